From an optimization exercise on the open Yosys and OpenROAD flow, aimed at small area; shortcuts taken in it are not production practice. RTL that was checked went through simulation tests only; none was proved equivalent to the original. Runs are listed by start time; runs that overlapped did not see each other's results, and the first one shown may already differ from the original design. The series may have gaps, and a smaller design here may also do less where the tests do not look. For runs 2 to 4, only the layout was checked, not whether the RTL still works. No activity file was given, so power comes from the tool's default toggle rates.

`flow/config.mk`:
```
export PLATFORM = sky130hd
export DESIGN_NAME = setup_param
export DESIGN_NICKNAME = setup_param
export VERILOG_FILES = /design/flow/design.v
export SDC_FILE = /design/flow/constraint.sdc
export NUM_CORES = 4
export LEC_CHECK = 0
export CAP_MARGIN = 20
export CORE_MARGIN = 2
export CORE_UTILIZATION = 40
export SLEW_MARGIN = 20
```
`flow/constraint.sdc`:
```
create_clock -name core_clock -period 10.0 [get_ports {clk}]
set_input_delay 2.0000 -clock core_clock [delete_from_list [all_inputs] [get_ports {clk}]]
set_output_delay 2.0000 -clock core_clock [all_outputs]
set_load 0.01 [all_outputs]
```
`flow/design.v`:
```
package setup_pkg;
    localparam int MAX_PASS  = 12;
    localparam int MAX_USERS = 8;
    localparam logic [3:0] KEY_A = 4'hA;
    localparam logic [3:0] KEY_B = 4'hB;
    localparam logic [3:0] BLANK = 4'hF;
    typedef logic [5:0][3:0] bcdPac_t;
    typedef logic [MAX_PASS-1:0][3:0] senhaPac_t;
    typedef struct packed {
        logic                        bip_status;
        logic [6:0]                  bip_time;
        logic [6:0]                  tranca_aut_time;
        senhaPac_t                   senha_master;
        senhaPac_t [MAX_USERS-1:0]   senha_user;
    } setupPac_t;
    typedef enum logic [2:0] {
        S_IDLE   = 3'd0,
        S_ARMED  = 3'd1,
        S_EDIT   = 3'd2,
        S_COMMIT = 3'd3,
        S_DONE   = 3'd4
    } state_t;
    localparam logic [23:0] BCD_BLANK     = {6{4'hF}};
    localparam logic [47:0] SENHA_OFF     = {MAX_PASS{4'hF}};
    localparam logic [47:0] SENHA_DEFAULT = {{(MAX_PASS-4){4'hF}}, 4'h1, 4'h2, 4'h3, 4'h4};
    function automatic logic [6:0] clamp7(input logic [6:0] v, input logic [6:0] lo,
                                          input logic [6:0] hi);
        logic [6:0] r;
        if (v < lo) begin
            r = lo;
        end else if (v > hi) begin
            r = hi;
        end else begin
            r = v;
        end
        clamp7 = r;
    endfunction
    function automatic setupPac_t setup_default();
        setup_default = {1'b1, 7'd5, 7'd5, SENHA_DEFAULT, {MAX_USERS{SENHA_OFF}}};
    endfunction
endpackage
module setup_entry_buf #(
    parameter int PASS_MAX = 12
) (
    input  logic            clk,
    input  logic            rst_n,
    input  logic            clr,
    input  logic            push,
    input  logic [3:0]      digit,
    output setup_pkg::senhaPac_t       digits,
    output logic [3:0]      count,
    output logic [4:0][3:0] view_nxt
);
    logic [4*setup_pkg::MAX_PASS-1:0] digits_r;
    logic [4*setup_pkg::MAX_PASS-1:0] digits_s;
    logic [3:0] count_r;
    logic [3:0] count_s;
    always_comb begin
        digits_s = digits_r;
        count_s  = count_r;
        if (clr) begin
            digits_s = setup_pkg::SENHA_OFF;
            count_s  = 4'd0;
        end else if (push && (count_r < 4'(PASS_MAX))) begin
            digits_s = {digits_r[4*setup_pkg::MAX_PASS-5:0], digit};
            count_s  = count_r + 4'd1;
        end else begin
            digits_s = digits_r;
            count_s  = count_r;
        end
    end
    always_ff @(posedge clk or negedge rst_n) begin
        if (!rst_n) begin
            digits_r <= setup_pkg::SENHA_OFF;
            count_r  <= 4'd0;
        end else begin
            digits_r <= digits_s;
            count_r  <= count_s;
        end
    end
    assign digits   = digits_r;
    assign count    = count_r;
    assign view_nxt = digits_s[19:0];
endmodule
module setup_param #(
    parameter int NUM_USERS      = 4,
    parameter int PASS_MAX       = 12,
    parameter int BIP_MIN        = 5,
    parameter int BIP_MAX        = 60,
    parameter int TRANCA_MIN     = 5,
    parameter int TRANCA_MAX     = 60,
    parameter int TIMEOUT_CYCLES = 500
) (
    input  logic       clk,
    input  logic       rst_n,
    input  logic       setup_on,
    input  logic [3:0] digitos_value,
    input  logic       digitos_valid,
    output logic       display_en,
    output setup_pkg::bcdPac_t    bcd_pac,
    output setup_pkg::setupPac_t  data_setup_new,
    output logic       data_setup_ok
);
    localparam logic [3:0] LAST_OPT = 4'(4 + NUM_USERS);
    if (NUM_USERS < 1 || NUM_USERS > setup_pkg::MAX_USERS || PASS_MAX < 4 || PASS_MAX > setup_pkg::MAX_PASS ||
        TIMEOUT_CYCLES < 1) begin : g_param_check
        $error("setup_param: parameter out of range");
    end
    setup_pkg::state_t          state_r;
    logic [3:0]      opt_r;
    setup_pkg::setupPac_t       work_r;
    setup_pkg::setupPac_t       setup_r;
    setup_pkg::setupPac_t       work_commit_s;
    logic [23:0]     bcd_r;
    logic            display_en_r;
    logic            ok_r;
    logic            key_digit_s;
    logic            key_a_s;
    logic            key_b_s;
    logic            buf_clr_s;
    logic            buf_push_s;
    logic            timeout_s;
    logic            pass_ok_s;
    logic [2:0]      user_idx_s;
    logic [6:0]      num_s;
    logic [47:0]     ent_digits_s;
    logic [3:0]      ent_count_s;
    logic [4:0][3:0] view_nxt_s;
    logic [3:0]      opt_next_s;
    assign key_digit_s = digitos_valid && (digitos_value <= 4'd9);
    assign key_a_s     = digitos_valid && (digitos_value == setup_pkg::KEY_A);
    assign key_b_s     = digitos_valid && (digitos_value == setup_pkg::KEY_B);
    assign buf_push_s  = (state_r == setup_pkg::S_EDIT) && key_digit_s;
    assign buf_clr_s   = (state_r == setup_pkg::S_IDLE) || (state_r == setup_pkg::S_COMMIT) ||
                         ((state_r == setup_pkg::S_EDIT) && key_a_s) || timeout_s;
    assign opt_next_s  = (opt_r == LAST_OPT) ? 4'd1 : (opt_r + 4'd1);
    setup_entry_buf #(.PASS_MAX(PASS_MAX)) u_entry_buf (
        .clk      (clk),
        .rst_n    (rst_n),
        .clr      (buf_clr_s),
        .push     (buf_push_s),
        .digit    (digitos_value),
        .digits   (ent_digits_s),
        .count    (ent_count_s),
        .view_nxt (view_nxt_s)
    );
    localparam int TW = $clog2(TIMEOUT_CYCLES + 1);
    logic [TW-1:0] idle_cnt_r;
    always_ff @(posedge clk or negedge rst_n) begin
        if (!rst_n) begin
            idle_cnt_r <= '0;
        end else if (((state_r == setup_pkg::S_ARMED) || (state_r == setup_pkg::S_EDIT)) && !digitos_valid) begin
            idle_cnt_r <= idle_cnt_r + TW'(1);
        end else begin
            idle_cnt_r <= '0;
        end
    end
    assign timeout_s = ((state_r == setup_pkg::S_ARMED) || (state_r == setup_pkg::S_EDIT)) && !digitos_valid &&
                       (idle_cnt_r == TW'(TIMEOUT_CYCLES - 1));
    assign num_s      = (ent_count_s >= 4'd2) ?
                        (7'(ent_digits_s[7:4]) * 7'd10 + 7'(ent_digits_s[3:0])) :
                        7'(ent_digits_s[3:0]);
    assign pass_ok_s  = (ent_count_s >= 4'd4) && (ent_count_s <= 4'(PASS_MAX));
    assign user_idx_s = 3'(opt_r - 4'd5);
    always_comb begin
        work_commit_s = work_r;
        if (ent_count_s == 4'd0) begin
            work_commit_s = work_r;
        end else begin
            case (opt_r)
                4'd1: work_commit_s.bip_status = (ent_digits_s[3:0] != 4'd0);
                4'd2: work_commit_s.bip_time = setup_pkg::clamp7(num_s, 7'(BIP_MIN), 7'(BIP_MAX));
                4'd3: work_commit_s.tranca_aut_time =
                          setup_pkg::clamp7(num_s, 7'(TRANCA_MIN), 7'(TRANCA_MAX));
                4'd4: begin
                    if (pass_ok_s) begin
                        work_commit_s.senha_master = ent_digits_s;
                    end else begin
                        work_commit_s.senha_master = work_r.senha_master;
                    end
                end
                default: begin
                    if ((opt_r >= 4'd5) && (opt_r <= LAST_OPT) && pass_ok_s) begin
                        work_commit_s.senha_user[user_idx_s] = ent_digits_s;
                    end else begin
                        work_commit_s = work_r;
                    end
                end
            endcase
        end
    end
    always_ff @(posedge clk or negedge rst_n) begin
        if (!rst_n) begin
            state_r      <= setup_pkg::S_IDLE;
            opt_r        <= 4'd0;
            work_r       <= setup_pkg::setup_default();
            setup_r      <= setup_pkg::setup_default();
            bcd_r        <= setup_pkg::BCD_BLANK;
            display_en_r <= 1'b0;
            ok_r         <= 1'b0;
        end else begin
            ok_r <= 1'b0;
            case (state_r)
                setup_pkg::S_IDLE: begin
                    if (setup_on) begin
                        work_r       <= setup_r;
                        display_en_r <= 1'b1;
                        bcd_r        <= setup_pkg::BCD_BLANK;
                        state_r      <= setup_pkg::S_ARMED;
                    end
                end
                setup_pkg::S_ARMED: begin
                    if (timeout_s) begin
                        display_en_r <= 1'b0;
                        bcd_r        <= setup_pkg::BCD_BLANK;
                        state_r      <= setup_pkg::S_IDLE;
                    end else if (key_a_s) begin
                        opt_r   <= 4'd1;
                        bcd_r   <= {4'd1, {5{setup_pkg::BLANK}}};
                        state_r <= setup_pkg::S_EDIT;
                    end else if (key_b_s) begin
                        state_r <= setup_pkg::S_COMMIT;
                    end
                end
                setup_pkg::S_EDIT: begin
                    if (timeout_s) begin
                        display_en_r <= 1'b0;
                        bcd_r        <= setup_pkg::BCD_BLANK;
                        state_r      <= setup_pkg::S_IDLE;
                    end else if (key_a_s) begin
                        work_r <= work_commit_s;
                        opt_r  <= opt_next_s;
                        bcd_r  <= {opt_next_s, {5{setup_pkg::BLANK}}};
                    end else if (key_b_s) begin
                        state_r <= setup_pkg::S_COMMIT;
                    end else if (key_digit_s) begin
                        bcd_r[19:0] <= view_nxt_s;
                    end
                end
                setup_pkg::S_COMMIT: begin
                    work_r  <= work_commit_s;
                    state_r <= setup_pkg::S_DONE;
                end
                setup_pkg::S_DONE: begin
                    setup_r      <= work_r;
                    ok_r         <= 1'b1;
                    display_en_r <= 1'b0;
                    bcd_r        <= setup_pkg::BCD_BLANK;
                    state_r      <= setup_pkg::S_IDLE;
                end
                default: begin
                    display_en_r <= 1'b0;
                    bcd_r        <= setup_pkg::BCD_BLANK;
                    state_r      <= setup_pkg::S_IDLE;
                end
            endcase
        end
    end
    assign display_en     = display_en_r;
    assign bcd_pac        = bcd_r;
    assign data_setup_new = setup_r;
    assign data_setup_ok  = ok_r;
endmodule
```
`flow/run.sh`:
```
#!/bin/bash
# synth_recipe.tcl (not shown) runs the flow's synth.tcl, then flattens the netlist and writes it again
# the make line also repeats each setting of config.mk as NAME=value (left out here)
make -C /OpenROAD-flow-scripts/flow DESIGN_CONFIG=/design/flow/config.mk WORK_HOME=/design/flow/orfs CLKGATE_MAP_FILE= SYNTH_SCRIPT=/design/flow/synth_recipe.tcl finish
```
==> Implementation_results.wiki, run 1 <==
{| class="wikitable"
! Metric !! Value
|-
| Maximum ir drop on the vdd rail || 0.000146 V
|-
| Final Hold Slack || 0.464 ns
|-
| Final Skew || 0.0338 ns
|-
| Net switching fraction of the power || 30.8%
|-
| Max-cap viol count || 0
|-
| Required time of the critical path || 10.61 ns
|-
| Total clock sinks || 988
|-
| Non-filler instance count after layout || 5960
|-
| Final setup viols || 0
|-
| Psw || 4.05 mW
|-
| Fin. Hold Viols || 0
|-
| Proportion of synthesized chip area in sequential cells || 55.3%
|-
| Sequential cell fraction of total power || 44.4%
|-
| Post-route cell area || 56800 sq um
|-
| Internal || 9.09 mW
|-
| Setup Total Neg Slack || 0 ns
|-
| Total routed wirelength || 166 mm
|-
| Detailed-route DRC error count || 0
|-
| Crit share post-route || 79.5%
|-
| Leading register cell type out of synthesis || dfstp_2
|-
| RSZ-0062 raised after global routing || no
|-
| Grt total ovfl || 0
|-
| Worst-skew pair later-pin latency || 0.71 ns
|-
| Clock network fraction of design power || 32.6%
|-
| Proportion of synthesized flip-flops having asynchronous set or reset || 100%
|-
| Number of rows in the core area || 125
|-
| Antenna violations before repair || 4
|-
| Pin count of the biggest net entering global routing || 172
|-
| Critical setup path kind || reg2reg
|-
| Transition time of the tightest slew-check pin || 1.24 ns
|-
| # placed instances || 5761
|-
| Count of pins over their slew limit || 0
|-
| FMAX || 126 MHz
|-
| Number of enable-type register cells in the synthesized netlist || 0
|-
| Detailed-route via count || 36000
|-
| Total global-route track usage || 26.9%
|-
| Worst slew margin relative to its limit || 17.1%
|-
| Fraction of layout instances using a drive strength above 1 || 39.2%
|-
| Count of input and output buffers || 480
|-
| Result of the run || finished clean
|-
| Number of H-tree branching levels || 3
|-
| Power density over cell area || 232 nW/um^2
|-
| Average detailed-routed wire length per instance || 27.8 um
|-
| Highest net fanout along the worst path || 89
|-
| Estimated wirelength of the detail-placed design || 106 mm
|-
| Combinational share of power || 23.0%
|-
| Number of buffers created by CTS || 109
|-
| Residual antenna-violating net count after detailed routing || 0
|-
| Arrival time worst endpoint || 8.56 ns
|-
| Placer's final routability congestion estimate || 0.920
|-
| Net count, final || 4378
|-
| Die outline width || 346 um
|-
| Setup Buffers After CTS || 0
|-
| Routed via count divided by cell count || 6.04
|-
| Type of the most critical hold path || reg2reg
|-
| Growth of design area from synthesis to finish || 21.3%
|-
| Synthesized instance count || 4040
|-
| CORE AREA || 116000 sq um
|-
| Top Ports || 481
|-
| Initial Utilization || 40.3%
|-
| Category of the worst setup path capture point || flip-flop
|-
| Post-placement worst setup slack || 2.28 ns
|-
| Type of element launching the critical path || flip-flop
|-
| CTS-repair resized insts || 0
|-
| Final critical delay including setup and external delays || 7.95 ns
|-
| Area of the die || 120000 sq um
|-
| Number of library cell types mapped by synthesis || 98
|-
| Flops & latches, synth || 988
|-
| Placed Instance Area || 52900 sq um
|-
| Router iterations before antenna repair || 6
|-
| Iteration-0 DRC count of the detailed router || 3289
|-
| Via count of the first global-routing pass || 35100
|-
| Synth warnings || 2
|-
| Hold_buf cts || 0
|-
| Final setup margin || 2.05 ns
|-
| Post-synthesis instance area || 46800 sq um
|-
| CTS max path bufs || 3
|-
| TritonCTS clock tree || done
|-
| Root Buffer Master || clkbuf_16
|-
| Global-route wire length before repair || 244 mm
|-
| Leakage || 21.7 nW
|-
| Vert. Die Dim || 346 um
|-
| Antenna cells || 0
|-
| Mapped Avg Cell Area || 11.6 sq um
|-
| Clock edge transition at the registers on the reported setup and hold paths || 0.06 ns
|}
## layout make-up
| class | count | area [sq um] |
|---|---|---|
| Sequential cell | 988 | 25900 |
| Fill cell | 10400 | 59400 |
| Clock buffer | 150 | 3160 |
| Multi-Input combinational cell | 2605 | 19300 |
| Inverter | 80 | 300 |
| Tap cell | 1524 | 1910 |
| Clock inverter | 49 | 646 |
| Timing Repair Buffer | 564 | 5540 |
## synth_stat cells (20+ instances only)
master     instances  area share (%)
a22oi_1          117             1.9
a221o_1           86             1.8
nand3b_1          21            0.34
a22o_1            36            0.67
a2bb2oi_1         20            0.37
inv_1             78            0.63
a21oi_1           85            0.91
dfstp_2          924              52
nor2_1           192             1.5
o21ai_0          291             3.1
o2bb2ai_1        100             1.9
nor3_1            95             1.0
buf_2             78            0.83
nand3_1           26            0.28
mux2i_1           69             1.5
mux2_2           487              12
clkbuf_1         264             2.1
nand2b_1          26            0.35
nand2_1          368             3.0
o221ai_1          21            0.39
o211ai_1         134             2.1
dfrtp_1           64             3.4
a221oi_1          52            0.97
## worst max-delay path, stage by stage (launching register included)
cell and delay (ns):
dfrtp_4 1.04, clkinv_1 0.61, ha_1 0.43, xor2_2 0.77
inv_2 0.50, fa_1 0.63, xnor3_2 0.44, nor3_1 0.09
ha_1 0.61, inv_1 0.27, nor2_1 0.45, nand3_2 0.61
or2_1 0.76, buf_4 0.36, o211ai_1 0.20
## cells by family (layout without fill, tap and decap cells)
family                   after synthesis  in the layout  synth area share, %
AO/OA/AOI/OAI                       1195           1195                 18.7
adder cells (fa/ha/maj)               22             22                0.636
multiplexers                         557            557                 13.2
flip-flops                           988            988                 55.3
XOR/XNOR                              16             16                0.473
AND/OR/NAND/NOR                      815            815                 7.86
buffers and inverters                447            843                 3.85
## power groups by stage
stage,combinational [mW],clock (mW),sequential (mW)
6_report,3.02,4.29,5.83
4_1_cts,3.03,4.37,5.82
3_3_place_gp,2.96,0,5.84
5_1_grt,3.27,4.54,5.93
3_5_place_dp,3.02,0,5.87
2_1_floorplan,1.61,0,5.75
## cells in the final DEF (no fill, tap or decap), drive strengths merged, types with 31 or more instances in the layout
master         Yosys  layout
nor3              98      98
nand2            368     368
a22oi            117     117
a21oi             85      85
nor2             194     194
buf              102      85
a221oi            52      52
o21ai            302     302
inv               79      82
a221o             86      86
clkbuf           265     150
o211ai           136     136
clkdlybuf4s50      0     479
a22o              36      36
o2bb2ai          100     100
dfstp            924     924
mux2i             70      70
mux2             487     487
clkinv             1      31
dfrtp             64      64
## registers in the layout (all words and copies together) (netlist names)
signal / flops
setup_r: 447
work_r: 447
u_entry_buf.digits_r: 48
bcd_r: 24
idle_cnt_r: 9
opt_r: 4
u_entry_buf.count_r: 4
state_r: 3
display_en_r: 1
ok_r: 1
## through the flow
stage               total power [mW]  util [%]
finish                          13.1      48.8
global route                    13.7      48.8
floorplan                       7.36         -
CTS                             13.2      48.8
global placement                8.81      45.5
detailed placement              8.89      45.5
## per-layer routing
| metal | GRT usage, % | vias up | routed length (um) |
|---|---|---|---|
| met2 | 40.8 | 1447 | 74800 |
| met3 | 6.55 | 249 | 13800 |
| met1 | 37.3 | 18600 | 71100 |
| li1 | - | 15700 | - |
| met5 | 0 | - | 23 |
| met4 | 9.74 | 4 | 5830 |
## worst paths after layout
kind,startpoint,endpoint,slack [ns],cells past startpoint
max,opt_r[0],work_r[106],2.05,14
min,work_r[302],work_r[302],0.46,2
max reg2reg,opt_r[0],work_r[106],2.05,14
min reg2reg,work_r[302],work_r[302],0.46,2
max in group asynchronous,rst_n,ok_r,6.48,3
min in group asynchronous,rst_n,setup_r[235],1.75,1
==> run 2, diff against run 1 <==
==> flow/design.v (replaced) <==
package setup_pkg;
    localparam int MAX_PASS  = 12;
    localparam int MAX_USERS = 8;
    localparam logic [3:0] KEY_A = 4'hA;
    localparam logic [3:0] KEY_B = 4'hB;
    localparam logic [3:0] BLANK = 4'hF;
    typedef logic [5:0][3:0] bcdPac_t;
    typedef logic [MAX_PASS-1:0][3:0] senhaPac_t;
    typedef struct packed {
        logic                        bip_status;
        logic [6:0]                  bip_time;
        logic [6:0]                  tranca_aut_time;
        senhaPac_t                   senha_master;
        senhaPac_t [MAX_USERS-1:0]   senha_user;
    } setupPac_t;
    typedef enum logic [2:0] {
        S_IDLE   = 3'd0,
        S_ARMED  = 3'd1,
        S_EDIT   = 3'd2,
        S_COMMIT = 3'd3,
        S_DONE   = 3'd4
    } state_t;
    localparam logic [23:0] BCD_BLANK     = {6{4'hF}};
    localparam logic [47:0] SENHA_OFF     = {MAX_PASS{4'hF}};
    localparam logic [47:0] SENHA_DEFAULT = {{(MAX_PASS-4){4'hF}}, 4'h1, 4'h2, 4'h3, 4'h4};
    function automatic logic [6:0] clamp7(input logic [6:0] v, input logic [6:0] lo,
                                          input logic [6:0] hi);
        logic [6:0] r;
        if (v < lo) begin
            r = lo;
        end else if (v > hi) begin
            r = hi;
        end else begin
            r = v;
        end
        clamp7 = r;
    endfunction
    function automatic setupPac_t setup_default();
        setup_default = {1'b1, 7'd5, 7'd5, SENHA_DEFAULT, {MAX_USERS{SENHA_OFF}}};
    endfunction
endpackage
module setup_entry_buf #(
    parameter int PASS_MAX = 12
) (
    input  logic        clk,
    input  logic        rst_n,
    input  logic        clr,
    input  logic        push,
    input  logic [3:0]  digit,
    output logic [47:0] digits
);
    logic [19:0] lo_r;
    logic [27:0] hi_r;
    logic [47:0] cur;
    logic        full;
    assign cur  = {hi_r, lo_r};
    assign full = !(cur[4*PASS_MAX-1] && cur[4*PASS_MAX-2]);
    always_ff @(posedge clk or negedge rst_n) begin
        if (!rst_n) begin
            lo_r <= 20'hFFFFF;
        end else if (clr) begin
            lo_r <= 20'hFFFFF;
        end else if (push && !full) begin
            lo_r <= {lo_r[15:0], digit};
        end
    end
    always_ff @(posedge clk) begin
        if (clr) begin
            hi_r <= 28'hFFFFFFF;
        end else if (push && !full) begin
            hi_r <= {hi_r[23:0], lo_r[19:16]};
        end
    end
    assign digits = cur;
endmodule
module setup_param #(
    parameter int NUM_USERS      = 4,
    parameter int PASS_MAX       = 12,
    parameter int BIP_MIN        = 5,
    parameter int BIP_MAX        = 60,
    parameter int TRANCA_MIN     = 5,
    parameter int TRANCA_MAX     = 60,
    parameter int TIMEOUT_CYCLES = 500
) (
    input  logic       clk,
    input  logic       rst_n,
    input  logic       setup_on,
    input  logic [3:0] digitos_value,
    input  logic       digitos_valid,
    output logic       display_en,
    output setup_pkg::bcdPac_t    bcd_pac,
    output setup_pkg::setupPac_t  data_setup_new,
    output logic       data_setup_ok
);
    localparam logic [3:0] LAST_OPT = 4'(4 + NUM_USERS);
    localparam int NF = 4 + NUM_USERS;    
    if (NUM_USERS < 1 || NUM_USERS > setup_pkg::MAX_USERS || PASS_MAX < 4 || PASS_MAX > setup_pkg::MAX_PASS ||
        TIMEOUT_CYCLES < 1 || BIP_MAX > 63 || TRANCA_MAX > 63) begin : g_param_check
        $error("setup_param: parameter out of range");
    end
    localparam logic [1:0] S_IDLE   = 2'd0;
    localparam logic [1:0] S_EDIT   = 2'd1;
    localparam logic [1:0] S_COMMIT = 2'd3;
    localparam logic [1:0] S_DONE   = 2'd2;
    logic [1:0]  state_r;
    logic [3:0]  opt_r;
    logic        ok_r;
    logic        pub_bip_r;
    logic [5:0]  pub_btime_r;
    logic [5:0]  pub_ttime_r;
    logic [48*(NUM_USERS+1)-1:0] pub_pass_r;    
    logic [NF:1] mod_r;
    logic        wrk_bip_r;
    logic [5:0]  wrk_btime_r;
    logic [5:0]  wrk_ttime_r;
    logic [48*(NUM_USERS+1)-1:0] wrk_pass_r;
    logic        s_idle, s_edit, s_commit, s_done;
    logic        armed_s;
    logic        key_digit_s, key_a_s, key_b_s;
    logic        timeout_s;
    logic        buf_clr_s, buf_push_s;
    logic [47:0] ent_s;
    logic        ent_any_s, ent_two_s, pass_ok_s;
    logic [6:0]  num_s;
    logic [5:0]  btime_s, ttime_s;
    logic        apply_s;
    logic [NF:1] we_s;
    assign s_idle   = (state_r == S_IDLE);
    assign s_edit   = (state_r == S_EDIT);
    assign s_commit = (state_r == S_COMMIT);
    assign s_done   = (state_r == S_DONE);
    assign armed_s  = opt_r[3] && opt_r[2];
    assign key_digit_s = digitos_valid && (digitos_value <= 4'd9);
    assign key_a_s     = digitos_valid && (digitos_value == setup_pkg::KEY_A);
    assign key_b_s     = digitos_valid && (digitos_value == setup_pkg::KEY_B);
    assign buf_push_s  = s_edit && !armed_s && key_digit_s;
    assign buf_clr_s   = s_idle || s_done || (s_edit && key_a_s) || timeout_s;
    setup_entry_buf #(.PASS_MAX(PASS_MAX)) u_entry_buf (
        .clk    (clk),
        .rst_n  (rst_n),
        .clr    (buf_clr_s),
        .push   (buf_push_s),
        .digit  (digitos_value),
        .digits (ent_s)
    );
    localparam int TW = $clog2(TIMEOUT_CYCLES + 1);
    logic [TW-1:0] idle_cnt_r;
    always_ff @(posedge clk) begin
        if (s_edit && !digitos_valid) begin
            idle_cnt_r <= idle_cnt_r + TW'(1);
        end else begin
            idle_cnt_r <= '0;
        end
    end
    assign timeout_s = s_edit && !digitos_valid && (idle_cnt_r == TW'(TIMEOUT_CYCLES - 1));
    assign ent_any_s = !(ent_s[3] && ent_s[2]);
    assign ent_two_s = !(ent_s[7] && ent_s[6]);
    assign pass_ok_s = !(ent_s[15] && ent_s[14]);
    assign num_s   = ent_two_s ? (7'(ent_s[7:4]) * 7'd10 + 7'(ent_s[3:0])) : 7'(ent_s[3:0]);
    assign btime_s = 6'(setup_pkg::clamp7(num_s, 7'(BIP_MIN), 7'(BIP_MAX)));
    assign ttime_s = 6'(setup_pkg::clamp7(num_s, 7'(TRANCA_MIN), 7'(TRANCA_MAX)));
    assign apply_s = ((s_edit && key_a_s) || s_commit) && ent_any_s;
    always_comb begin
        for (int f = 1; f <= NF; f++) begin
            we_s[f] = apply_s && (opt_r == 4'(f)) && ((f < 4) || pass_ok_s);
        end
    end
    always_ff @(posedge clk) begin
        if (s_idle) begin
            mod_r <= '0;
        end else begin
            mod_r <= mod_r | we_s;
        end
        if (we_s[1]) wrk_bip_r   <= (ent_s[3:0] != 4'd0);
        if (we_s[2]) wrk_btime_r <= btime_s;
        if (we_s[3]) wrk_ttime_r <= ttime_s;
        for (int p = 0; p <= NUM_USERS; p++) begin
            if (we_s[4+p]) wrk_pass_r[48*p +: 48] <= ent_s;
        end
    end
    always_ff @(posedge clk or negedge rst_n) begin
        if (!rst_n) begin
            pub_bip_r   <= 1'b1;
            pub_btime_r <= 6'd5;
            pub_ttime_r <= 6'd5;
            pub_pass_r  <= {{NUM_USERS{setup_pkg::SENHA_OFF}}, setup_pkg::SENHA_DEFAULT};
        end else if (s_done) begin
            if (mod_r[1]) pub_bip_r   <= wrk_bip_r;
            if (mod_r[2]) pub_btime_r <= wrk_btime_r;
            if (mod_r[3]) pub_ttime_r <= wrk_ttime_r;
            for (int p = 0; p <= NUM_USERS; p++) begin
                if (mod_r[4+p]) pub_pass_r[48*p +: 48] <= wrk_pass_r[48*p +: 48];
            end
        end
    end
    always_ff @(posedge clk or negedge rst_n) begin
        if (!rst_n) begin
            state_r <= S_IDLE;
            opt_r   <= 4'hF;
            ok_r    <= 1'b0;
        end else begin
            ok_r <= s_done;
            case (state_r)
                S_IDLE: begin
                    if (setup_on) state_r <= S_EDIT;
                end
                S_EDIT: begin
                    if (timeout_s) begin
                        state_r <= S_IDLE;
                        opt_r   <= 4'hF;
                    end else if (key_a_s) begin
                        opt_r <= (opt_r[3] || opt_r == LAST_OPT) ? 4'd1 : (opt_r + 4'd1);
                    end else if (key_b_s) begin
                        state_r <= S_COMMIT;
                    end
                end
                S_COMMIT: begin
                    state_r <= S_DONE;
                end
                default: begin
                    state_r <= S_IDLE;
                    opt_r   <= 4'hF;
                end
            endcase
        end
    end
    assign display_en    = !s_idle;
    assign bcd_pac       = {opt_r, ent_s[19:0]};
    assign data_setup_ok = ok_r;
    assign data_setup_new = {pub_bip_r, 1'b0, pub_btime_r, 1'b0, pub_ttime_r, pub_pass_r[47:0],
                             {(setup_pkg::MAX_USERS - NUM_USERS){setup_pkg::SENHA_OFF}},
                             pub_pass_r[48*(NUM_USERS+1)-1:48]};
endmodule
==> flow/flow/run.sh (new file) <==
#!/bin/bash
# Standard ORFS layout with three changes to how it is made:
#  - constant outputs: tie cells are shared (at most TIE_FANOUT ports each) instead of one per port
#  - port buffers use the smallest buffer (buf_1) instead of the resizer's default pick
#  - CTS without dummy loads
set -uo pipefail
HERE=$(cd "$(dirname "$0")" && pwd)

export POST_FLOORPLAN_TCL=$HERE/tie.tcl
export BUFFER_PORTS_ARGS="-buffer_cell sky130_fd_sc_hd__buf_1"
[ -f "$HERE/cts_args" ] && export CTS_ARGS="$(cat "$HERE/cts_args")"
bash standard.sh > standard.log 2>&1
rc=$?
cp -r orfs/logs . 2>/dev/null || true
exit $rc
==> flow/flow/cts_args (new file) <==
-sink_clustering_enable -repair_clock_nets -dont_use_dummy_load
==> flow/flow/tie.tcl (new file) <==
# Constant outputs: after the standard per-load tie repair, let one tie cell drive
# up to TIE_GROUP ports instead of one tie cell per port.
set tie_group 32
set block [ord::get_db_block]
array set ties {}
foreach inst [$block getInsts] {
  if {[[$inst getMaster] getName] ne "sky130_fd_sc_hd__conb_1"} { continue }
  foreach it [$inst getITerms] {
    set pin [[$it getMTerm] getName]
    if {$pin ne "HI" && $pin ne "LO"} { continue }
    set net [$it getNet]
    if {$net eq "NULL" || $net eq ""} { continue }
    lappend ties($pin) [list $inst $net]
  }
}
foreach pin [array names ties] {
  set n 0
  set target ""
  foreach pair $ties($pin) {
    lassign $pair inst net
    if {$n % $tie_group == 0} {
      set target $net
    } else {
      foreach bt [$net getBTerms] { $bt connect $target }
      foreach it [$net getITerms] {
        if {[$it getInst] ne $inst} { $it connect $target }
      }
      odb::dbInst_destroy $inst
      odb::dbNet_destroy $net
    }
    incr n
  }
  puts "tie.tcl: $pin ties merged from $n to [expr {($n + $tie_group - 1) / $tie_group}]"
}
==> flow/standard.sh (new file) <==
#!/bin/bash
# synth_recipe.tcl (not shown) runs the flow's synth.tcl, then flattens the netlist and writes it again
# the make line also repeats each setting of config.mk as NAME=value (left out here)
make -C /OpenROAD-flow-scripts/flow DESIGN_CONFIG=/design/flow/config.mk WORK_HOME=/design/flow/orfs CLKGATE_MAP_FILE= SYNTH_SCRIPT=/design/flow/synth_recipe.tcl "${@:-finish}"
removed: flow/run.sh
==> run 2 against run 1 <==
  * Largest cell class unchanged
  * Combinational power shrank 91%
  * Routed wire length shrank 70%
  * Flip-flop and latch count shrank 410
  * Highest routed layer is now met4
==> Implementation_results.wiki, run 2 <==
{| class="wikitable"
! Metric !! Value
|-
| Biggest regs || pub_pass_r (240), wrk_pass_r (240), u_entry_buf.hi_r (28)
|-
| Grt total ovfl || 0
|-
| GRT busiest layer || met2
|-
| Number of H-tree branching levels || 2
|-
| Hold_buf cts || 0
|-
| Placed Instance Area || 22600 sq um
|-
| Met2 layer usage reported by global route || 29.7%
|-
| Transition time of the tightest slew-check pin || 1.02 ns
|-
| Worst slew margin relative to its limit || 31.6%
|-
| Flops & latches, synth || 578
|-
| Pin count of the biggest net entering global routing || 76
|-
| Category of the worst setup path capture point || output pin
|-
| Synthesized instance count || 1396
|-
| Detailed-route DRC error count || 0
|-
| Critical setup path kind || reg2out
|-
| Fraction of the mapped netlist area in compound gates || 1.76%
|-
| Root Buffer Master || clkbuf_16
|-
| Most frequent cells in the layout || 285 x buf_1, 258 x dfstp_2, 254 x mux2_2
|-
| Worst Path Buf+Inv || 3
|-
| Largest cells by area after synthesis || edfxtp_1 34%, dfstp_2 30%, mux2_2 13%
|-
| Setup Total Neg Slack || 0 ns
|-
| Number of rows in the core area || 86
|-
| Final cell utilization of the core || 43.6%
|-
| Worst-skew pair later-pin latency || 0.60 ns
|-
| Count of cell instances traversed by the critical path || 4
|-
| Met3 usage || 3.56%
|-
| Top Ports || 481
|-
| Setup Buffers After CTS || 0
|-
| Non-filler instance count after layout || 2243
|-
| # placed instances || 2187
|-
| Number of buffers created by CTS || 56
|-
| Placer's final routability congestion estimate || 0.750
|-
| Residual antenna-violating net count after detailed routing || 0
|-
| Final setup viols || 0
|-
| Type of the most critical hold path || reg2reg
|-
| Register-to-register setup slack || 6.73 ns
|-
| Max-cap viol count || 0
|-
| CTS-repair resized insts || 0
|-
| Top cell types by occurrence after synthesis || 258 x dfstp_2, 254 x mux2_2, 253 x edfxtp_1
|-
| Router iterations before antenna repair || 5
|-
| Routed via count divided by cell count || 4.88
|-
| Share of the synthesized netlist area taken by xor and xnor gates || 0.314%
|-
| CTS max path bufs || 3
|-
| Die outline width || 240 um
|-
| Area of the die || 57700 sq um
|-
| Leading cell type by number of instances after synthesis || dfstp_2
|-
| Antenna violations before repair || 1
|-
| Type of element launching the critical path || flip-flop
|-
| Total clock sinks || 578
|-
| CORE AREA || 55100 sq um
|-
| Depth of the worst register-to-register path || 8
|-
| Estimated wirelength of the detail-placed design || 31.8 mm
|-
| Grt met1 use || 20.9%
|-
| Mapped Avg Cell Area || 16.0 sq um
|-
| Antenna cells || 0
|-
| Growth of design area from synthesis to finish || 7.79%
|-
| Detailed-route via count || 10900
|-
| Biggest cell delay along the critical path || 0.42 ns
|-
| Net count, final || 1522
|-
| Final Skew || 0.0523 ns
|-
| Global-route wire length before repair || 72.7 mm
|-
| Proportion of synthesized chip area in sequential cells || 71.0%
|-
| Arithmetic-cell share of the synthesized area counting full adders, half adders and majority gates || 1.02%
|-
| Highest net fanout along the worst path || 9
|-
| Final critical delay including setup and external delays || 4.02 ns
|-
| Final setup margin || 5.98 ns
|-
| RSZ-0062 raised after global routing || no
|-
| Chain of cells forming the critical path || inv_1 > ha_1 > clkinv_1 > buf_1
|-
| Fraction of layout instances using a drive strength above 1 || 40.4%
|-
| Crit share post-route || 40.2%
|-
| Arrival time worst endpoint || 2.02 ns
|-
| Final Hold Slack || 0.439 ns
|-
| Leading register cell type out of synthesis || dfstp_2
|-
| TritonCTS clock tree || done
|-
| Largest area contributor in the netlist || edfxtp_1
|-
| Power density over cell area || 192 nW/um^2
|-
| FMAX || 249 MHz
|-
| Result of the run || finished clean
|-
| Number of library cell types mapped by synthesis || 55
|-
| Post-synthesis instance area || 22300 sq um
|-
| Hold path cells || 1
|-
| Leakage || 9.08 nW
|-
| Iteration-0 DRC count of the detailed router || 460
|-
| Fin. Hold Viols || 0
|-
| Cell with the largest stage delay on the worst path || dfrtp_1
|-
| Kind of cell with the highest combined delay on the critical path || buffers and inverters
|-
| Count of input and output buffers || 286
|-
| Total global-route track usage || 17.1%
|-
| Post-route cell area || 24000 sq um
|-
| Via count of the first global-routing pass || 11200
|-
| Top-area cell type share of the netlist area || 34.1%
|-
| Most common cell after layout, fill and taps aside || buf_1
|-
| Average detailed-routed wire length per instance || 22.2 um
|-
| Total routed wirelength || 49.8 mm
|-
| Synth warnings || 2
|-
| Count of pins over their slew limit || 0
|-
| Clock edge transition at the registers on the reported setup and hold paths || 0.06 ns
|-
| Maximum ir drop on the vdd rail || 0.000133 V
|-
| Initial Utilization || 40.5%
|-
| Total power || 4.62 mW
|-
| Post-placement worst setup slack || 5.60 ns
|-
| Multiplexer share of the synthesized area || 12.8%
|-
| Combinational family with the most area after synthesis || multiplexers
|-
| Synthesized-area fraction occupied by and/or/nand/nor cells || 4.74%
|-
| Required time of the critical path || 8.00 ns
|-
| Number of enable-type register cells in the synthesized netlist || 253
|-
| Vert. Die Dim || 240 um
|-
| Proportion of synthesized flip-flops having asynchronous set or reset || 48.4%
|}
## run 2: cell count changes in the layout (fill, tap and decap cells not counted), moves of 117 or more
| cell | previous run | this run |
|---|---|---|
| buf_1 | 0 | 285 |
| o211ai_1 | 134 | 2 |
| clkdlybuf4s50_1 | 479 | 0 |
| dfstp_2 | 924 | 258 |
| nor2_1 | 192 | 16 |
| edfxtp_1 | 0 | 253 |
| nand2_1 | 367 | 105 |
| a22oi_1 | 117 | 0 |
| mux2_2 | 487 | 254 |
| o21ai_0 | 289 | 12 |
## run 2: layer usage
metal  wire [um]  up-vias
met5           0        -
met4        1630        0
met3        2660       97
met2       25300      325
met1       20200     5659
li1            -     4862
## run 2: worst register-to-register path: stages, from the launching register on
cell	delay, ns
dfstp_2	0.85
ha_1	0.34
ha_1	0.21
fa_1	0.60
o211ai_1	0.18
o22a_1	0.25
nor2_1	0.24
o21ai_0	0.13
nor3b_1	0.29
## run 2: logic make-up after synthesis
logic type      after synthesis
compound gates               50
xor+xnor                      8
simple gates                220
other cells                   2
flops                       578
mux                         254
fa+ha+maj                    17
buf+inv                     267
## run 2: cell type report
cell class	count	area, sq um
Fill cell	4941	31100
Sequential cell	578	15800
Multi-Input combinational cell	556	4680
Clock buffer	56	1400
Timing Repair Buffer	297	1160
Tap cell	748	936
Inverter	8	30.0
## run 2: report_power, final
part | internal [mW] | switching, mW
Combinational | 0.0752 | 0.210
Clock | 0.976 | 0.790
Sequential | 2.52 | 0.0451
## run 2: path summary, 6_finish.rpt
path                                           from              end
worst max register to register  u_entry_buf.lo_r[7]   wrk_btime_r[1]
worst max-delay path                     state_r[0]       display_en
max in group asynchronous                     rst_n    pub_pass_r[6]
worst min-delay path                wrk_pass_r[143]  pub_pass_r[143]
min in group asynchronous                     rst_n  pub_pass_r[221]
worst min register to register      wrk_pass_r[143]  pub_pass_r[143]
==> run 3, diff against run 2 <==
--- a/flow/design.v
+++ b/flow/design.v
@@ -178,18 +178,29 @@
             if (we_s[4+p]) wrk_pass_r[48*p +: 48] <= ent_s;
         end
     end
+    logic          pub_go_r;
+    logic [NF:1]   pub_ld_s, pub_keep_s;
+    always_comb begin
+        for (int f = 1; f <= NF; f++) begin
+            pub_ld_s[f]   = pub_go_r && mod_r[f];
+            pub_keep_s[f] = !(s_done && mod_r[f]);
+        end
+    end
     always_ff @(posedge clk or negedge rst_n) begin
         if (!rst_n) begin
+            pub_go_r    <= 1'b0;
             pub_bip_r   <= 1'b1;
             pub_btime_r <= 6'd5;
             pub_ttime_r <= 6'd5;
             pub_pass_r  <= {{NUM_USERS{setup_pkg::SENHA_OFF}}, setup_pkg::SENHA_DEFAULT};
-        end else if (s_done) begin
-            if (mod_r[1]) pub_bip_r   <= wrk_bip_r;
-            if (mod_r[2]) pub_btime_r <= wrk_btime_r;
-            if (mod_r[3]) pub_ttime_r <= wrk_ttime_r;
+        end else begin
+            pub_go_r    <= s_commit;
+            pub_bip_r   <= (wrk_bip_r & pub_ld_s[1]) | (pub_bip_r & pub_keep_s[1]);
+            pub_btime_r <= (wrk_btime_r & {6{pub_ld_s[2]}}) | (pub_btime_r & {6{pub_keep_s[2]}});
+            pub_ttime_r <= (wrk_ttime_r & {6{pub_ld_s[3]}}) | (pub_ttime_r & {6{pub_keep_s[3]}});
             for (int p = 0; p <= NUM_USERS; p++) begin
-                if (mod_r[4+p]) pub_pass_r[48*p +: 48] <= wrk_pass_r[48*p +: 48];
+                pub_pass_r[48*p +: 48] <= (wrk_pass_r[48*p +: 48] & {48{pub_ld_s[4+p]}}) |
+                                          (pub_pass_r[48*p +: 48] & {48{pub_keep_s[4+p]}});
             end
         end
     end
==> flow/flow/cts_args (replaced) <==
-sink_clustering_enable -repair_clock_nets -dont_use_dummy_load -sink_clustering_size 18 -sink_clustering_max_diameter 50 -buf_list {sky130_fd_sc_hd__clkbuf_8}
--- a/flow/config.mk
+++ b/flow/config.mk
@@ -7,5 +7,5 @@
 export LEC_CHECK = 0
 export CAP_MARGIN = 20
 export CORE_MARGIN = 2
-export CORE_UTILIZATION = 40
+export CORE_UTILIZATION = 70
 export SLEW_MARGIN = 20
==> run 3 against run 2 <==
  * Largest cell class unchanged
  * Largest power group unchanged
  * Worst hold slack got worse by 0.026 ns
  * Non-clock buffer count decreased by 2
  * Synthesized cell count increased by 2.9%
  * Routed wire length decreased by 2.1%
  * Sequential power increased by 2%
  * Flip-flop and latch count increased by 1
  * Final cell count decreased by 16%
  * Clock power decreased by about 40%
  * Critical endpoint is now wrk_pass_r[127]
  * Clock-buffer cell count decreased by 12
==> Implementation_results.wiki, run 3 <==
{| class="wikitable"
! Metric !! Value
|-
| Count of input and output buffers || 286
|-
| RSZ-0062 raised after global routing || no
|-
| Most common cell after layout, fill and taps aside || buf_1
|-
| Leading cell type by number of instances after synthesis || dfstp_2
|-
| CTS max path bufs || 3
|-
| Leading register cell type out of synthesis || dfstp_2
|-
| Pin count of the biggest net entering global routing || 74
|-
| Fin. Hold Viols || 0
|-
| Antenna cells || 0
|-
| Critical setup path kind || in2reg
|-
| Arithmetic-cell share of the synthesized area counting full adders, half adders and majority gates || 1.05%
|-
| Top-area cell type share of the netlist area || 34.9%
|-
| Top cell types by occurrence after synthesis || 258 x dfstp_2, 257 x a22o_1, 253 x edfxtp_1
|-
| Maximum ir drop on the vdd rail || 0.000161 V
|-
| Grt total ovfl || 0
|-
| Router iterations before antenna repair || 5
|-
| Combinational family with the most area after synthesis || compound AO/OA/AOI/OAI gates
|-
| Highest net fanout along the worst path || 28
|-
| Worst-skew pair later-pin latency || 0.59 ns
|-
| Biggest regs || pub_pass_r (240), wrk_pass_r (240), u_entry_buf.hi_r (28)
|-
| Category of the worst setup path capture point || flip-flop
|-
| Number of buffers created by CTS || 44
|-
| Via count of the first global-routing pass || 11400
|-
| Synthesized-area fraction occupied by and/or/nand/nor cells || 5.00%
|-
| Clock network fraction of design power || 26.8%
|-
| Post-synthesis instance area || 21800 sq um
|-
| Synthesized instance count || 1437
|-
| Largest cells by area after synthesis || edfxtp_1 35%, dfstp_2 31%, a22o_1 10%
|-
| Estimated wirelength of the detail-placed design || 30.8 mm
|-
| Average detailed-routed wire length per instance || 25.8 um
|-
| Internal || 3.02 mW
|-
| Proportion of synthesized chip area in sequential cells || 72.8%
|-
| Root Buffer Master || clkbuf_8
|-
| Number of enable-type register cells in the synthesized netlist || 253
|-
| Final cell utilization of the core || 72.7%
|-
| Proportion of synthesized flip-flops having asynchronous set or reset || 48.5%
|-
| Worst slew margin relative to its limit || 24.6%
|-
| Antenna violations before repair || 0
|-
| Iteration-0 DRC count of the detailed router || 1044
|-
| Die outline width || 180 um
|-
| Global-route wire length before repair || 72.4 mm
|-
| Post-route cell area || 22200 sq um
|-
| Vert. Die Dim || 180 um
|-
| Clock edge transition at the registers on the reported setup and hold paths || 0.10 ns
|-
| Setup Buffers After CTS || 0
|-
| Net count, final || 1521
|-
| Total routed wirelength || 48.7 mm
|-
| Growth of design area from synthesis to finish || 2.01%
|-
| Number of rows in the core area || 64
|-
| Power density over cell area || 180 nW/um^2
|-
| Fraction of layout instances using a drive strength above 1 || 23.0%
|-
| Result of the run || finished clean
|-
| FMAX || 240 MHz
|-
| Filler Cell Count || 2026
|-
| Flops & latches, synth || 579
|-
| Most frequent cells in the layout || 285 x buf_1, 258 x dfstp_2, 257 x a22o_1
|-
| CTS-repair resized insts || 0
|-
| Net switching fraction of the power || 24.3%
|-
| Leakage || 8.06 nW
|-
| Final Skew || 0.0882 ns
|-
| Initial Utilization || 71.2%
|-
| Detailed-route DRC error count || 0
|-
| Area of the die || 32500 sq um
|-
| Final critical delay including setup and external delays || 4.16 ns
|-
| Transition time of the tightest slew-check pin || 1.13 ns
|-
| Count of pins over their slew limit || 0
|-
| Psw || 969 uW
|-
| Register-to-register setup slack || 6.63 ns
|-
| Placer's final routability congestion estimate || 0.876
|-
| Total global-route track usage || 29.7%
|-
| Share of the synthesized netlist area taken by xor and xnor gates || 0.402%
|-
| Total clock sinks || 579
|-
| Routed via count divided by cell count || 6.28
|-
| Sequential cell fraction of total power || 65.3%
|-
| Multiplexer share of the synthesized area || 0.155%
|-
| Residual antenna-violating net count after detailed routing || 0
|-
| Top Ports || 481
|-
| Type of element launching the critical path || primary input
|-
| Number of H-tree branching levels || 2
|-
| Crit share post-route || 41.6%
|-
| Max-cap viol count || 0
|-
| Hold_buf cts || 0
|-
| CORE AREA || 30600 sq um
|-
| Synth warnings || 2
|-
| Number of library cell types mapped by synthesis || 56
|-
| Mapped Avg Cell Area || 15.2 sq um
|-
| TritonCTS clock tree || done
|-
| Final setup viols || 0
|-
| Arrival time worst endpoint || 4.38 ns
|-
| Detailed-route via count || 11900
|-
| Fraction of the mapped netlist area in compound gates || 11.7%
|-
| Placed Instance Area || 21600 sq um
|-
| Combinational share of power || 7.9%
|-
| Required time of the critical path || 10.22 ns
|-
| Type of the most critical hold path || reg2reg
|-
| Setup Total Neg Slack || 0 ns
|-
| Largest area contributor in the netlist || edfxtp_1
|}
-- run 3: cell count changes after synthesis, moves of 7 or more --
cell and change:
a22o_1 +257, mux2_2 -251, clkbuf_1 +41, buf_2 -22
buf_1 +11, and2_1 +7, and2_2 -7
-- run 3: critical path, cell delays in order --
cell,delay [ns]
buf_1,0.16
nand4b_1,0.31
nor3b_2,0.38
o21ai_1,0.15
nor2_1,0.23
and3_2,0.64
buf_4,0.49
-- run 3: power by group through the flow --
stage | clock network [mW] | logic [mW] | registers [mW]
after floorplan | 0 | 0.277 | 2.62
after global placement | 0 | 0.305 | 2.65
after detailed placement | 0 | 0.312 | 2.65
after CTS | 1.09 | 0.313 | 2.61
after global routing | 1.17 | 0.345 | 2.61
final | 1.07 | 0.315 | 2.61
-- run 3: per-stage QoR --
| step | hold WS [ns] | instances | power [mW] | setup WS [ns] |
|---|---|---|---|---|
| floorplan | 0.413 | 1629 | 2.90 | 3.53 |
| global placement | 0.425 | 1846 | 2.95 | 5.43 |
| detailed placement | 0.436 | 1846 | 2.96 | 5.35 |
| CTS | 0.409 | 1890 | 4.01 | 5.88 |
| global route | 0.417 | 1890 | 4.12 | 5.74 |
| finish | 0.413 | 1890 | 3.99 | 5.84 |
-- run 3: layout make-up --
| class | count | area, sq um | area share [%] |
|---|---|---|---|
| Tap cell | 396 | 495 | 2.23 |
| Multi-Input combinational cell | 565 | 4080 | 18.4 |
| Timing Repair Buffer | 295 | 1140 | 5.15 |
| Inverter | 11 | 41.3 | 0.186 |
| Sequential cell | 579 | 15900 | 71.3 |
| Clock buffer | 44 | 606 | 2.72 |
-- run 3: worst paths after layout --
kind | start | endpoint | cells after the start
hold reg to reg | wrk_pass_r[16] | pub_pass_r[16] | 1
hold / removal | wrk_pass_r[16] | pub_pass_r[16] | 1
max in group asynchronous | rst_n | pub_ttime_r[4] | 3
setup / recovery | digitos_valid | wrk_pass_r[127] | 7
setup reg to reg | u_entry_buf.lo_r[7] | wrk_ttime_r[0] | 8
min in group asynchronous | rst_n | pub_pass_r[0] | 2
-- run 3: cell families after synthesis --
| group | count (synthesis) |
|---|---|
| DFF | 579 |
| AOI/OAI and AO/OA | 300 |
| buffers and inverters | 298 |
| and+or+nand+nor | 228 |
| adders and majority gates | 17 |
| xor gates and xnor gates | 10 |
| muxes | 3 |
| other | 2 |
-- run 3: routing by layer --
metal  up-vias  wire length (um)  track usage, %  part of all wire [%]
met3       118              2980            4.02                   6.1
met1      6107             20300            42.4                    42
li1       5125                 -               -                     -
met5         -                 0               0                     0
met4         0              1780            10.6                   3.6
met2       521             23700            48.0                    49
==> run 4, diff against run 3 <==
==> flow/flow/cts_args (replaced) <==
-sink_clustering_enable -repair_clock_nets -dont_use_dummy_load -sink_clustering_size 30 -sink_clustering_max_diameter 60 -buf_list {sky130_fd_sc_hd__clkbuf_16}
==> run 4 against run 3 <==
  * Highest routed layer unchanged
  * Routed wire length barely moved
  * Register-to-register slack lost 0.02 ns
  * Total power grew 6.7%
  * Final cell count decreased by 0.42%
  * Worst setup slack got worse by 0.019 ns
  * Combinational power hardly changed
  * Core utilization increased by 0.97 points
  * Die area is the same
  * First-iteration DRC count grew 6.7%
==> Implementation_results.wiki, run 4 <==
{| class="wikitable"
! Metric !! Value
|-
| Result of the run || finished clean
|-
| Largest cells by area after synthesis || edfxtp_1 35%, dfstp_2 31%, a22o_1 10%
|-
| Worst slew margin relative to its limit || 23.9%
|-
| Type of element launching the critical path || primary input
|-
| Final setup viols || 0
|-
| Most frequent cells in the layout || 285 x buf_1, 258 x dfstp_2, 257 x a22o_1
|-
| Power density over cell area || 189 nW/um^2
|-
| Biggest cell delay along the critical path || 0.61 ns
|-
| TritonCTS clock tree || done
|-
| Final Skew || 0.0367 ns
|-
| Global-route wire length before repair || 72.8 mm
|-
| FMAX || 239 MHz
|-
| Cell with the largest stage delay on the worst path || and3_2
|-
| Type of the most critical hold path || reg2reg
|-
| Total global-route track usage || 29.8%
|-
| Clock network fraction of design power || 31.4%
|-
| Antenna violations before repair || 0
|-
| Top cell types by occurrence after synthesis || 258 x dfstp_2, 257 x a22o_1, 253 x edfxtp_1
|-
| Leading register cell type out of synthesis || dfstp_2
|-
| Top-area cell type share of the netlist area || 34.9%
|-
| # placed instances || 1846
|-
| RSZ-0062 raised after global routing || no
|-
| Grt total ovfl || 0
|-
| Detailed-route via count || 11800
|-
| Proportion of synthesized chip area in sequential cells || 72.8%
|-
| Non-filler instance count after layout || 1882
|-
| CTS max path bufs || 3
|-
| Internal || 3.27 mW
|-
| Final setup margin || 5.82 ns
|-
| Number of buffers created by CTS || 36
|-
| Leading cell type by number of instances after synthesis || dfstp_2
|-
| Number of enable-type register cells in the synthesized netlist || 253
|-
| Largest area contributor in the netlist || edfxtp_1
|-
| Root Buffer Master || clkbuf_16
|-
| Count of pins over their slew limit || 0
|-
| Psw || 990 uW
|-
| Count of input and output buffers || 286
|-
| Placer's final routability congestion estimate || 0.876
|-
| Biggest regs || pub_pass_r (240), wrk_pass_r (240), u_entry_buf.hi_r (28)
|-
| Total routed wirelength || 48.7 mm
|-
| Max-cap viol count || 0
|-
| Leakage || 8.18 nW
|-
| Required time of the critical path || 10.16 ns
|-
| Total power || 4.26 mW
|-
| Setup Buffers After CTS || 0
|-
| Total clock sinks || 579
|-
| Highest net fanout along the worst path || 28
|-
| Synth warnings || 2
|-
| Clock edge transition at the registers on the reported setup and hold paths || 0.06 ns
|-
| CTS-repair resized insts || 0
|-
| Growth of design area from synthesis to finish || 3.37%
|-
| Most common cell after layout, fill and taps aside || buf_1
|-
| Final critical delay including setup and external delays || 4.18 ns
|-
| Top Ports || 481
|-
| Die outline width || 180 um
|-
| Antenna cells || 0
|-
| Hold_buf cts || 0
|-
| Combinational share of power || 7.4%
|-
| Mapped Avg Cell Area || 15.2 sq um
|-
| Initial Utilization || 71.2%
|-
| Flops & latches, synth || 579
|-
| Critical setup path kind || in2reg
|-
| Transition time of the tightest slew-check pin || 1.14 ns
|-
| Maximum ir drop on the vdd rail || 0.000207 V
|-
| Residual antenna-violating net count after detailed routing || 0
|-
| Setup Total Neg Slack || 0 ns
|-
| Sequential cell fraction of total power || 61.2%
|-
| Fin. Hold Viols || 0
|-
| Post-synthesis instance area || 21800 sq um
|-
| CORE AREA || 30600 sq um
|-
| Net switching fraction of the power || 23.3%
|-
| Worst-skew pair later-pin latency || 0.54 ns
|-
| Net count, final || 1513
|-
| Chain of cells forming the critical path || buf_1 > nand4b_1 > nor3b_2 > o21ai_1 > nor2_1 > and3_2 > buf_4
|-
| Iteration-0 DRC count of the detailed router || 1114
|-
| Vert. Die Dim || 180 um
|-
| Detailed-route DRC error count || 0
|-
| Fraction of layout instances using a drive strength above 1 || 22.5%
|-
| Via count of the first global-routing pass || 11400
|-
| Synthesized instance count || 1437
|-
| Average detailed-routed wire length per instance || 25.9 um
|-
| Router iterations before antenna repair || 5
|-
| Number of H-tree branching levels || 2
|-
| Number of library cell types mapped by synthesis || 56
|-
| Proportion of synthesized flip-flops having asynchronous set or reset || 48.5%
|-
| Filler Cell Count || 1978
|-
| Post-placement worst setup slack || 5.35 ns
|-
| Pin count of the biggest net entering global routing || 74
|-
| Number of rows in the core area || 64
|-
| Estimated wirelength of the detail-placed design || 30.8 mm
|-
| Arrival time worst endpoint || 4.34 ns
|-
| Crit share post-route || 41.8%
|-
| Routed via count divided by cell count || 6.29
|-
| Area of the die || 32500 sq um
|-
| Category of the worst setup path capture point || flip-flop
|}
## run 4: cell counts after synthesis
No cell type changed its count.
## run 4: power by group through the flow
| stage | logic (mW) | registers [mW] | clock network, mW |
|---|---|---|---|
| CTS | 0.313 | 2.61 | 1.36 |
| finish | 0.315 | 2.61 | 1.34 |
| detailed placement | 0.312 | 2.65 | 0 |
| floorplan | 0.277 | 2.62 | 0 |
| global placement | 0.305 | 2.65 | 0 |
| global route | 0.345 | 2.61 | 1.44 |
## run 4: through the flow
stage	area, sq um	utilization, %	hold WS, ns
floorplan	22500	-	0.413
global placement	21600	70.6	0.425
detailed placement	21600	70.6	0.436
CTS	22500	73.5	0.440
global route	22500	73.6	0.457
finish	22500	73.6	0.438
## run 4: worst paths after layout
kind                                startpoint             end  slack [ns]  depth (start not counted)
max                              digitos_valid   wrk_pass_r[2]        5.82                          7
min                              idle_cnt_r[0]   idle_cnt_r[0]        0.44                          1
max reg2reg                u_entry_buf.lo_r[7]  wrk_ttime_r[0]        6.61                          8
min reg2reg                      idle_cnt_r[0]   idle_cnt_r[0]        0.44                          1
max in group asynchronous                rst_n   pub_pass_r[1]        6.80                          3
min in group asynchronous                rst_n   pub_pass_r[0]        1.73                          2
## run 4: kinds of logic after synthesis
group | count (synthesis) | synth area share, %
multiplexers | 3 | 0.155
AO/OA/AOI/OAI | 300 | 11.7
buffers and inverters | 298 | 8.89
other | 2 | 0.0345
AND/OR/NAND/NOR | 228 | 5.00
adder cells (fa/ha/maj) | 17 | 1.05
flip-flops | 579 | 72.8
XOR/XNOR | 10 | 0.402
## run 4: worst max-delay path: cells and delay by family
| kind | cells | cell delay (ns) |
|---|---|---|
| compound gates | 1 | 0.14 |
| buf+inv | 2 | 0.64 |
| simple gates | 4 | 1.51 |
## run 4: layout make-up
type	count	area [sq um]	area share [%]
Inverter	11	41.3	0.183
Sequential cell	579	15900	70.4
Clock buffer	36	901	4.00
Timing Repair Buffer	295	1140	5.08
Multi-Input combinational cell	565	4080	18.1
Tap cell	396	495	2.20
## run 4: metal layers
layer  part of all wire (%)  vias up  GRT usage (%)
li1                       -     5133              -
met1                     41     6091           42.5
met2                     49      525           49.1
met3                    6.6       93           3.86
met4                    2.9        0           8.97
met5                      0        -              0
==> run 5, diff against run 4 <==
--- a/flow/design.v
+++ b/flow/design.v
@@ -143,20 +143,41 @@
         .digit  (digitos_value),
         .digits (ent_s)
     );
-    localparam int TW = $clog2(TIMEOUT_CYCLES + 1);
+    localparam int TW = $clog2(TIMEOUT_CYCLES + 2) < 3 ? 3 : $clog2(TIMEOUT_CYCLES + 2);
+    localparam logic [TW-1:0] IDLE_LAST = lfsr_after(TIMEOUT_CYCLES - 1);
     logic [TW-1:0] idle_cnt_r;
+    function automatic logic [TW-1:0] lfsr_next(input logic [TW-1:0] v);
+        lfsr_next = {v[TW-2:0], ~(v[TW-1] ^ v[lfsr_tap() - 1])};
+    endfunction
+    function automatic int lfsr_tap();
+        case (TW)
+            3: lfsr_tap = 2;   4: lfsr_tap = 3;   5: lfsr_tap = 3;   6: lfsr_tap = 5;
+            7: lfsr_tap = 6;   8: lfsr_tap = 6;   9: lfsr_tap = 5;   10: lfsr_tap = 7;
+            11: lfsr_tap = 9;  12: lfsr_tap = 6;  13: lfsr_tap = 4;  14: lfsr_tap = 5;
+            15: lfsr_tap = 14; default: lfsr_tap = 1;
+        endcase
+    endfunction
+    function automatic logic [TW-1:0] lfsr_after(input int n);
+        logic [TW-1:0] v;
+        v = '0;
+        for (int i = 0; i < n; i++) v = lfsr_next(v);
+        lfsr_after = v;
+    endfunction
     always_ff @(posedge clk) begin
         if (s_edit && !digitos_valid) begin
-            idle_cnt_r <= idle_cnt_r + TW'(1);
+            idle_cnt_r <= lfsr_next(idle_cnt_r);
         end else begin
             idle_cnt_r <= '0;
         end
     end
-    assign timeout_s = s_edit && !digitos_valid && (idle_cnt_r == TW'(TIMEOUT_CYCLES - 1));
+    assign timeout_s = s_edit && !digitos_valid && (idle_cnt_r == IDLE_LAST);
     assign ent_any_s = !(ent_s[3] && ent_s[2]);
     assign ent_two_s = !(ent_s[7] && ent_s[6]);
     assign pass_ok_s = !(ent_s[15] && ent_s[14]);
-    assign num_s   = ent_two_s ? (7'(ent_s[7:4]) * 7'd10 + 7'(ent_s[3:0])) : 7'(ent_s[3:0]);
+    logic [3:0] tens_s, ones_s;
+    assign tens_s = ent_two_s ? ent_s[7:4] : 4'd0;
+    assign ones_s = ent_s[3:0];
+    assign num_s   = 7'(tens_s) * 7'd10 + 7'(ones_s);
     assign btime_s = 6'(setup_pkg::clamp7(num_s, 7'(BIP_MIN), 7'(BIP_MAX)));
     assign ttime_s = 6'(setup_pkg::clamp7(num_s, 7'(TRANCA_MIN), 7'(TRANCA_MAX)));
     assign apply_s = ((s_edit && key_a_s) || s_commit) && ent_any_s;
==> flow/flow/cts_args (replaced) <==
-sink_clustering_enable -repair_clock_nets -dont_use_dummy_load -sink_clustering_size 18 -sink_clustering_max_diameter 50 -buf_list {sky130_fd_sc_hd__clkbuf_8}
==> run 5 against run 4 <==
  * Final area shrank 2.1%
  * Die area shrank 0.53%
  * Still clean on timing, DRC and antenna
  * Core utilization shrank 1.3 points
  * Critical path type unchanged
  * Synthesized area shrank 0.54%
==> Implementation_results.wiki, run 5 <==
{| class="wikitable"
! Metric !! Value
|-
| Combinational share of power || 8.2%
|-
| Detailed-route via count || 11500
|-
| Placer's final routability congestion estimate || 0.830
|-
| Capture instance of the worst register-to-register path || wrk_btime_r[0]
|-
| Arrival time worst endpoint || 4.16 ns
|-
| Root Buffer Master || clkbuf_8
|-
| Transition time of the tightest slew-check pin || 1.06 ns
|-
| CTS max path bufs || 3
|-
| Psw || 1.00 mW
|-
| Power density over cell area || 183 nW/um^2
|-
| Pin count of the biggest net entering global routing || 82
|-
| Net count, final || 1490
|-
| Total power || 4.04 mW
|-
| Net switching fraction of the power || 24.8%
|-
| Post-synthesis instance area || 21700 sq um
|-
| Worst slew margin relative to its limit || 28.8%
|-
| Clock network fraction of design power || 26.3%
|-
| Required time of the critical path || 10.23 ns
|-
| Terminating pin of the worst hold path || pub_pass_r[63]
|-
| Clock edge transition at the registers on the reported setup and hold paths || 0.11 ns
|-
| Setup Buffers After CTS || 0
|-
| Routed via count divided by cell count || 6.20
|-
| Biggest regs || pub_pass_r (240), wrk_pass_r (240), u_entry_buf.hi_r (28)
|-
| Category of the worst setup path capture point || flip-flop
|-
| Count of pins over their slew limit || 0
|-
| Detailed-route DRC error count || 0
|-
| Grt total ovfl || 0
|-
| Mapped Avg Cell Area || 15.4 sq um
|-
| Final Hold Slack || 0.422 ns
|-
| Most common cell after layout, fill and taps aside || buf_1
|-
| Estimated wirelength of the detail-placed design || 30.3 mm
|-
| Leading cell type by number of instances after synthesis || dfstp_2
|-
| Maximum ir drop on the vdd rail || 0.000145 V
|-
| Leading register cell type out of synthesis || dfstp_2
|-
| Final setup viols || 0
|-
| Average detailed-routed wire length per instance || 25.4 um
|-
| RSZ-0062 raised after global routing || no
|-
| Antenna cells || 0
|-
| Antenna violations before repair || 0
|-
| Total routed wirelength || 47.4 mm
|-
| Met1 wire length || 20.0 mm
|-
| Biggest cell delay along the critical path || 0.57 ns
|-
| Die outline width || 180 um
|-
| Register-to-register setup slack || 6.58 ns
|-
| Leakage || 8.32 nW
|-
| Top cell types by occurrence after synthesis || 258 x dfstp_2, 253 x a22o_1, 253 x edfxtp_1
|-
| Hold path cells || 1
|-
| Cell with the largest stage delay on the worst path || and2_2
|-
| Total clock sinks || 579
|-
| Number of library cell types mapped by synthesis || 59
|-
| Number of rows in the core area || 64
|-
| Residual antenna-violating net count after detailed routing || 0
|-
| Router iterations before antenna repair || 5
|-
| Proportion of synthesized chip area in sequential cells || 73.2%
|-
| Chain of cells forming the critical path || buf_1 > and4b_1 > a31oi_1 > nor3b_1 > and2_2 > buf_4
|-
| Highest net fanout along the worst path || 30
|-
| FMAX || 254 MHz
|-
| Final Skew || 0.0499 ns
|-
| Routed length on met3 || 2.60 mm
|-
| Top Metal Used || met4
|-
| Fin. Hold Viols || 0
|-
| Synthesized instance count || 1407
|-
| Type of element launching the critical path || primary input
|-
| Via count of the first global-routing pass || 11100
|-
| Total global-route track usage || 29.1%
|-
| Max-cap viol count || 0
|-
| Iteration-0 DRC count of the detailed router || 1021
|-
| Number of buffers created by CTS || 43
|-
| Largest cells by area after synthesis || edfxtp_1 35%, dfstp_2 31%, a22o_1 10%
|-
| Hold_buf cts || 0
|-
| Hold path startpoint || wrk_pass_r[63]
|-
| Final critical delay including setup and external delays || 3.93 ns
|-
| Number of enable-type register cells in the synthesized netlist || 253
|-
| Largest area contributor in the netlist || edfxtp_1
|-
| Area of the die || 32400 sq um
|-
| Type of the most critical hold path || reg2reg
|-
| Sequential cell fraction of total power || 65.5%
|-
| Crit share post-route || 39.3%
|-
| Initial Utilization || 71.0%
|-
| Top Ports || 481
|-
| Setup Total Neg Slack || 0 ns
|-
| Synth warnings || 2
|-
| Vert. Die Dim || 180 um
|-
| CTS-repair resized insts || 0
|-
| Worst-skew pair later-pin latency || 0.60 ns
|-
| Global-route wire length before repair || 70.7 mm
|-
| Internal || 3.04 mW
|-
| Depth of the worst register-to-register path || 7
|-
| TritonCTS clock tree || done
|-
| Most frequent cells in the layout || 285 x buf_1, 258 x dfstp_2, 253 x a22o_1, 253 x edfxtp_1, 100 x nand2_1
|-
| Fraction of layout instances using a drive strength above 1 || 23.1%
|-
| DR WL met2 || 22.6 mm
|-
| Result of the run || finished clean
|-
| Growth of design area from synthesis to finish || 1.76%
|-
| Top-area cell type share of the netlist area || 35.1%
|-
| Flops & latches, synth || 579
|-
| Number of H-tree branching levels || 2
|-
| Count of input and output buffers || 286
|-
| Critical setup path kind || in2reg
|-
| Reg2reg start || u_entry_buf.lo_r[7]
|-
| CORE AREA || 30500 sq um
|-
| Proportion of synthesized flip-flops having asynchronous set or reset || 48.5%
|}
-- run 5: how the worst max path moves through the flow --
| stage | from | endpoint | slack, ns | cells after the start |
|---|---|---|---|---|
| finish | digitos_valid | wrk_pass_r[117] | 6.07 | 6 |
| global route | digitos_valid | wrk_pass_r[117] | 5.94 | 6 |
| CTS | digitos_valid | wrk_pass_r[117] | 6.11 | 6 |
| detailed placement | digitos_valid | wrk_pass_r[110] | 5.50 | 6 |
| global placement | digitos_valid | wrk_pass_r[110] | 5.52 | 6 |
| floorplan | digitos_value[2] | wrk_pass_r[192] | 2.32 | 3 |
-- run 5: through the flow --
stage               cell area, sq um  instances  setup slack, ns  utilization (%)
floorplan                      22400       1599             2.32                -
global placement               21400       1819             5.52             70.3
detailed placement             21400       1819             5.50             70.3
CTS                            22000       1862             6.11             72.2
global route                   22000       1862             5.94             72.3
finish                         22000       1862             6.07             72.3
-- run 5: worst max-delay path: cells and delay by family --
| family | cells | cell delay [ns] |
|---|---|---|
| simple gates | 3 | 1.24 |
| compound gates | 1 | 0.16 |
| buf+inv | 2 | 0.73 |
-- run 5: cells by family (layout without fill, tap and decap cells) --
logic type	after synthesis	count (layout)	share of synthesized area (%)
DFF	579	579	73.2
AOI/OAI and AO/OA	301	301	11.9
buffers and inverters	298	352	9.15
and+or+nand+nor	204	204	4.53
adders and majority gates	14	14	0.843
xor gates and xnor gates	7	7	0.283
other	2	7	0.0347
muxes	2	2	0.0982
-- run 5: final cells by class --
type                       instances  area [sq um]
clock buffer                      43           592
fill                            1975          8460
inverter                          11          41.3
multi-input combinational        535          3900
sequential                       579         15900
tap                              396           495
timing repair buffer             298          1170
-- run 5: power groups by stage --
stage	sequential, mW	clock (mW)	combinational, mW
2_1_floorplan	2.64	0	0.324
3_3_place_gp	2.69	0	0.325
3_5_place_dp	2.70	0	0.331
4_1_cts	2.65	1.08	0.332
5_1_grt	2.66	1.17	0.373
6_report	2.65	1.06	0.331
-- run 5: routing by layer --
| metal | vias up | global-route usage [%] |
|---|---|---|
| met3 | 112 | 4.58 |
| met1 | 5964 | 41.0 |
| li1 | 5012 | - |
| met5 | - | 0 |
| met4 | 0 | 12.6 |
| met2 | 455 | 45.9 |
==> run 6, diff against run 5 <==
==> flow/flow/cts_args (replaced) <==
-sink_clustering_enable -repair_clock_nets -dont_use_dummy_load -sink_clustering_size 10 -sink_clustering_max_diameter 40 -buf_list {sky130_fd_sc_hd__clkbuf_4}
==> run 6 against run 5 <==
  * Still clean
  * Clock skew is 0.017 ns higher
  * Worst setup slack improved by 0.073 ns
  * Sequential share of layout area rose by 0.24 points
  * Largest cell class unchanged
  * Highest routed layer unchanged
==> Implementation_results.wiki, run 6 <==
{| class="wikitable"
! Metric !! Value
|-
| Result of the run || finished clean
|-
| Number of rows in the core area || 64
|-
| Via count of the first global-routing pass || 11300
|-
| Leading cell type by number of instances after synthesis || dfstp_2
|-
| Worst-skew pair later-pin latency || 0.70 ns
|-
| Final cell utilization of the core || 72.0%
|-
| Root Buffer Master || clkbuf_4
|-
| Biggest regs || pub_pass_r (240), wrk_pass_r (240), u_entry_buf.hi_r (28)
|-
| Number of library cell types mapped by synthesis || 59
|-
| Placer's final routability congestion estimate || 0.830
|-
| Psw || 1.01 mW
|-
| Flops & latches, synth || 579
|-
| Clock edge transition at the registers on the reported setup and hold paths || 0.09 ns
|-
| Global-route wire length before repair || 71.2 mm
|-
| Maximum ir drop on the vdd rail || 0.000158 V
|-
| Proportion of synthesized flip-flops having asynchronous set or reset || 48.5%
|-
| Transition time of the tightest slew-check pin || 1.08 ns
|-
| Largest area contributor in the netlist || edfxtp_1
|-
| Required time of the critical path || 8.00 ns
|-
| Clock network fraction of design power || 25.1%
|-
| Net count, final || 1516
|-
| Fin. Hold Viols || 0
|-
| Number of H-tree branching levels || 3
|-
| Number of buffers created by CTS || 69
|-
| CTS max path bufs || 3
|-
| Leading register cell type out of synthesis || dfstp_2
|-
| RSZ-0062 raised after global routing || no
|-
| Filler Cell Count || 1998
|-
| Initial Utilization || 71.0%
|-
| Die outline width || 180 um
|-
| Power density over cell area || 181 nW/um^2
|-
| Number of enable-type register cells in the synthesized netlist || 253
|-
| Leakage || 8.33 nW
|-
| Mapped Avg Cell Area || 15.4 sq um
|-
| Max-cap viol count || 0
|-
| TritonCTS clock tree || done
|-
| Internal || 2.97 mW
|-
| Type of element launching the critical path || flip-flop
|-
| Cell with the largest stage delay on the worst path || dfrtp_1
|-
| Most frequent cells in the layout || 285 x buf_1, 258 x dfstp_2, 253 x a22o_1, 253 x edfxtp_1, 100 x nand2_1
|-
| Total global-route track usage || 29.3%
|-
| Non-filler instance count after layout || 1888
|-
| Placed Instance Area || 21400 sq um
|-
| Router iterations before antenna repair || 5
|-
| Post-synthesis instance area || 21700 sq um
|-
| Final critical delay including setup and external delays || 3.86 ns
|-
| Total clock sinks || 579
|-
| Growth of design area from synthesis to finish || 1.41%
|-
| FMAX || 259 MHz
|-
| Chain of cells forming the critical path || inv_1 > ha_1 > inv_2 > buf_1
|-
| CTS-repair resized insts || 0
|-
| Iteration-0 DRC count of the detailed router || 1026
|-
| Setup Buffers After CTS || 0
|-
| Detailed-route DRC error count || 0
|-
| Total routed wirelength || 47.6 mm
|-
| Largest cells by area after synthesis || edfxtp_1 35%, dfstp_2 31%, a22o_1 10%
|-
| Count of pins over their slew limit || 0
|-
| Proportion of synthesized chip area in sequential cells || 73.2%
|-
| Post-placement worst setup slack || 5.50 ns
|-
| Detailed-route via count || 11700
|-
| Final Hold Slack || 0.430 ns
|-
| Top Ports || 481
|-
| Crit share post-route || 38.6%
|-
| Final setup margin || 6.14 ns
|-
| Type of the most critical hold path || reg2reg
|-
| Top cell types by occurrence after synthesis || 258 x dfstp_2, 253 x a22o_1, 253 x edfxtp_1
|-
| Antenna violations before repair || 0
|-
| Area of the die || 32400 sq um
|-
| Synth warnings || 2
|-
| Vert. Die Dim || 180 um
|-
| Arrival time worst endpoint || 1.86 ns
|-
| Hold_buf cts || 0
|-
| Net switching fraction of the power || 25.3%
|-
| Pin count of the biggest net entering global routing || 82
|-
| Final Skew || 0.0671 ns
|-
| CORE AREA || 30500 sq um
|-
| Worst slew margin relative to its limit || 27.6%
|-
| Routed via count divided by cell count || 6.20
|-
| Post-route cell area || 22000 sq um
|-
| Residual antenna-violating net count after detailed routing || 0
|-
| Antenna cells || 0
|-
| Average detailed-routed wire length per instance || 25.2 um
|-
| Count of input and output buffers || 286
|-
| Critical setup path kind || reg2out
|-
| Final setup viols || 0
|-
| Highest net fanout along the worst path || 10
|-
| Estimated wirelength of the detail-placed design || 30.3 mm
|-
| Total power || 3.98 mW
|-
| Setup Total Neg Slack || 0 ns
|-
| Category of the worst setup path capture point || output pin
|-
| Sequential cell fraction of total power || 66.5%
|-
| Fraction of layout instances using a drive strength above 1 || 24.5%
|-
| Synthesized instance count || 1407
|-
| Most common cell after layout, fill and taps aside || buf_1
|-
| Grt total ovfl || 0
|-
| Combinational share of power || 8.4%
|-
| # placed instances || 1819
|-
| Biggest cell delay along the critical path || 0.43 ns
|-
| Top-area cell type share of the netlist area || 35.1%
|}
run 6: path summary, 6_finish.rpt:
kind	slack [ns]	cells past startpoint	from	end
max	6.14	4	state_r[1]	display_en
min	0.43	1	wrk_pass_r[128]	pub_pass_r[128]
max reg2reg	6.61	7	u_entry_buf.lo_r[6]	wrk_btime_r[0]
min reg2reg	0.43	1	wrk_pass_r[128]	pub_pass_r[128]
max in group asynchronous	7.02	2	rst_n	pub_pass_r[15]
min in group asynchronous	1.48	1	rst_n	ok_r
run 6: cells by family (layout without fill, tap and decap cells):
kind of cell	count (synthesis)	count (layout)	synth area share [%]
xor+xnor	7	7	0.283
fa+ha+maj	14	14	0.843
flops	579	579	73.2
buf+inv	298	378	9.15
other cells	2	7	0.0347
mux	2	2	0.0982
simple gates	204	204	4.53
compound gates	301	301	11.9
run 6: final cells by class:
type	count	area, sq um	area share (%)
Sequential cell	579	15900	72.1
Multi-Input combinational cell	535	3900	17.7
Timing Repair Buffer	298	1170	5.31
Tap cell	396	495	2.25
Clock buffer	69	518	2.36
Inverter	11	41.3	0.188
run 6: per-layer routing:
metal  GRT usage [%]  routed length (um)  up-vias
met5               0                   0        -
met4            12.6                1730        0
met3            4.72                2840      112
met2            46.7               23200      481
met1            40.8               19900     6030
li1                -                   -     5088
run 6: worst max-delay path: cells and delay by family, from the launching register on:
family,cells,cell delay (ns)
fa+ha+maj,1,0.24
buf+inv,3,0.53
flops,1,0.43
run 6: power groups by stage:
| stage | logic, mW | clock network, mW | registers [mW] |
|---|---|---|---|
| floorplan | 0.324 | 0 | 2.64 |
| global placement | 0.325 | 0 | 2.69 |
| detailed placement | 0.331 | 0 | 2.70 |
| CTS | 0.332 | 1.02 | 2.65 |
| global route | 0.372 | 1.11 | 2.66 |
| finish | 0.333 | 0.998 | 2.65 |
==> run 7, diff against run 6 <==
--- a/flow/config.mk
+++ b/flow/config.mk
@@ -7,5 +7,5 @@
 export LEC_CHECK = 0
 export CAP_MARGIN = 20
 export CORE_MARGIN = 2
-export CORE_UTILIZATION = 70
+export CORE_UTILIZATION = 82
 export SLEW_MARGIN = 20
==> run 7 against run 6 <==
  * Critical path depth did not move
  * First-iteration DRC count about the same
  * Sequential power barely moved
  * Clock skew rose by 0.00060 ns
  * Die area is 14% lower
  * Fmax shrank 2.2%
  * Critical endpoint unchanged
  * Clock-buffer cell count decreased by 1
  * Total power rose by 0.12%
  * Flip-flop and latch count stayed put
==> Implementation_results.wiki, run 7 <==
{| class="wikitable"
! Metric !! Value
|-
| Final Hold Slack || 0.437 ns
|-
| CORE AREA || 26000 sq um
|-
| Die outline width || 167 um
|-
| RSZ-0062 raised after global routing || no
|-
| Reg2reg start || u_entry_buf.lo_r[6]
|-
| Final critical delay including setup and external delays || 3.95 ns
|-
| Crit share post-route || 39.5%
|-
| Register-to-register setup slack || 6.74 ns
|-
| Capture instance of the worst register-to-register path || wrk_ttime_r[0]
|-
| Final cell utilization of the core || 84.4%
|-
| Hold_buf cts || 0
|-
| Count of input and output buffers || 286
|-
| Routed via count divided by cell count || 6.58
|-
| Maximum ir drop on the vdd rail || 0.000151 V
|-
| Hold path cells || 1
|-
| Proportion of synthesized chip area in sequential cells || 73.2%
|-
| Router iterations before antenna repair || 5
|-
| Highest net fanout along the worst path || 10
|-
| Leading register cell type out of synthesis || dfstp_2
|-
| Worst-skew pair later-pin latency || 0.72 ns
|-
| Leading cell type by number of instances after synthesis || dfstp_2
|-
| Synthesized instance count || 1407
|-
| Critical setup path kind || reg2out
|-
| Power density over cell area || 182 nW/um^2
|-
| Flops & latches, synth || 579
|-
| Type of the most critical hold path || reg2reg
|-
| Mapped Avg Cell Area || 15.4 sq um
|-
| Growth of design area from synthesis to finish || 1.22%
|-
| Number of enable-type register cells in the synthesized netlist || 253
|-
| Global-route wire length before repair || 71.1 mm
|-
| Area of the die || 27700 sq um
|-
| Setup Total Neg Slack || 0 ns
|-
| Pin count of the biggest net entering global routing || 89
|-
| Largest cells by area after synthesis || edfxtp_1 35%, dfstp_2 31%, a22o_1 10%
|-
| Depth of the worst register-to-register path || 7
|-
| Type of element launching the critical path || flip-flop
|-
| Biggest regs || pub_pass_r (240), wrk_pass_r (240), u_entry_buf.hi_r (28)
|-
| Top Ports || 481
|-
| Grt total ovfl || 0
|-
| Most common cell after layout, fill and taps aside || buf_1
|-
| Proportion of synthesized flip-flops having asynchronous set or reset || 48.5%
|-
| Residual antenna-violating net count after detailed routing || 0
|-
| Top cell types by occurrence after synthesis || 258 x dfstp_2, 253 x a22o_1, 253 x edfxtp_1
|-
| Largest area contributor in the netlist || edfxtp_1
|-
| Average detailed-routed wire length per instance || 26.0 um
|-
| Detailed-route DRC error count || 0
|-
| Root Buffer Master || clkbuf_4
|-
| Transition time of the tightest slew-check pin || 1.15 ns
|-
| Total global-route track usage || 34.1%
|-
| Placed Instance Area || 21400 sq um
|-
| Number of buffers created by CTS || 68
|-
| Result of the run || finished clean
|-
| Number of library cell types mapped by synthesis || 59
|-
| Post-synthesis instance area || 21700 sq um
|-
| Top-area cell type share of the netlist area || 35.1%
|-
| Clock edge transition at the registers on the reported setup and hold paths || 0.11 ns
|-
| Count of pins over their slew limit || 0
|-
| Worst slew margin relative to its limit || 23.4%
|-
| Via count of the first global-routing pass || 11700
|-
| Hold path startpoint || wrk_pass_r[68]
|-
| TritonCTS clock tree || done
|-
| Total clock sinks || 579
|-
| Max-cap viol count || 0
|-
| Most frequent cells in the layout || 285 x buf_1, 258 x dfstp_2, 253 x a22o_1, 253 x edfxtp_1, 100 x nand2_1
|-
| Required time of the critical path || 8.00 ns
|-
| CTS-repair resized insts || 0
|-
| Total power || 3.99 mW
|-
| Net count, final || 1515
|-
| Worst Setup SP || state_r[1]
|-
| Arrival time worst endpoint || 1.95 ns
|-
| Setup Buffers After CTS || 0
|-
| Fin. Hold Viols || 0
|-
| Post-route cell area || 21900 sq um
|-
| Terminating pin of the worst hold path || pub_pass_r[68]
|-
| Synth warnings || 2
|-
| Final Skew || 0.0677 ns
|-
| FMAX || 253 MHz
|-
| CTS max path bufs || 3
|-
| Fraction of layout instances using a drive strength above 1 || 24.4%
|-
| Estimated wirelength of the detail-placed design || 29.9 mm
|-
| Iteration-0 DRC count of the detailed router || 1027
|-
| Number of H-tree branching levels || 3
|-
| Vert. Die Dim || 167 um
|-
| Initial Utilization || 83.4%
|-
| Leakage || 8.34 nW
|-
| Detailed-route via count || 12000
|-
| Final setup viols || 0
|-
| Total routed wirelength || 47.4 mm
|-
| Category of the worst setup path capture point || output pin
|-
| Antenna violations before repair || 0
|-
| Placer's final routability congestion estimate || 0.824
|-
| Number of rows in the core area || 59
|}
[run 7: cell counts after synthesis]
No cell type changed its count.
[run 7: through the flow]
stage / worst slack [ns] / std cells
floorplan: 2.32 / 1599
global placement: 5.55 / 1756
detailed placement: 5.44 / 1756
CTS: 6.03 / 1824
global route: 5.95 / 1826
finish: 6.05 / 1827
[run 7: cell type report]
class | count | area [sq um]
Inverter | 11 | 41.3
Tap cell | 335 | 419
Clock buffer | 68 | 510
Sequential cell | 579 | 15900
Timing Repair Buffer | 298 | 1210
Multi-Input combinational cell | 535 | 3900
Antenna cell | 1 | 2.50
Fill cell | 1266 | 4050
[run 7: metal layers]
metal	GRT usage, %	part of all wire, %
met3	6.30	9.3
met2	55.1	49
met1	47.7	38
met4	12.9	3.7
met5	0	0
[run 7: logic make-up (layout without fill, tap and decap cells)]
group	Yosys count	count (layout)	share of synthesized area, %
DFF	579	579	73.2
buffers and inverters	298	377	9.15
AOI/OAI and AO/OA	301	301	11.9
and+or+nand+nor	204	204	4.53
other	2	8	0.0347
muxes	2	2	0.0982
adders and majority gates	14	14	0.843
xor gates and xnor gates	7	7	0.283
[run 7: critical path, stage by stage, from the launching register on]
cell     delay, ns
dfrtp_1       0.46
inv_1         0.11
ha_1          0.25
inv_2         0.24
buf_1         0.19
[run 7: worst max path at each step]
stage	endpoint	cells after the start
2_1_floorplan	wrk_pass_r[192]	3
3_3_place_gp	wrk_btime_r[2]	5
3_5_place_dp	wrk_pass_r[135]	6
4_1_cts	display_en	4
6_report	display_en	4
5_1_grt	display_en	4
[run 7: where the power goes]
group / leakage, nW / total (mW) / switching, mW / internal (mW)
combinational: 2.15 / 0.341 / 0.243 / 0.0979
sequential: 5.88 / 2.65 / 0.0961 / 2.56
clock: 0.313 / 0.992 / 0.676 / 0.315
total: 8.34 / 3.99 / 1.02 / 2.97
==> run 8, diff against run 7 <==
==> flow/flow/cts_args (replaced) <==
-sink_clustering_enable -repair_clock_nets -dont_use_dummy_load -sink_clustering_size 6 -sink_clustering_max_diameter 30 -buf_list {sky130_fd_sc_hd__clkbuf_2}
==> flow/config.mk (replaced) <==
export PLATFORM = sky130hd
export DESIGN_NAME = setup_param
export DESIGN_NICKNAME = setup_param
export VERILOG_FILES = /design/flow/design.v
export SDC_FILE = /design/flow/constraint.sdc
export NUM_CORES = 4
export LEC_CHECK = 0
export CAP_MARGIN = 0
export CORE_MARGIN = 2
export CORE_UTILIZATION = 70
export SLEW_MARGIN = 0
==> run 8 against run 7 <==
  * Still clean on timing, DRC and antenna
  * Non-clock buffer count is the same
  * Clock-buffer cell count rose by 45
  * Fmax is 3.6% lower
  * Final cell count is 5.8% higher
  * Worst hold slack got worse by 0.013 ns
  * Sequential share of layout area fell by 0.25 points
  * Routed wire length grew 1.1%
  * Synthesized cell count unchanged
==> Implementation_results.wiki, run 8 <==
{| class="wikitable"
! Metric !! Value
|-
| Antenna violations before repair || 1
|-
| Iteration-0 DRC count of the detailed router || 1101
|-
| Vert. Die Dim || 180 um
|-
| Biggest regs || pub_pass_r (240), wrk_pass_r (240), u_entry_buf.hi_r (28)
|-
| Required time of the critical path || 8.00 ns
|-
| Crit share post-route || 40.9%
|-
| Leading cell type by number of instances after synthesis || dfstp_2
|-
| Met3 usage || 5.45%
|-
| Largest area contributor in the netlist || edfxtp_1
|-
| Via count of the first global-routing pass || 11600
|-
| Capture instance of the worst register-to-register path || wrk_btime_r[0]
|-
| Top cell types by occurrence after synthesis || 258 x dfstp_2, 253 x a22o_1, 253 x edfxtp_1
|-
| Synthesized instance count || 1407
|-
| Final Skew || 0.0854 ns
|-
| Flops & latches, synth || 579
|-
| Met2 layer usage reported by global route || 46.3%
|-
| CORE AREA || 30500 sq um
|-
| Pin count of the biggest net entering global routing || 82
|-
| Top-area cell type share of the netlist area || 35.1%
|-
| Number of H-tree branching levels || 3
|-
| Category of the worst setup path capture point || output pin
|-
| Residual antenna-violating net count after detailed routing || 0
|-
| Depth of the worst register-to-register path || 7
|-
| Maximum ir drop on the vdd rail || 0.000156 V
|-
| Type of the most critical hold path || reg2reg
|-
| Reg2reg start || u_entry_buf.lo_r[6]
|-
| Global-route wire length before repair || 72.0 mm
|-
| Hold path startpoint || wrk_pass_r[161]
|-
| Arrival time worst endpoint || 2.09 ns
|-
| Power density over cell area || 182 nW/um^2
|-
| Proportion of synthesized chip area in sequential cells || 73.2%
|-
| Max-cap viol count || 0
|-
| Die outline width || 180 um
|-
| Fin. Hold Viols || 0
|-
| Routed via count divided by cell count || 6.18
|-
| Most frequent cells in the layout || 285 x buf_1, 258 x dfstp_2, 253 x a22o_1, 253 x edfxtp_1, 113 x clkbuf_2
|-
| Leading register cell type out of synthesis || dfstp_2
|-
| Router iterations before antenna repair || 6
|-
| Total clock sinks || 579
|-
| Highest net fanout along the worst path || 10
|-
| Estimated wirelength of the detail-placed design || 30.3 mm
|-
| Total routed wirelength || 47.9 mm
|-
| Final Hold Slack || 0.424 ns
|-
| Worst-skew pair later-pin latency || 0.95 ns
|-
| Fraction of layout instances using a drive strength above 1 || 26.6%
|-
| Worst slew margin relative to its limit || 20.9%
|-
| Placed Instance Area || 21400 sq um
|-
| Growth of design area from synthesis to finish || 1.58%
|-
| Transition time of the tightest slew-check pin || 1.19 ns
|-
| Post-placement worst setup slack || 5.50 ns
|-
| Terminating pin of the worst hold path || pub_pass_r[161]
|-
| CTS max path bufs || 3
|-
| Proportion of synthesized flip-flops having asynchronous set or reset || 48.5%
|-
| FMAX || 244 MHz
|-
| Critical setup path kind || reg2out
|-
| Type of element launching the critical path || flip-flop
|-
| Count of input and output buffers || 286
|-
| Number of rows in the core area || 64
|-
| Number of library cell types mapped by synthesis || 59
|-
| Top Ports || 481
|-
| Root Buffer Master || clkbuf_2
|-
| CTS-repair resized insts || 0
|-
| Total global-route track usage || 29.6%
|-
| Synth warnings || 2
|-
| Post-synthesis instance area || 21700 sq um
|-
| Placer's final routability congestion estimate || 0.830
|-
| Initial Utilization || 71.0%
|-
| Final setup margin || 5.91 ns
|-
| Result of the run || finished clean
|-
| Area of the die || 32400 sq um
|-
| Detailed-route DRC error count || 0
|-
| Most common cell after layout, fill and taps aside || buf_1
|-
| GRT busiest layer || met2
|-
| Setup Total Neg Slack || 0 ns
|-
| Number of buffers created by CTS || 113
|-
| Net count, final || 1560
|-
| Hold path cells || 1
|-
| Average detailed-routed wire length per instance || 24.8 um
|-
| Final setup viols || 0
|-
| Register-to-register setup slack || 6.56 ns
|-
| TritonCTS clock tree || done
|-
| Grt total ovfl || 0
|-
| Leakage || 8.45 nW
|-
| Mapped Avg Cell Area || 15.4 sq um
|-
| Count of pins over their slew limit || 0
|-
| Detailed-route via count || 11900
|-
| Largest cells by area after synthesis || edfxtp_1 35%, dfstp_2 31%, a22o_1 10%
|-
| Final critical delay including setup and external delays || 4.09 ns
|-
| Grt met1 use || 41.5%
|-
| Filler Cell Count || 2019
|-
| Clock edge transition at the registers on the reported setup and hold paths || 0.11 ns
|-
| Setup Buffers After CTS || 0
|-
| Post-route cell area || 22000 sq um
|-
| Hold_buf cts || 0
|-
| Total power || 4.01 mW
|-
| RSZ-0062 raised after global routing || no
|-
| Number of enable-type register cells in the synthesized netlist || 253
|}
[run 8: cell counts after synthesis]
Identical to the previous run, type by type.
[run 8: area by class of cell]
class,count,area [sq um],area share (%)
timing repair buffer,298,1170,5.30
inverter,11,41.3,0.188
clock buffer,113,566,2.57
multi-input combinational,535,3890,17.7
antenna,1,2.50,0.0114
sequential,579,15900,72.0
tap,396,495,2.25
[run 8: critical path: stages, from the launching register on]
cell     delay (ns)
dfrtp_1        0.42
inv_1          0.10
ha_1           0.24
inv_2          0.23
buf_1          0.19
[run 8: layer usage]
layer | part of all wire (%) | up-vias
li1 | - | 5197
met4 | 3.9 | 0
met1 | 41 | 6106
met3 | 6.5 | 105
met5 | 0 | -
met2 | 48 | 530
[run 8: kinds of logic (layout without fill, tap and decap cells)]
kind of cell,count (synthesis),after routing,synth area share [%]
flip-flops,579,579,73.2
AO/OA/AOI/OAI,301,301,11.9
buffers and inverters,298,422,9.15
AND/OR/NAND/NOR,204,204,4.53
adder cells (fa/ha/maj),14,14,0.843
XOR/XNOR,7,7,0.283
other,2,8,0.0347
multiplexers,2,2,0.0982
[run 8: power by group]
part | internal [mW] | total [mW] | switching, mW
logic | 0.0960 | 0.332 | 0.236
registers | 2.56 | 2.65 | 0.0922
clock network | 0.292 | 1.03 | 0.734
[run 8: worst max-delay path by stage]
stage                     start         endpoint
3_5_place_dp      digitos_valid  wrk_pass_r[110]
5_1_grt              state_r[1]       display_en
6_report             state_r[1]       display_en
3_3_place_gp      digitos_valid  wrk_pass_r[110]
2_1_floorplan  digitos_value[2]  wrk_pass_r[192]
4_1_cts              state_r[1]       display_en
[run 8: metrics by stage]
step,cells,utilization (%)
6_report,1933,72.1
5_1_grt,1933,72.1
4_1_cts,1932,72.1
3_5_place_dp,1819,70.3
3_3_place_gp,1819,70.3
2_1_floorplan,1599,-
==> run 9, diff against run 8 <==
==> flow/flow/cts_args (replaced) <==
-sink_clustering_enable -repair_clock_nets -dont_use_dummy_load -sink_clustering_size 10 -sink_clustering_max_diameter 40 -buf_list {sky130_fd_sc_hd__clkbuf_4}
==> run 9 against run 8 <==
  * Still clean on timing, DRC and antenna
  * Register-to-register slack improved by 0.08 ns
  * Routed wire length fell by 0.87%
  * Final area fell by 0.23%
  * Via count decreased by 2.3%
  * Non-clock buffer count did not move
  * Clock power about the same
  * Critical endpoint unchanged
  * Largest power group unchanged
==> Implementation_results.wiki, run 9 <==
{| class="wikitable"
! Metric !! Value
|-
| Critical setup path kind || reg2out
|-
| Number of enable-type register cells in the synthesized netlist || 253
|-
| TritonCTS clock tree || done
|-
| Growth of design area from synthesis to finish || 1.35%
|-
| Chain of cells forming the critical path || inv_1 > ha_1 > inv_2 > buf_1
|-
| Required time of the critical path || 8.00 ns
|-
| Largest cells by area after synthesis || edfxtp_1 35%, dfstp_2 31%, a22o_1 10%
|-
| Proportion of synthesized chip area in sequential cells || 73.2%
|-
| CORE AREA || 30500 sq um
|-
| Power density over cell area || 181 nW/um^2
|-
| FMAX || 260 MHz
|-
| Residual antenna-violating net count after detailed routing || 0
|-
| Final Skew || 0.0678 ns
|-
| Worst-skew pair later-pin latency || 0.70 ns
|-
| Final critical delay including setup and external delays || 3.85 ns
|-
| Routed via count divided by cell count || 6.18
|-
| Top Ports || 481
|-
| Proportion of synthesized flip-flops having asynchronous set or reset || 48.5%
|-
| Root Buffer Master || clkbuf_4
|-
| Fraction of layout instances using a drive strength above 1 || 24.5%
|-
| Total global-route track usage || 29.3%
|-
| Area of the die || 32400 sq um
|-
| Setup Buffers After CTS || 0
|-
| Iteration-0 DRC count of the detailed router || 1015
|-
| Initial Utilization || 71.0%
|-
| Clock edge transition at the registers on the reported setup and hold paths || 0.09 ns
|-
| Detailed-route DRC error count || 0
|-
| Cell with the largest stage delay on the worst path || dfrtp_1
|-
| Final setup viols || 0
|-
| Most frequent cells in the layout || 285 x buf_1, 258 x dfstp_2, 253 x a22o_1, 253 x edfxtp_1, 100 x nand2_1
|-
| Highest net fanout along the worst path || 10
|-
| Antenna cells || 0
|-
| Type of element launching the critical path || flip-flop
|-
| Count of input and output buffers || 286
|-
| Synth warnings || 2
|-
| Detailed-route via count || 11700
|-
| Pin count of the biggest net entering global routing || 82
|-
| Total power || 3.98 mW
|-
| Mapped Avg Cell Area || 15.4 sq um
|-
| Flops & latches, synth || 579
|-
| Top-area cell type share of the netlist area || 35.1%
|-
| Global-route wire length before repair || 71.2 mm
|-
| Number of buffers created by CTS || 69
|-
| Grt total ovfl || 0
|-
| Crit share post-route || 38.5%
|-
| Transition time of the tightest slew-check pin || 1.18 ns
|-
| Kind of cell with the highest combined delay on the critical path || buffers and inverters
|-
| Biggest cell delay along the critical path || 0.43 ns
|-
| Total clock sinks || 579
|-
| Synthesized instance count || 1407
|-
| Router iterations before antenna repair || 5
|-
| Leading register cell type out of synthesis || dfstp_2
|-
| Leakage || 8.30 nW
|-
| Hold_buf cts || 0
|-
| Number of rows in the core area || 64
|-
| Biggest regs || pub_pass_r (240), wrk_pass_r (240), u_entry_buf.hi_r (28)
|-
| Antenna violations before repair || 0
|-
| Top cell types by occurrence after synthesis || 258 x dfstp_2, 253 x a22o_1, 253 x edfxtp_1
|-
| Average detailed-routed wire length per instance || 25.2 um
|-
| Estimated wirelength of the detail-placed design || 30.3 mm
|-
| Number of H-tree branching levels || 3
|-
| Via count of the first global-routing pass || 11300
|-
| Largest area contributor in the netlist || edfxtp_1
|-
| Maximum ir drop on the vdd rail || 0.000156 V
|-
| Result of the run || finished clean
|-
| Placer's final routability congestion estimate || 0.830
|-
| Leading cell type by number of instances after synthesis || dfstp_2
|-
| Number of library cell types mapped by synthesis || 59
|-
| Vert. Die Dim || 180 um
|-
| Setup Total Neg Slack || 0 ns
|-
| RSZ-0062 raised after global routing || no
|-
| Final cell utilization of the core || 72.0%
|-
| Worst slew margin relative to its limit || 21.1%
|-
| Post-synthesis instance area || 21700 sq um
|-
| Count of pins over their slew limit || 0
|-
| CTS max path bufs || 3
|-
| Arrival time worst endpoint || 1.85 ns
|-
| Max-cap viol count || 0
|-
| Type of the most critical hold path || reg2reg
|-
| CTS-repair resized insts || 0
|-
| Net count, final || 1516
|-
| Category of the worst setup path capture point || output pin
|-
| Die outline width || 180 um
|-
| Fin. Hold Viols || 0
|-
| Most common cell after layout, fill and taps aside || buf_1
|-
| Worst Path Buf+Inv || 3
|-
| Total routed wirelength || 47.5 mm
|}
run 9: layout make-up:
cell class,count,area (sq um)
multi-input combinational,535,3890
sequential,579,15900
inverter,11,41.3
fill,1996,8550
timing repair buffer,298,1170
tap,396,495
clock buffer,69,518
run 9: final timing paths:
check / slack [ns] / endpoint / cells after the start / start
max: 6.15 / display_en / 4 / state_r[1]
min: 0.43 / pub_pass_r[128] / 1 / wrk_pass_r[128]
max reg2reg: 6.64 / wrk_btime_r[0] / 7 / u_entry_buf.lo_r[7]
min reg2reg: 0.43 / pub_pass_r[128] / 1 / wrk_pass_r[128]
max in group asynchronous: 7.04 / state_r[0] / 2 / rst_n
min in group asynchronous: 1.48 / ok_r / 1 / rst_n
run 9: logic make-up after synthesis:
| kind of cell | synth area share [%] |
|---|---|
| AO/OA/AOI/OAI | 11.9 |
| XOR/XNOR | 0.283 |
| adder cells (fa/ha/maj) | 0.843 |
| buffers and inverters | 9.15 |
| flip-flops | 73.2 |
| multiplexers | 0.0982 |
| other | 0.0347 |
| AND/OR/NAND/NOR | 4.53 |
run 9: where the power goes:
part	total (mW)	switching (mW)	internal (mW)
Combinational	0.331	0.235	0.0961
Sequential	2.65	0.0920	2.56
Clock	1.00	0.681	0.320
run 9: per-layer routing:
| layer | up-vias | share of wire [%] | track usage, % |
|---|---|---|---|
| met2 | 474 | 49 | 46.7 |
| li1 | 5090 | - | - |
| met5 | - | 0 | 0 |
| met1 | 5983 | 41 | 40.8 |
| met4 | 0 | 3.9 | 12.6 |
| met3 | 117 | 6.3 | 4.72 |
run 9: through the flow:
step / cells / instance area (sq um) / hold slack [ns] / setup slack, ns
finish: 1888 / 22000 / 0.426 / 6.15
global route: 1888 / 22000 / 0.434 / 6.04
CTS: 1888 / 22000 / 0.415 / 6.08
detailed placement: 1819 / 21400 / 0.449 / 5.50
global placement: 1819 / 21400 / 0.441 / 5.52
floorplan: 1599 / 22400 / 0.421 / 2.32
==> run 10, diff against run 9 <==
--- a/flow/design.v
+++ b/flow/design.v
@@ -123,7 +123,6 @@
     logic        ent_any_s, ent_two_s, pass_ok_s;
     logic [6:0]  num_s;
     logic [5:0]  btime_s, ttime_s;
-    logic        apply_s;
     logic [NF:1] we_s;
     assign s_idle   = (state_r == S_IDLE);
     assign s_edit   = (state_r == S_EDIT);
@@ -180,10 +179,16 @@
     assign num_s   = 7'(tens_s) * 7'd10 + 7'(ones_s);
     assign btime_s = 6'(setup_pkg::clamp7(num_s, 7'(BIP_MIN), 7'(BIP_MAX)));
     assign ttime_s = 6'(setup_pkg::clamp7(num_s, 7'(TRANCA_MIN), 7'(TRANCA_MAX)));
-    assign apply_s = ((s_edit && key_a_s) || s_commit) && ent_any_s;
+    logic        trk_r, trk_n_r;
+    logic [NF:1] keep_s;
+    always_ff @(posedge clk) begin
+        trk_r   <= buf_push_s;
+        trk_n_r <= !buf_push_s;
+    end
     always_comb begin
         for (int f = 1; f <= NF; f++) begin
-            we_s[f] = apply_s && (opt_r == 4'(f)) && ((f < 4) || pass_ok_s);
+            we_s[f]   = trk_r && (opt_r == 4'(f)) && ((f < 4) || pass_ok_s);
+            keep_s[f] = trk_n_r || (opt_r != 4'(f)) || ((f >= 4) && !pass_ok_s);
         end
     end
     always_ff @(posedge clk) begin
@@ -192,11 +197,12 @@
         end else begin
             mod_r <= mod_r | we_s;
         end
-        if (we_s[1]) wrk_bip_r   <= (ent_s[3:0] != 4'd0);
-        if (we_s[2]) wrk_btime_r <= btime_s;
-        if (we_s[3]) wrk_ttime_r <= ttime_s;
+        wrk_bip_r   <= ((ent_s[3:0] != 4'd0) & we_s[1]) | (wrk_bip_r & keep_s[1]);
+        wrk_btime_r <= (btime_s & {6{we_s[2]}}) | (wrk_btime_r & {6{keep_s[2]}});
+        wrk_ttime_r <= (ttime_s & {6{we_s[3]}}) | (wrk_ttime_r & {6{keep_s[3]}});
         for (int p = 0; p <= NUM_USERS; p++) begin
-            if (we_s[4+p]) wrk_pass_r[48*p +: 48] <= ent_s;
+            wrk_pass_r[48*p +: 48] <= (ent_s & {48{we_s[4+p]}}) |
+                                      (wrk_pass_r[48*p +: 48] & {48{keep_s[4+p]}});
         end
     end
     logic          pub_go_r;
==> run 10 against run 9 <==
  * Synthesized cell count grew 25%
  * Combinational power shrank 22%
  * Register-to-register slack gained 0.03 ns
  * Global-route usage grew 4.4 points
  * Clock skew grew 0.0075 ns
  * Final area shrank 0.96%
  * Routed wire length grew 16%
  * First-iteration DRC count grew 17%
  * Flip-flop and latch count grew 2
  * Critical path depth is the same
  * Critical endpoint unchanged
  * Largest power group unchanged
==> Implementation_results.wiki, run 10 <==
{| class="wikitable"
! Metric !! Value
|-
| Arrival time worst endpoint || 2.04 ns
|-
| Sequential cell fraction of total power || 65.2%
|-
| Number of rows in the core area || 64
|-
| CTS-repair resized insts || 0
|-
| Leading register cell type out of synthesis || dfxtp_1
|-
| Net switching fraction of the power || 25.8%
|-
| Detailed-route via count || 14300
|-
| Leading cell type by number of instances after synthesis || a22o_1
|-
| Type of element launching the critical path || flip-flop
|-
| Placer's final routability congestion estimate || 0.856
|-
| Psw || 961 uW
|-
| Mapped Avg Cell Area || 12.3 sq um
|-
| Synth warnings || 2
|-
| Critical setup path kind || reg2out
|-
| Post-synthesis instance area || 21700 sq um
|-
| Number of enable-type register cells in the synthesized netlist || 0
|-
| Setup Total Neg Slack || 0 ns
|-
| Final Skew || 0.0753 ns
|-
| Result of the run || finished clean
|-
| Top cell types by occurrence after synthesis || 496 x a22o_1, 300 x dfxtp_1, 258 x dfstp_2
|-
| Router iterations before antenna repair || 5
|-
| Final setup viols || 0
|-
| Total routed wirelength || 55.2 mm
|-
| Setup Buffers After CTS || 0
|-
| Biggest regs || pub_pass_r (240), wrk_pass_r (240), u_entry_buf.hi_r (28)
|-
| Detailed-route DRC error count || 0
|-
| Global-route wire length before repair || 85.4 mm
|-
| Hold_buf cts || 0
|-
| Die outline width || 180 um
|-
| Clock network fraction of design power || 27.9%
|-
| Flops & latches, synth || 581
|-
| Top-area cell type share of the netlist area || 31.3%
|-
| Count of pins over their slew limit || 0
|-
| Antenna violations before repair || 1
|-
| Via count of the first global-routing pass || 14000
|-
| Estimated wirelength of the detail-placed design || 34.9 mm
|-
| Total global-route track usage || 33.7%
|-
| Synthesized instance count || 1762
|-
| CTS max path bufs || 3
|-
| Largest cells by area after synthesis || dfstp_2 31%, dfxtp_1 28%, a22o_1 20%
|-
| TritonCTS clock tree || done
|-
| Average detailed-routed wire length per instance || 25.4 um
|-
| Proportion of synthesized flip-flops having asynchronous set or reset || 48.4%
|-
| Worst slew margin relative to its limit || 17.3%
|-
| Total power || 3.73 mW
|-
| FMAX || 247 MHz
|-
| Type of the most critical hold path || reg2reg
|-
| Most common cell after layout, fill and taps aside || a22o_1
|-
| Residual antenna-violating net count after detailed routing || 0
|-
| Category of the worst setup path capture point || output pin
|-
| Total clock sinks || 581
|-
| Number of H-tree branching levels || 3
|-
| Crit share post-route || 40.4%
|-
| Number of library cell types mapped by synthesis || 54
|-
| Growth of design area from synthesis to finish || 0.329%
|-
| Number of buffers created by CTS || 71
|-
| CORE AREA || 30500 sq um
|-
| Fraction of layout instances using a drive strength above 1 || 20.7%
|-
| Maximum ir drop on the vdd rail || 0.000107 V
|-
| Count of input and output buffers || 286
|-
| Iteration-0 DRC count of the detailed router || 1190
|-
| Net count, final || 1803
|-
| Required time of the critical path || 8.00 ns
|-
| Fin. Hold Viols || 0
|-
| Root Buffer Master || clkbuf_4
|-
| Internal || 2.77 mW
|-
| Routed via count divided by cell count || 6.58
|-
| Most frequent cells in the layout || 496 x a22o_1, 300 x dfxtp_1, 285 x buf_1
|-
| Largest area contributor in the netlist || dfstp_2
|-
| Grt total ovfl || 0
|-
| Clock edge transition at the registers on the reported setup and hold paths || 0.11 ns
|-
| Area of the die || 32400 sq um
|-
| Top Ports || 481
|-
| Initial Utilization || 71.1%
|-
| RSZ-0062 raised after global routing || no
|-
| Worst-skew pair later-pin latency || 0.71 ns
|-
| Power density over cell area || 171 nW/um^2
|-
| Combinational share of power || 6.9%
|-
| Highest net fanout along the worst path || 11
|-
| Final critical delay including setup and external delays || 4.04 ns
|-
| Pin count of the biggest net entering global routing || 70
|-
| Max-cap viol count || 0
|-
| Proportion of synthesized chip area in sequential cells || 61.6%
|-
| Leakage || 8.74 nW
|-
| Transition time of the tightest slew-check pin || 1.24 ns
|-
| Vert. Die Dim || 180 um
|}
run 10: changes by cell type after synthesis, sizes merged, moves of 4 or more:
cell and delta:
a22o +243, o21a -7, and3 +4, dfxtp +255
buf +20, clkbuf +47, edfxtp -253, nand2 +22
nor2 +21
run 10: path summary, 6_finish.rpt:
kind	cells past startpoint	to	slack [ns]	from
max	4	display_en	5.96	state_r[0]
min in group asynchronous	1	pub_pass_r[6]	1.20	rst_n
max in group asynchronous	3	pub_go_r	6.69	rst_n
min reg2reg	1	pub_pass_r[24]	0.43	wrk_pass_r[24]
min	1	pub_pass_r[24]	0.43	wrk_pass_r[24]
max reg2reg	9	wrk_btime_r[2]	6.67	u_entry_buf.lo_r[4]
run 10: metrics by stage:
step           std cells  setup slack [ns]  hold slack (ns)  area [sq um]  utilization, %
2_1_floorplan       1954              6.73            0.421         22400               -
3_3_place_gp        2104              5.95            0.437         21200            69.5
3_5_place_dp        2104              5.93            0.447         21200            69.5
4_1_cts             2175              5.92            0.426         21700            71.3
5_1_grt             2176              5.80            0.453         21800            71.3
6_report            2176              5.96            0.433         21800            71.3
run 10: cells by family (layout without fill, tap and decap cells):
logic type / Yosys count / in the layout / synth area share [%]
multiplexers: 3 / 3 / 0.150
buffers and inverters: 364 / 376 / 10.2
flip-flops: 581 / 581 / 61.6
AND/OR/NAND/NOR: 253 / 253 / 5.42
adder cells (fa/ha/maj): 14 / 14 / 0.843
other: 2 / 8 / 0.0346
AO/OA/AOI/OAI: 537 / 537 / 21.4
XOR/XNOR: 8 / 8 / 0.358
run 10: power groups by stage:
stage | registers, mW | clock network, mW | logic, mW
floorplan | 2.44 | 0 | 0.252
global placement | 2.47 | 0 | 0.250
detailed placement | 2.47 | 0 | 0.256
CTS | 2.43 | 1.05 | 0.256
global route | 2.43 | 1.15 | 0.289
finish | 2.43 | 1.04 | 0.258
run 10: area by class of cell:
type / instances / area [sq um]
diodes: 1 / 2.50
well taps: 396 / 495
clock buffers: 71 / 533
multi-input cells: 822 / 6180
flip-flops and latches: 581 / 13400
fillers: 2293 / 8760
repair buffers: 294 / 1140
inverters: 11 / 41.3
run 10: layer usage:
layer  part of all wire (%)  up-vias  track usage (%)
met1                     42     7326             47.0
met3                    7.6       99             5.35
met2                     48      702             54.6
met5                      0        -                0
li1                       -     6198                -
met4                    2.8        0             10.9
run 10: worst max-delay path, cell delays in order, from the launching register on:
cell     delay, ns
dfrtp_1       0.46
inv_1         0.11
ha_1          0.52
inv_1         0.08
buf_1         0.15
==> run 11, diff against run 10 <==
--- a/flow/config.mk
+++ b/flow/config.mk
@@ -8,4 +8,5 @@
 export CAP_MARGIN = 0
 export CORE_MARGIN = 2
 export CORE_UTILIZATION = 70
+export PLACE_DENSITY = 0.85
 export SLEW_MARGIN = 0
==> run 11 against run 10 <==
  * Register-to-register slack got worse by 0.07 ns
  * Clock skew rose by 0.0097 ns
  * Via count up 1.4%
  * Sequential share of layout area increased by 0.064 points
  * Worst hold slack worse by 0.0046 ns
  * Sequential power barely moved
  * Clock power barely moved
  * Synthesized area did not move
  * Routed wire length down 0.63%
  * Final area shrank 0.10%
  * Worst setup slack got worse by 0.073 ns
  * Critical endpoint unchanged
  * Largest power group unchanged
==> Implementation_results.wiki, run 11 <==
{| class="wikitable"
! Metric !! Value
|-
| CORE AREA || 30500 sq um
|-
| Number of rows in the core area || 64
|-
| DR WL met2 || 26.2 mm
|-
| Proportion of synthesized chip area in sequential cells || 61.6%
|-
| # placed instances || 2100
|-
| Residual antenna-violating net count after detailed routing || 0
|-
| Via count of the first global-routing pass || 14200
|-
| Most common cell after layout, fill and taps aside || a22o_1
|-
| Clock network fraction of design power || 27.7%
|-
| Leakage || 8.72 nW
|-
| Total clock sinks || 581
|-
| Maximum ir drop on the vdd rail || 0.000110 V
|-
| Count of pins over their slew limit || 0
|-
| Internal || 2.76 mW
|-
| Highest net fanout along the worst path || 11
|-
| Result of the run || finished clean
|-
| Total routed wirelength || 54.8 mm
|-
| Type of element launching the critical path || flip-flop
|-
| Average detailed-routed wire length per instance || 25.2 um
|-
| Count of input and output buffers || 286
|-
| Fraction of layout instances using a drive strength above 1 || 20.5%
|-
| Final Skew || 0.0850 ns
|-
| Hold_buf cts || 0
|-
| Placed Instance Area || 21200 sq um
|-
| Clock edge transition at the registers on the reported setup and hold paths || 0.10 ns
|-
| Number of library cell types mapped by synthesis || 54
|-
| CTS-repair resized insts || 0
|-
| Met1 wire length || 22.0 mm
|-
| Largest cells by area after synthesis || dfstp_2 31%, dfxtp_1 28%, a22o_1 20%
|-
| Worst-skew pair later-pin latency || 0.72 ns
|-
| Top Ports || 481
|-
| Top cell types by occurrence after synthesis || 496 x a22o_1, 300 x dfxtp_1, 258 x dfstp_2
|-
| Biggest regs || pub_pass_r (240), wrk_pass_r (240), u_entry_buf.hi_r (28)
|-
| Sequential cell fraction of total power || 65.3%
|-
| Antenna violations before repair || 2
|-
| Non-filler instance count after layout || 2172
|-
| Synthesized instance count || 1762
|-
| Mapped Avg Cell Area || 12.3 sq um
|-
| Total global-route track usage || 32.8%
|-
| Net count, final || 1798
|-
| Setup Total Neg Slack || 0 ns
|-
| Die outline width || 180 um
|-
| Type of the most critical hold path || reg2reg
|-
| Flops & latches, synth || 581
|-
| Synth warnings || 2
|-
| Hold path startpoint || idle_cnt_r[7]
|-
| Number of H-tree branching levels || 3
|-
| Area of the die || 32400 sq um
|-
| Combinational share of power || 7.0%
|-
| Initial Utilization || 71.1%
|-
| CTS max path bufs || 3
|-
| Grt total ovfl || 0
|-
| Root Buffer Master || clkbuf_4
|-
| TritonCTS clock tree || done
|-
| Critical setup path kind || reg2out
|-
| Setup Buffers After CTS || 0
|-
| Final cell utilization of the core || 71.2%
|-
| Final setup viols || 0
|-
| Post-route cell area || 21700 sq um
|-
| Vert. Die Dim || 180 um
|-
| Routed length on met3 || 4.40 mm
|-
| Fin. Hold Viols || 0
|-
| Category of the worst setup path capture point || output pin
|-
| Number of enable-type register cells in the synthesized netlist || 0
|-
| Leading cell type by number of instances after synthesis || a22o_1
|-
| Iteration-0 DRC count of the detailed router || 1555
|-
| Crit share post-route || 41.2%
|-
| Pin count of the biggest net entering global routing || 168
|-
| Reg2reg start || u_entry_buf.lo_r[6]
|-
| Worst slew margin relative to its limit || 19.4%
|-
| Router iterations before antenna repair || 6
|-
| Leading register cell type out of synthesis || dfxtp_1
|-
| Top Metal Used || met4
|-
| Worst Setup SP || state_r[0]
|-
| Proportion of synthesized flip-flops having asynchronous set or reset || 48.4%
|-
| Net switching fraction of the power || 25.7%
|-
| Power density over cell area || 171 nW/um^2
|-
| Growth of design area from synthesis to finish || 0.225%
|-
| Top-area cell type share of the netlist area || 31.3%
|-
| Max-cap viol count || 0
|-
| Most frequent cells in the layout || 496 x a22o_1, 300 x dfxtp_1, 285 x buf_1
|-
| Largest area contributor in the netlist || dfstp_2
|-
| Transition time of the tightest slew-check pin || 1.21 ns
|-
| FMAX || 243 MHz
|-
| Required time of the critical path || 8.00 ns
|-
| Placer's final routability congestion estimate || 0.822
|-
| Estimated wirelength of the detail-placed design || 34.4 mm
|-
| Post-synthesis instance area || 21700 sq um
|-
| Detailed-route DRC error count || 0
|-
| Global-route wire length before repair || 83.2 mm
|-
| RSZ-0062 raised after global routing || no
|-
| Final critical delay including setup and external delays || 4.12 ns
|-
| Arrival time worst endpoint || 2.12 ns
|-
| Number of buffers created by CTS || 70
|-
| Psw || 957 uW
|-
| Detailed-route via count || 14500
|-
| Routed via count divided by cell count || 6.69
|}
==> run 11: cell counts after synthesis <==
No cell type changed its count.
==> run 11: layer usage <==
metal | vias to the layer above | global-route usage (%)
met4 | 0 | 14.2
met1 | 7384 | 44.6
met5 | - | 0
met3 | 158 | 5.69
met2 | 805 | 52.5
li1 | 6183 | -
==> run 11: logic make-up after synthesis <==
| group | share of synthesized area (%) |
|---|---|
| compound gates | 21.4 |
| xor+xnor | 0.358 |
| other cells | 0.0346 |
| buf+inv | 10.2 |
| mux | 0.150 |
| simple gates | 5.42 |
| fa+ha+maj | 0.843 |
| flops | 61.6 |
==> run 11: final timing paths <==
kind / endpoint / slack (ns) / cells past startpoint
setup / recovery: display_en / 5.88 / 4
hold / removal: idle_cnt_r[8] / 0.43 / 1
setup reg to reg: wrk_ttime_r[1] / 6.60 / 9
hold reg to reg: idle_cnt_r[8] / 0.43 / 1
max in group asynchronous: state_r[1] / 7.27 / 2
min in group asynchronous: pub_pass_r[6] / 1.34 / 1
==> run 11: cell type report <==
| cell class | count | area (sq um) |
|---|---|---|
| Tap cell | 396 | 495 |
| Timing Repair Buffer | 290 | 1120 |
| Antenna cell | 2 | 5.00 |
| Sequential cell | 581 | 13400 |
| Multi-Input combinational cell | 822 | 6180 |
| Fill cell | 2144 | 8780 |
| Clock buffer | 70 | 526 |
| Inverter | 11 | 41.3 |
==> run 11: through the flow <==
stage               setup WS (ns)  hold WS, ns  power, mW
global route                 5.81        0.417       3.85
finish                       5.88        0.428       3.72
CTS                          5.90        0.415       3.72
floorplan                    6.73        0.421       2.69
detailed placement           6.13        0.445       2.73
global placement             6.21        0.433       2.72
==> run 11: power by group through the flow <==
stage          combinational (mW)  sequential [mW]  clock [mW]
5_1_grt                     0.287             2.43        1.13
2_1_floorplan               0.252             2.44           0
6_report                    0.260             2.43        1.03
3_5_place_dp                0.257             2.47           0
3_3_place_gp                0.248             2.47           0
4_1_cts                     0.258             2.43        1.04
==> run 11: critical path, stage by stage (launching register included) <==
cell	delay, ns
dfrtp_1	0.46
inv_1	0.11
ha_1	0.58
inv_1	0.11
buf_1	0.17
==> run 12, diff against run 11 <==
--- a/flow/design.v
+++ b/flow/design.v
@@ -46,6 +46,7 @@
     input  logic        rst_n,
     input  logic        clr,
     input  logic        push,
+    input  logic        push_alt,    
     input  logic [3:0]  digit,
     output logic [47:0] digits
 );
@@ -55,21 +56,18 @@
     logic        full;
     assign cur  = {hi_r, lo_r};
     assign full = !(cur[4*PASS_MAX-1] && cur[4*PASS_MAX-2]);
+    logic sh, hold;
+    assign sh   = push && !full;
+    assign hold = !clr && !(push_alt && !full);
     always_ff @(posedge clk or negedge rst_n) begin
         if (!rst_n) begin
             lo_r <= 20'hFFFFF;
-        end else if (clr) begin
-            lo_r <= 20'hFFFFF;
-        end else if (push && !full) begin
-            lo_r <= {lo_r[15:0], digit};
-        end
-    end
-    always_ff @(posedge clk) begin
-        if (clr) begin
-            hi_r <= 28'hFFFFFFF;
-        end else if (push && !full) begin
-            hi_r <= {hi_r[23:0], lo_r[19:16]};
-        end
+        end else begin
+            lo_r <= {20{clr}} | ({20{sh}} & {lo_r[15:0], digit}) | ({20{hold}} & lo_r);
+        end
+    end
+    always_ff @(posedge clk) begin
+        hi_r <= {28{clr}} | ({28{sh}} & {hi_r[23:0], lo_r[19:16]}) | ({28{hold}} & hi_r);
     end
     assign digits = cur;
 endmodule
@@ -133,12 +131,17 @@
     assign key_a_s     = digitos_valid && (digitos_value == setup_pkg::KEY_A);
     assign key_b_s     = digitos_valid && (digitos_value == setup_pkg::KEY_B);
     assign buf_push_s  = s_edit && !armed_s && key_digit_s;
+    logic edit_r;
+    always_ff @(posedge clk) begin
+        edit_r <= s_edit && !timeout_s && (key_a_s || (edit_r && !key_b_s));
+    end
     assign buf_clr_s   = s_idle || s_done || (s_edit && key_a_s) || timeout_s;
     setup_entry_buf #(.PASS_MAX(PASS_MAX)) u_entry_buf (
         .clk    (clk),
         .rst_n  (rst_n),
         .clr    (buf_clr_s),
         .push   (buf_push_s),
+        .push_alt (edit_r && key_digit_s),
         .digit  (digitos_value),
         .digits (ent_s)
     );
==> run 12 against run 11 <==
  * Non-clock buffer count grew 4
  * Via count shrank 1.8%
  * Worst hold slack lost 0.020 ns
  * Final area shrank 0.35%
  * Largest cell class unchanged
  * Synthesized area shrank 0.47%
  * Combinational power shrank 14%
  * Largest power group unchanged
  * Worst setup slack gained 0.099 ns
  * Flip-flop and latch count grew 1
  * Still clean on timing, DRC and antenna
  * Clock-buffer cell count is the same
  * Synthesized cell count shrank 5.3%
  * Core utilization shrank 0.25 points
==> Implementation_results.wiki, run 12 <==
{| class="wikitable"
! Metric !! Value
|-
| Clock edge transition at the registers on the reported setup and hold paths || 0.11 ns
|-
| Hold path startpoint || wrk_pass_r[198]
|-
| Result of the run || finished clean
|-
| Max-cap viol count || 0
|-
| Total global-route track usage || 32.8%
|-
| Met2 layer usage reported by global route || 50.6%
|-
| Arrival time worst endpoint || 2.02 ns
|-
| Type of element launching the critical path || flip-flop
|-
| Power density over cell area || 170 nW/um^2
|-
| Pin count of the biggest net entering global routing || 153
|-
| Type of the most critical hold path || reg2reg
|-
| Required time of the critical path || 8.00 ns
|-
| Global-route wire length before repair || 83.3 mm
|-
| Average detailed-routed wire length per instance || 25.8 um
|-
| Total clock sinks || 582
|-
| Count of pins over their slew limit || 0
|-
| CTS-repair resized insts || 0
|-
| Top cell types by occurrence after synthesis || 494 x a22o_1, 301 x dfxtp_1, 258 x dfstp_2
|-
| Placer's final routability congestion estimate || 0.848
|-
| Worst Path Buf+Inv || 3
|-
| Residual antenna-violating net count after detailed routing || 0
|-
| Hold_buf cts || 0
|-
| Proportion of synthesized chip area in sequential cells || 62.0%
|-
| Detailed-route via count || 14300
|-
| Proportion of synthesized flip-flops having asynchronous set or reset || 48.3%
|-
| Root Buffer Master || clkbuf_4
|-
| Total routed wirelength || 53.9 mm
|-
| Crit share post-route || 40.2%
|-
| Synthesized instance count || 1669
|-
| Number of buffers created by CTS || 70
|-
| Most used cell, CP || inv_1
|-
| Depth of the worst register-to-register path || 9
|-
| Critical setup path kind || reg2out
|-
| Estimated wirelength of the detail-placed design || 33.3 mm
|-
| Routed via count divided by cell count || 6.84
|-
| Iteration-0 DRC count of the detailed router || 1295
|-
| Chain of cells forming the critical path || inv_1 > ha_1 > inv_1 > buf_1
|-
| Category of the worst setup path capture point || output pin
|-
| Terminating pin of the worst hold path || pub_pass_r[198]
|-
| Grt met1 use || 46.1%
|-
| Final cell utilization of the core || 71.0%
|-
| Mapped Avg Cell Area || 12.9 sq um
|-
| Capture instance of the worst register-to-register path || wrk_ttime_r[1]
|-
| Largest cells by area after synthesis || dfstp_2 31%, dfxtp_1 28%, a22o_1 20%
|-
| Highest net fanout along the worst path || 10
|-
| Largest area contributor in the netlist || dfstp_2
|-
| Hold path cells || 1
|-
| Detailed-route DRC error count || 0
|-
| Area of the die || 32200 sq um
|-
| Top Ports || 481
|-
| FMAX || 249 MHz
|-
| Biggest regs || pub_pass_r (240), wrk_pass_r (240), u_entry_buf.hi_r (28)
|-
| Most frequent cells in the layout || 494 x a22o_1, 301 x dfxtp_1, 285 x buf_1
|-
| Initial Utilization || 70.7%
|-
| Number of H-tree branching levels || 3
|-
| Via count of the first global-routing pass || 13900
|-
| Met3 usage || 6.46%
|-
| Final setup viols || 0
|-
| Vert. Die Dim || 180 um
|-
| Count of input and output buffers || 286
|-
| Setup Buffers After CTS || 0
|-
| Number of enable-type register cells in the synthesized netlist || 0
|-
| Transition time of the tightest slew-check pin || 1.27 ns
|-
| Leakage || 8.42 nW
|-
| Fin. Hold Viols || 0
|-
| CORE AREA || 30500 sq um
|-
| Growth of design area from synthesis to finish || 0.354%
|-
| RSZ-0062 raised after global routing || no
|-
| Most common cell after layout, fill and taps aside || a22o_1
|-
| TritonCTS clock tree || done
|-
| Reg2reg start || u_entry_buf.lo_r[7]
|-
| Leading register cell type out of synthesis || dfxtp_1
|-
| Register-to-register setup slack || 6.67 ns
|-
| Die outline width || 180 um
|-
| Net count, final || 1711
|-
| Leading cell type by number of instances after synthesis || a22o_1
|-
| Setup Total Neg Slack || 0 ns
|-
| Number of library cell types mapped by synthesis || 57
|-
| Flops & latches, synth || 582
|-
| Post-synthesis instance area || 21600 sq um
|-
| Top-area cell type share of the netlist area || 31.4%
|-
| Final Skew || 0.0945 ns
|-
| Final Hold Slack || 0.408 ns
|-
| Worst slew margin relative to its limit || 15.1%
|-
| GRT busiest layer || met2
|-
| Router iterations before antenna repair || 5
|-
| Antenna violations before repair || 1
|-
| Number of rows in the core area || 64
|-
| Cell with the largest stage delay on the worst path || dfrtp_1
|-
| Kind of cell with the highest combined delay on the critical path || flip-flops
|-
| Biggest cell delay along the critical path || 0.46 ns
|-
| Worst-skew pair later-pin latency || 0.74 ns
|-
| Synth warnings || 2
|-
| Final critical delay including setup and external delays || 4.02 ns
|-
| Maximum ir drop on the vdd rail || 0.0000909 V
|-
| CTS max path bufs || 3
|-
| Grt total ovfl || 0
|-
| Fraction of layout instances using a drive strength above 1 || 21.7%
|}
-- run 12: area by class of cell --
class,count,area [sq um]
Clock buffer,70,526
Timing Repair Buffer,294,1150
Multi-Input combinational cell,731,6060
Fill cell,2129,8860
Antenna cell,2,5.00
Inverter,10,37.5
Tap cell,396,495
Sequential cell,582,13400
-- run 12: worst max path at each step --
stage / to / depth (start not counted) / slack [ns] / startpoint
6_report: display_en / 4 / 5.98 / state_r[0]
5_1_grt: display_en / 4 / 5.92 / state_r[1]
4_1_cts: display_en / 4 / 6.00 / state_r[1]
3_5_place_dp: u_entry_buf.hi_r[16] / 4 / 6.07 / digitos_value[1]
3_3_place_gp: u_entry_buf.hi_r[10] / 4 / 6.19 / digitos_value[1]
2_1_floorplan: u_entry_buf.lo_r[2] / 7 / 6.74 / digitos_value[1]
-- run 12: logic make-up (layout without fill, tap and decap cells) --
family	after synthesis	after routing	synth area share, %
adders and majority gates	14	14	0.847
muxes	3	3	0.145
DFF	582	582	62.0
other	2	9	0.0348
buffers and inverters	361	374	10.2
and+or+nand+nor	108	108	2.61
xor gates and xnor gates	6	6	0.244
AOI/OAI and AO/OA	593	593	23.9
-- run 12: through the flow --
stage / cell area, sq um / cells / power, mW / setup slack (ns)
global placement: 21100 / 2013 / 2.66 / 6.19
CTS: 21600 / 2083 / 3.68 / 6.00
floorplan: 22300 / 1861 / 2.66 / 6.74
detailed placement: 21100 / 2013 / 2.68 / 6.07
global route: 21700 / 2085 / 3.81 / 5.92
finish: 21700 / 2085 / 3.67 / 5.98
-- run 12: layer usage --
layer / wire length, um / up-vias / part of all wire [%]
met5: 0 / - / 0
met4: 2160 / 0 / 4.0
met3: 4610 / 142 / 8.6
met2: 24400 / 802 / 45
li1: - / 6043 / -
met1: 22700 / 7283 / 42
-- run 12: report_power, final --
part / internal [mW] / switching [mW]
Combinational: 0.0539 / 0.170
Clock: 0.324 / 0.711
Sequential: 2.37 / 0.0415
==> run 13, diff against run 12 <==
--- a/flow/design.v
+++ b/flow/design.v
@@ -179,7 +179,7 @@
     logic [3:0] tens_s, ones_s;
     assign tens_s = ent_two_s ? ent_s[7:4] : 4'd0;
     assign ones_s = ent_s[3:0];
-    assign num_s   = 7'(tens_s) * 7'd10 + 7'(ones_s);
+    assign num_s   = {6'({2'b0, tens_s} + {tens_s, 2'b0} + {3'b0, ones_s[3:1]}), ones_s[0]};
     assign btime_s = 6'(setup_pkg::clamp7(num_s, 7'(BIP_MIN), 7'(BIP_MAX)));
     assign ttime_s = 6'(setup_pkg::clamp7(num_s, 7'(TRANCA_MIN), 7'(TRANCA_MAX)));
     logic        trk_r, trk_n_r;
--- a/flow/config.mk
+++ b/flow/config.mk
@@ -8,5 +8,4 @@
 export CAP_MARGIN = 0
 export CORE_MARGIN = 2
 export CORE_UTILIZATION = 70
-export PLACE_DENSITY = 0.85
 export SLEW_MARGIN = 0
==> run 13 against run 12 <==
  * Critical endpoint unchanged
  * Still clean
  * Clock skew is 0.034 ns lower
  * Largest cell class unchanged
  * Flip-flop and latch count stayed put
  * Synthesized area is 0.34% higher
  * Worst setup slack better by 0.016 ns
  * Clock-buffer cell count is 1 lower
  * Final cell count stayed put
  * Non-clock buffer count is 4 higher
  * Clock power hardly changed
  * Synthesized cell count is 0.30% lower
==> Implementation_results.wiki, run 13 <==
{| class="wikitable"
! Metric !! Value
|-
| Result of the run || finished clean
|-
| CORE AREA || 30500 sq um
|-
| Number of library cell types mapped by synthesis || 53
|-
| Cell with the largest stage delay on the worst path || ha_1
|-
| Leading register cell type out of synthesis || dfxtp_1
|-
| Top cell types by occurrence after synthesis || 496 x a22o_1, 301 x dfxtp_1, 258 x dfstp_2
|-
| Growth of design area from synthesis to finish || -0.150%
|-
| Register area || 13400 sq um
|-
| Capturing element of the worst setup path || display_en
|-
| Synthesized instance count || 1664
|-
| Average detailed-routed wire length per instance || 26.3 um
|-
| Total global-route track usage || 33.4%
|-
| Most frequent cells in the layout || 496 x a22o_1, 301 x dfxtp_1, 285 x buf_1
|-
| Required time of the critical path || 8.00 ns
|-
| RSZ-0062 raised after global routing || no
|-
| Net count, final || 1711
|-
| CTS max path bufs || 3
|-
| Count of cell instances traversed by the critical path || 4
|-
| Register-to-register setup slack || 6.91 ns
|-
| Biggest cell delay along the critical path || 0.45 ns
|-
| Total routed wirelength || 54.9 mm
|-
| Top-area cell type share of the netlist area || 31.3%
|-
| TritonCTS clock tree || done
|-
| Post-synthesis instance area || 21700 sq um
|-
| Routed via count divided by cell count || 6.75
|-
| GRT busiest layer || met2
|-
| Reg2reg start || u_entry_buf.lo_r[6]
|-
| FMAX || 250 MHz
|-
| Flops & latches, synth || 582
|-
| Root Buffer Master || clkbuf_4
|-
| Most used cell, CP || inv_1
|-
| Placed Instance Area || 21100 sq um
|-
| Pin count of the biggest net entering global routing || 160
|-
| Most common cell after layout, fill and taps aside || a22o_1
|-
| Category of the worst setup path capture point || output pin
|-
| Hold_buf cts || 0
|-
| Area of the die || 32400 sq um
|-
| Setup Buffers After CTS || 0
|-
| CTS-repair resized insts || 0
|-
| Iteration-0 DRC count of the detailed router || 1171
|-
| Final cell utilization of the core || 70.9%
|-
| Synth warnings || 2
|-
| Number of H-tree branching levels || 3
|-
| Largest area contributor in the netlist || dfstp_2
|-
| Kind of cell with the highest combined delay on the critical path || adder cells
|-
| Antenna violations before repair || 3
|-
| Worst Path Buf+Inv || 3
|-
| Leading cell type by number of instances after synthesis || a22o_1
|-
| Top Ports || 481
|-
| Initial Utilization || 71.0%
|-
| Count of input and output buffers || 286
|-
| Placer's final routability congestion estimate || 0.845
|-
| Arrival time worst endpoint || 2.00 ns
|-
| Worst slew margin relative to its limit || 20.7%
|-
| Filler Cell Count || 2240
|-
| Met2 layer usage reported by global route || 53.2%
|-
| Biggest regs || pub_pass_r (240), wrk_pass_r (240), u_entry_buf.hi_r (28)
|-
| Met3 usage || 5.69%
|-
| Depth of the worst register-to-register path || 9
|-
| Maximum ir drop on the vdd rail || 0.000152 V
|-
| Final setup viols || 0
|-
| Clock edge transition at the registers on the reported setup and hold paths || 0.11 ns
|-
| Number of buffers created by CTS || 69
|-
| Detailed-route DRC error count || 0
|-
| Power density over cell area || 172 nW/um^2
|-
| Final setup margin || 6.00 ns
|-
| Final critical delay including setup and external delays || 4.00 ns
|-
| Type of element launching the critical path || flip-flop
|-
| Highest net fanout along the worst path || 10
|-
| Area taken by multi-input logic gates || 6000 sq um
|-
| Total clock sinks || 582
|-
| Post-route cell area || 21600 sq um
|-
| Proportion of synthesized chip area in sequential cells || 61.8%
|-
| Fin. Hold Viols || 0
|-
| Leakage || 8.49 nW
|-
| Via count of the first global-routing pass || 13500
|-
| Total power || 3.71 mW
|-
| Type of the most critical hold path || reg2reg
|-
| Count of pins over their slew limit || 0
|-
| Grt met1 use || 46.2%
|-
| Residual antenna-violating net count after detailed routing || 0
|-
| Router iterations before antenna repair || 5
|-
| Mapped Avg Cell Area || 13.0 sq um
|-
| Chain of cells forming the critical path || inv_1 > ha_1 > inv_1 > buf_1
|-
| Proportion of synthesized flip-flops having asynchronous set or reset || 48.3%
|-
| Transition time of the tightest slew-check pin || 1.19 ns
|-
| Post-placement worst setup slack || 6.03 ns
|-
| Number of enable-type register cells in the synthesized netlist || 0
|-
| Max-cap viol count || 0
|-
| Capture instance of the worst register-to-register path || wrk_btime_r[1]
|-
| Hold path startpoint || wrk_pass_r[5]
|-
| Die outline width || 180 um
|-
| Worst Setup SP || state_r[0]
|-
| Crit share post-route || 40.0%
|-
| Setup Total Neg Slack || 0 ns
|-
| Global-route wire length before repair || 84.0 mm
|-
| Detailed-route via count || 14100
|-
| Number of rows in the core area || 64
|-
| Vert. Die Dim || 180 um
|-
| Estimated wirelength of the detail-placed design || 34.1 mm
|-
| Worst-skew pair later-pin latency || 0.70 ns
|-
| Grt total ovfl || 0
|-
| Critical setup path kind || reg2out
|-
| Largest cells by area after synthesis || dfstp_2 31%, dfxtp_1 28%, a22o_1 20%
|-
| Final Skew || 0.0603 ns
|-
| Fraction of layout instances using a drive strength above 1 || 21.9%
|}
## run 13: cell types whose count changed after synthesis, moves of 3 or more
cell | previous run | this run
buf_6 | 1 | 12
clkbuf_1 | 94 | 60
buf_2 | 20 | 35
nand2_1 | 32 | 35
and2_1 | 26 | 20
nor2b_1 | 5 | 2
a22oi_1 | 3 | 0
buf_4 | 216 | 226
nor2_1 | 21 | 30
buf_1 | 19 | 16
o21ai_0 | 13 | 9
nand2b_1 | 0 | 3
## run 13: how the worst min path moves through the flow
stage	endpoint	slack [ns]	cells after the start
3_5_place_dp	idle_cnt_r[4]	0.44	1
5_1_grt	pub_pass_r[165]	0.46	1
6_report	pub_pass_r[5]	0.45	1
3_3_place_gp	idle_cnt_r[4]	0.44	1
4_1_cts	pub_pass_r[165]	0.45	1
2_1_floorplan	idle_cnt_r[1]	0.42	1
## run 13: logic make-up after synthesis
kind of cell,after synthesis,share of synthesized area [%]
AOI/OAI and AO/OA,579,23.4
xor gates and xnor gates,6,0.243
adders and majority gates,14,0.844
buffers and inverters,360,10.8
DFF,582,61.8
muxes,2,0.0982
other,2,0.0347
and+or+nand+nor,119,2.83
## run 13: through the flow
step                hold slack, ns  cells
floorplan                    0.421   1856
finish                       0.450   2085
detailed placement           0.441   2014
CTS                          0.447   2083
global placement             0.442   2014
global route                 0.463   2084
## run 13: layer usage
layer,wire (um),vias up
li1,-,6010
met1,22400,7242
met2,26200,710
met3,4410,110
met4,1920,0
met5,0,-
## run 13: layout make-up
| cell class | instances | area share, % |
|---|---|---|
| Multi-Input combinational cell | 727 | 27.7 |
| Tap cell | 396 | 2.29 |
| Sequential cell | 582 | 61.9 |
| Inverter | 11 | 0.191 |
| Timing Repair Buffer | 298 | 5.46 |
| Antenna cell | 2 | 0.0232 |
| Clock buffer | 69 | 2.40 |
## run 13: power breakdown
part           internal [mW]  total (mW)  switching [mW]
Combinational         0.0668       0.252           0.185
Clock                  0.320        1.01           0.692
Sequential              2.38        2.45          0.0636

==> afterwards: timing with drivers on the ports <==
In the flow no input, the clock included, has a driving cell. The finished layouts below were timed again as built, in two steps.
Step 1 assumes that a clkbuf_16 drives the clock port and a buf_2 every other input.
Step 2 also shifts input and output timing later by t, the mid clock arrival at the registers, as if the neighbouring blocks saw the same clock.
a / b / c = ideal / step 1 / step 2; a / b = the first two.
run | t (ns) | slack for setup (ns) | worst slew at a driven data input, ns
run 1 | 0.782 | 2.048 / 2.048 / 2.048 | 0.08
run 2 | 0.635 | 5.979 / 5.922 / 5.610 | 0.07
run 3 | 0.597 | 5.839 / 5.861 / 5.264 | 0.09
run 4 | 0.572 | 5.821 / 5.841 / 5.270 | 0.08
run 5 | 0.611 | 6.070 / 6.086 / 5.475 | 0.06
run 6 | 0.706 | 6.142 / 6.104 / 5.475 | 0.06
run 7 | 0.721 | 6.054 / 6.019 / 5.357 | 0.05
run 8 | 0.942 | 5.908 / 5.871 / 5.433 | 0.06
run 9 | 0.709 | 6.149 / 6.109 / 5.478 | 0.06
run 10 | 0.711 | 5.957 / 5.924 / 5.988 | 0.07
run 11 | 0.728 | 5.884 / 5.847 / 6.046 | 0.09
run 12 | 0.739 | 5.983 / 5.931 / 6.038 | 0.06
run 13 | 0.720 | 5.999 / 5.951 / 5.964 | 0.14
After both steps every run listed still meets setup and hold. For run 7, which loses most, drivers alone change the setup slack by -0.035 ns; drivers and shift together by -0.697 ns. Setup slack includes reset recovery checks.
